Background: an optimization exercise with open tools, aiming at small area. Do not read the settings as production practice.
At most, simulation tests tie the RTL to the original design; equivalence was not proved.
The runs stand in the order in which they began. Some may have run side by side, so a run need not build on the results above it, and the first need not be the original design.
The series may have gaps, and a smaller design here may also do less where the tests do not look.
Only the layout flow was run in runs 5 and 6; the RTL was not checked for function there.
No driver is modelled on the clock port, so clocking that relies on it looks cheaper here than on a real chip.
Power and IR drop assume default switching activity.

<file path="design/flow/design.v">
package display_pkg;
    localparam int hcount_w  = 11;     
    localparam int vcount_w  = 10;     
    localparam int rgb_w     = 12;     
    localparam int ow = 2 + hcount_w + vcount_w;
    localparam int pw = 1 + hcount_w + vcount_w;
    localparam int num_obj    = 5;     
    localparam int num_hearts = 3;
    localparam int score_max  = 999;   
    localparam int char_x = 10;
    localparam int char_w = 45;
    localparam int char_h = 40;
    localparam int coll_w  = 15;
    localparam int coll_h  = 16;
    localparam int shark_w = 40;
    localparam int shark_h = 20;
    localparam int heart_y  = 20;
    localparam int heart_w  = 40;
    localparam int heart_h  = 40;
    localparam int heart_x0 = 20;      
    localparam int heart_dx = 60;      
    localparam logic [rgb_w-1:0] color_char        = 12'hFA0;
    localparam logic [rgb_w-1:0] color_coll        = 12'hFF0;
    localparam logic [rgb_w-1:0] color_shark       = 12'h888;
    localparam logic [rgb_w-1:0] color_heart_full  = 12'hF00;
    localparam logic [rgb_w-1:0] color_heart_empty = 12'h444;
    localparam logic [rgb_w-1:0] color_sky         = 12'hBDF;   
    localparam logic [rgb_w-1:0] color_water       = 12'h00F;   
    localparam logic [1:0] kind_coll  = 2'd0;
    localparam logic [1:0] kind_shark = 2'd1;
    typedef struct packed {
        logic [1:0]          kind;
        logic [hcount_w-1:0] x;
        logic [vcount_w-1:0] y;
    } obj_word_t;
    typedef struct packed {
        logic                valid;
        logic [hcount_w-1:0] x;   
        logic [vcount_w-1:0] y;   
    } place_t;
    typedef struct packed {
        logic [3:0] hundreds;
        logic [3:0] tens;
        logic [3:0] ones;
    } digits_t;
endpackage
module frame_decode (
    input  logic                                          vclock,
    input  logic                                          reset,
    input  logic                                          vsync,    
    input  logic [display_pkg::vcount_w-1:0]              p_vpos,   
    input  logic [display_pkg::num_obj*display_pkg::ow-1:0] obj_words,
    input  logic [9:0]                                    score,
    input  logic [1:0]                                    health,
    output logic [display_pkg::pw-1:0]                    char_place,
    output logic [display_pkg::num_obj*display_pkg::pw-1:0] coll_places,
    output logic [display_pkg::num_obj*display_pkg::pw-1:0] shark_places,
    output logic [display_pkg::num_hearts-1:0]            heart_full,
    output logic [11:0]                                   digits
);
    localparam int hw = display_pkg::hcount_w;
    localparam int vw = display_pkg::vcount_w;
    localparam int ow = display_pkg::ow;
    localparam int pw = display_pkg::pw;
    logic                  vsync_q;      
    logic                  vsync_fall;
    logic [9:0]            score_c;      
    logic [15:0]           hund_prod;
    logic [3:0]            hund;
    logic [6:0]            rem;          
    logic [14:0]           tens_prod;
    logic [3:0]            tens;
    logic [3:0]            ones;
    logic [display_pkg::num_hearts-1:0] fill;
    logic                  char_valid;
    logic [vw-1:0]         char_y;       
    assign vsync_fall = ~vsync & vsync_q;
    assign score_c = (score > 10'(display_pkg::score_max)) ? 10'(display_pkg::score_max) : score;
    assign hund_prod = 16'(score_c) * 16'd41;
    assign hund      = hund_prod[15:12];
    assign rem       = 7'(score_c - hund * 10'd100);
    assign tens_prod = 15'(rem) * 15'd205;
    assign tens      = tens_prod[14:11];
    assign ones      = 4'(rem - tens * 7'd10);
    for (genvar k = 0; k < display_pkg::num_hearts; k++) begin : g_fill
        assign fill[k] = health > 2'(k);
    end
    always_ff @(posedge vclock) begin
        if (reset) begin
            vsync_q          <= 1'b1;
            char_valid       <= 1'b0;
            heart_full       <= '0;
            digits           <= '0;
        end else begin
            vsync_q <= vsync;
            if (vsync_fall) begin
                char_valid <= 1'b1;
                char_y     <= p_vpos;
                heart_full <= fill;
                digits     <= {hund, tens, ones};
            end
        end
    end
    assign char_place = {char_valid, hw'(display_pkg::char_x), char_y};
    for (genvar i = 0; i < display_pkg::num_obj; i++) begin : g_slot
        logic [ow-1:0]    word;
        logic [1:0]       kind;
        logic             c_valid;
        logic             s_valid;
        logic [hw+vw-1:0] c_pos;
        logic [hw+vw-1:0] s_pos;
        assign word = obj_words[i*ow +: ow];
        assign kind = word[ow-1 -: 2];
        always_ff @(posedge vclock) begin
            if (reset) begin
                c_valid <= 1'b0;
                s_valid <= 1'b0;
            end else if (vsync_fall) begin
                c_valid <= (word != '0) && (kind == display_pkg::kind_coll);
                s_valid <= (word != '0) && (kind == display_pkg::kind_shark);
            end
        end
        always_ff @(posedge vclock) begin
            if (!reset && vsync_fall) begin
                c_pos <= word[hw+vw-1:0];
                s_pos <= word[hw+vw-1:0];
            end
        end
        assign coll_places[i*pw +: pw]  = {c_valid, c_pos};
        assign shark_places[i*pw +: pw] = {s_valid, s_pos};
    end
endmodule
module sprite_hit_array #(
    parameter int count = 1,    
    parameter int spr_w = 8,    
    parameter int spr_h = 8     
) (
    input  logic                             vclock,
    input  logic                             reset,
    input  logic [count*display_pkg::pw-1:0] places,   
    input  logic [display_pkg::hcount_w-1:0] hcount,
    input  logic [display_pkg::vcount_w-1:0] vcount,
    output logic [count-1:0]                 hits
);
    localparam int hw = display_pkg::hcount_w;
    localparam int vw = display_pkg::vcount_w;
    localparam int pw = display_pkg::pw;
    logic [count-1:0] in_box;   
    for (genvar i = 0; i < count; i++) begin : g_box
        logic              valid;
        logic [hw-1:0]     px;      
        logic [vw-1:0]     py;      
        logic [hw:0]       x_end;   
        logic [vw:0]       y_end;
        logic              in_x;
        logic              in_y;
        assign valid = places[i*pw + pw-1];
        assign px    = places[i*pw + vw +: hw];
        assign py    = places[i*pw +: vw];
        assign x_end = {1'b0, px} + (hw + 1)'(spr_w - 1);   
        assign y_end = {1'b0, py} + (vw + 1)'(spr_h - 1);   
        assign in_x = (hcount >= px) && ({1'b0, hcount} <= x_end);
        assign in_y = (vcount >= py) && ({1'b0, vcount} <= y_end);
        assign in_box[i] = valid && in_x && in_y;
    end
    always_ff @(posedge vclock) begin
        if (reset) begin
            hits <= '0;
        end else begin
            hits <= in_box;
        end
    end
endmodule
module pixel_compose (
    input  logic                               vclock,
    input  logic                               reset,
    input  logic                               char_hit,
    input  logic [display_pkg::num_obj-1:0]    coll_hits,
    input  logic [display_pkg::num_obj-1:0]    shark_hits,
    input  logic [display_pkg::num_hearts-1:0] heart_hits,
    input  logic [display_pkg::num_hearts-1:0] heart_full,
    input  logic [display_pkg::vcount_w-1:0]   vcount,
    input  logic [display_pkg::vcount_w-1:0]   wave_prof,   
    output logic [display_pkg::rgb_w-1:0]      rgb
);
    logic             above_q;       
    logic             primed;        
    logic [display_pkg::rgb_w-1:0] heart_color;
    logic [display_pkg::rgb_w-1:0] color_next;
    always_ff @(posedge vclock) begin
        if (reset) begin
            primed <= 1'b0;
        end else begin
            primed <= 1'b1;
        end
    end
    always_ff @(posedge vclock) begin
        above_q <= (vcount <= wave_prof);   
    end
    always_comb begin
        heart_color = display_pkg::color_heart_empty;
        for (int k = display_pkg::num_hearts - 1; k >= 0; k--) begin
            if (heart_hits[k]) begin
                heart_color = heart_full[k] ? display_pkg::color_heart_full : display_pkg::color_heart_empty;
            end
        end
    end
    always_comb begin
        if (char_hit) begin
            color_next = display_pkg::color_char;         
        end else if (|coll_hits) begin
            color_next = display_pkg::color_coll;
        end else if (|shark_hits) begin
            color_next = display_pkg::color_shark;
        end else if (|heart_hits) begin
            color_next = heart_color;        
        end else if (above_q) begin
            color_next = display_pkg::color_sky;
        end else begin
            color_next = display_pkg::color_water;
        end
    end
    always_ff @(posedge vclock) begin
        if (reset) begin
            rgb <= '0;                       
        end else begin
            rgb <= primed ? color_next : '0;
        end
    end
endmodule
module display_top (
    input  logic         vclock,
    input  logic         reset,
    input  logic         vsync,       
    input  logic [10:0]  hcount,      
    input  logic [9:0]   vcount,      
    input  logic [9:0]   wave_prof,
    input  logic [9:0]   p_vpos,
    input  logic [114:0] obj_words,   
    input  logic [9:0]   score,
    input  logic [1:0]   health,
    output logic [11:0]  rgb,
    output logic [11:0]  digits       
);
    localparam int hw = display_pkg::hcount_w;
    localparam int vw = display_pkg::vcount_w;
    localparam int pw = display_pkg::pw;
    localparam int num_obj    = display_pkg::num_obj;
    localparam int num_hearts = display_pkg::num_hearts;
    logic [pw-1:0]            char_place;      
    logic [num_obj*pw-1:0]    coll_places;
    logic [num_obj*pw-1:0]    shark_places;
    logic [num_hearts*pw-1:0] heart_places;
    logic [num_hearts-1:0]    heart_full;
    logic                     char_hit;
    logic [num_obj-1:0]       coll_hit;
    logic [num_obj-1:0]       shark_hit;
    logic [num_hearts-1:0]    heart_hit;
    for (genvar k = 0; k < num_hearts; k++) begin : g_heart
        assign heart_places[k*pw +: pw] = {1'b1,
                                           hw'(display_pkg::heart_x0 + k * display_pkg::heart_dx),
                                           vw'(display_pkg::heart_y)};
    end
    frame_decode decode (
        .vclock(vclock), .reset(reset), .vsync(vsync),
        .p_vpos(p_vpos), .obj_words(obj_words), .score(score), .health(health),
        .char_place(char_place), .coll_places(coll_places),
        .shark_places(shark_places), .heart_full(heart_full), .digits(digits)
    );
    sprite_hit_array #(.count(1), .spr_w(display_pkg::char_w), .spr_h(display_pkg::char_h)) char_hits (
        .vclock(vclock), .reset(reset), .places(char_place),
        .hcount(hcount), .vcount(vcount), .hits(char_hit)
    );
    sprite_hit_array #(.count(num_obj), .spr_w(display_pkg::coll_w), .spr_h(display_pkg::coll_h)) coll_hits (
        .vclock(vclock), .reset(reset), .places(coll_places),
        .hcount(hcount), .vcount(vcount), .hits(coll_hit)
    );
    sprite_hit_array #(.count(num_obj), .spr_w(display_pkg::shark_w), .spr_h(display_pkg::shark_h)) shark_hits (
        .vclock(vclock), .reset(reset), .places(shark_places),
        .hcount(hcount), .vcount(vcount), .hits(shark_hit)
    );
    sprite_hit_array #(.count(num_hearts), .spr_w(display_pkg::heart_w), .spr_h(display_pkg::heart_h)) heart_hits (
        .vclock(vclock), .reset(reset), .places(heart_places),
        .hcount(hcount), .vcount(vcount), .hits(heart_hit)
    );
    pixel_compose compose (
        .vclock(vclock), .reset(reset),
        .char_hit(char_hit), .coll_hits(coll_hit), .shark_hits(shark_hit),
        .heart_hits(heart_hit), .heart_full(heart_full),
        .vcount(vcount), .wave_prof(wave_prof), .rgb(rgb)
    );
endmodule
</file>
<file path="design/flow/run.sh">
#!/bin/bash
# synth_recipe.tcl (not shown) runs the flow's synth.tcl, then flattens the netlist and writes it again
# the make line also repeats each setting of config.mk as NAME=value (left out here)
make -C /OpenROAD-flow-scripts/flow DESIGN_CONFIG=/design/flow/config.mk WORK_HOME=/design/flow/orfs CLKGATE_MAP_FILE= SYNTH_SCRIPT=/design/flow/synth_recipe.tcl finish
</file>
<file path="design/flow/config.mk">
export PLATFORM = sky130hd
export DESIGN_NAME = display_top
export DESIGN_NICKNAME = display_top
export VERILOG_FILES = /design/flow/design.v
export SDC_FILE = /design/flow/constraint.sdc
export NUM_CORES = 4
export LEC_CHECK = 0
export CAP_MARGIN = 20
export CORE_MARGIN = 2
export CORE_UTILIZATION = 40
export PLACE_DENSITY = 0.6
export SLEW_MARGIN = 20
</file>
<file path="design/flow/constraint.sdc">
create_clock -name core_clock -period 12.5 [get_ports {vclock}]
set_input_delay 2.5000 -clock core_clock [delete_from_list [all_inputs] [get_ports {vclock}]]
set_output_delay 2.5000 -clock core_clock [all_outputs]
set_load 0.01 [all_outputs]
</file>
==> flow_summary.yaml, run 1 <==
status:
  status: "timing/DRC/antenna clean"
sta:
  finalSetupViolCount: 0
  post-route-min-period_ps: 11700
  max_slew.worst_pin.slew_ps: 1064
  postLayoutSetupSlackWorst_ps: 797.2
  slew_violations: 0
  rsz_0062_raised_after_global_routing: "false"
  finalCritPeriodShare_pct: 93.62
  timing.clock.skew_ps: 12.30
  slew-limit-headroom_pct: 28.43
  setup_tns_ps: 0
  timing_hold_violations_final: 0
  clock.fmax_mhz: 85.45
die:
  starting_utilization_of_the_core_area_pct: 40.57
  coreArea_um2: 44220
  row_count: 77
  die_w_um: 215.8
  dieArea_um2: 46560
  dieHeight_um: 215.8
  boundaryPins: 195
clock_tree:
  post_cts_resized: 0
  htreeDepth: 4
  clockRootBuffer: "sky130_fd_sc_hd__clkbuf_16"
  insertion_delay_ps: 470
  post_cts_buffers: 0
  clkSlewWorstSetupHoldPaths_ps: 70
  clock_tree_from_tritoncts: "done"
  max-clock-path-buffers: 2
  cts_hold_repair.buffers: 0
  tritoncts_num_sinks: 168
  tritoncts.num_buffers: 17
yosys:
  synth-main-ff-cell: "sky130_fd_sc_hd__edfxtp_1"
  sequential_fraction_of_the_synthesis_area_pct: 25.16
  post_synth_inst_count: 1965
  async_set_or_reset_register_ratio_after_synthesis_pct: 0
  syn-mean-instance-area_um2: 9.130
  syn_area_um2: 17940
  ys_warn_count: 6
  synth_nets: 2570
  synth_cell_type_count: 64
  ys_ff_latch: 168
  synth-edff-count: 115
power:
  power_switching_share_pct: 42.94
  cellLeakagePower_uw: 0.009243
  vdd_ir_drop_max_mv: 0.3728
  powerDensity_nw_per_um2: 154.1
  combinationalPowerShare_pct: 64.6
  pwr-share-seq_pct: 20.0
  switchingPower_uw: 1410
  p_clk_share_pct: 15.4
  internal_power_uw: 1873
  finalPower_uw: 3283
global_routing:
  antenna_found_initial: 3
  grt_pass1_wl_mm: 82.70
  grt_start_max_net_pins: 57
  first_global_vias: 15640
  globalRouteTotalUtil_pct: 22.67
  globalRoute.totalOverflow: 0
final_layout:
  post_route_cells_drive_above_1_share_pct: 3.232
  finalInstanceArea_um2: 21300
  design.final.nets: 2789
  syn2layout_area_growth_pct: 18.70
placed_design:
  gp_congestion: 0.8791
  port-buffer-count: 194
  placement.cell_area_um2: 20740
  dpl_worst_slack_ps: 373.9
  dp_hpwl_mm: 41.05
min_path:
  worst_hold_startpoint: "decode.digits[5]"
  count_of_cells_along_the_worst_hold_path: 2
  worst_hold_path_type: "reg -> reg"
  holdPathEnd: "decode.digits[5]"
flow_run:
  drv_cap: 0
drt:
  routed_via_density: 5.499
  wirelength_per_cell_um: 18.71
  drt_drc_violations_left: 0
  firstDrtPassIters: 5
  detailroute.via_count: 15350
  route.antenna.remaining_nets: 0
  wirelength_mm: 52.21
  detail_route.iter0.violations: 832
critical_path:
  end_kind: "register"
  slowest_delay_ps: 590
  path_max_fanout: 5
  crit_arrival_ps: 12070
  r2r_endpoint: "shark_hits.hits[1]"
  crit_reg_reg_startpoint: "decode.g_slot[1].c_pos[11]"
  slowest_stage: "sky130_fd_sc_hd__clkdlybuf4s50_1"
  r2r_setup_slack_ps: 9080
  r2r_cells: 12
  critical_path_class: "in -> reg"
  setup.worst_path.start_class: "input port"
  timing.critical_path.required_ps: 12870
  critical-path-top-cell-by-count: "sky130_fd_sc_hd__ha_1"
Yosys cell counts, types with 43 or more instances:
cell | number | area share (%)
sky130_fd_sc_hd__a21oi_1 | 97 | 2.7
sky130_fd_sc_hd__dfxtp_1 | 53 | 5.9
sky130_fd_sc_hd__edfxtp_1 | 115 | 19
sky130_fd_sc_hd__ha_1 | 421 | 29
sky130_fd_sc_hd__inv_1 | 194 | 4.1
sky130_fd_sc_hd__nand2_1 | 138 | 2.9
sky130_fd_sc_hd__nand4_1 | 56 | 2.0
sky130_fd_sc_hd__nor2_1 | 111 | 2.3
sky130_fd_sc_hd__nor3_1 | 45 | 1.3
sky130_fd_sc_hd__o21a_1 | 43 | 1.8
sky130_fd_sc_hd__o21ai_0 | 98 | 2.7
sky130_fd_sc_hd__xnor2_1 | 178 | 8.7
sequential cells by signal (all words and copies together), names as in the netlist, 3 cells and up:
name / flops
decode.digits: 12
coll_hits.hits: 5
decode.heart_full: 3
decode.g_slot.c_pos: 105
decode.char_y: 10
decode.g_slot.s_valid: 5
decode.g_slot.c_valid: 5
heart_hits.hits: 3
shark_hits.hits: 5
compose.rgb: 10
metrics by stage:
| stage | instances | hold WS [ps] | util (%) |
|---|---|---|---|
| floorplan | 1965 | 431.2 | - |
| global placement | 2757 | 450.1 | 46.90 |
| detailed placement | 2757 | 450.2 | 46.90 |
| CTS | 2789 | 462.9 | 48.15 |
| global route | 2791 | 482.8 | 48.16 |
| finish | 2791 | 460.7 | 48.16 |
metal layers:
metal	global-route usage (%)	vias to the layer above	routed length (um)
met1	29.80	7218	24270
met2	37.55	395	24030
met5	0	-	0
li1	-	7675	-
met4	7.678	0	1320
met3	3.904	61	2587
placed cells by master (no fill, tap or decap), types with 5 or more instances in the layout:
cell,Yosys,layout
sky130_fd_sc_hd__a2111oi_0,14,14
sky130_fd_sc_hd__a211oi_1,13,13
sky130_fd_sc_hd__a21boi_0,10,10
sky130_fd_sc_hd__a21o_1,42,42
sky130_fd_sc_hd__a21oi_1,97,97
sky130_fd_sc_hd__a31oi_1,25,25
sky130_fd_sc_hd__and3_1,18,18
sky130_fd_sc_hd__and4_1,5,5
sky130_fd_sc_hd__buf_4,2,24
sky130_fd_sc_hd__clkbuf_16,0,18
sky130_fd_sc_hd__clkdlybuf4s50_1,0,194
sky130_fd_sc_hd__dfxtp_1,53,53
sky130_fd_sc_hd__edfxtp_1,115,115
sky130_fd_sc_hd__fa_1,13,13
sky130_fd_sc_hd__ha_1,421,421
sky130_fd_sc_hd__inv_1,194,194
sky130_fd_sc_hd__nand2_1,138,138
sky130_fd_sc_hd__nand2b_1,24,24
sky130_fd_sc_hd__nand3_1,39,39
sky130_fd_sc_hd__nand4_1,56,56
sky130_fd_sc_hd__nor2_1,111,110
sky130_fd_sc_hd__nor2b_1,27,26
sky130_fd_sc_hd__nor3_1,45,45
sky130_fd_sc_hd__nor4_1,42,42
sky130_fd_sc_hd__o2111ai_1,10,10
sky130_fd_sc_hd__o211ai_1,8,8
sky130_fd_sc_hd__o21a_1,43,43
sky130_fd_sc_hd__o21ai_0,98,98
sky130_fd_sc_hd__o22ai_1,13,13
sky130_fd_sc_hd__o31ai_1,5,5
sky130_fd_sc_hd__or2_2,6,6
sky130_fd_sc_hd__or3_1,13,13
sky130_fd_sc_hd__or4_1,11,11
sky130_fd_sc_hd__xnor2_1,178,178
sky130_fd_sc_hd__xor2_1,8,8
kinds of logic after synthesis:
| logic type | Yosys count | share of synthesized area (%) |
|---|---|---|
| compound gates | 416 | 15.07 |
| xor+xnor | 186 | 9.080 |
| fa+ha+maj | 434 | 30.81 |
| buf+inv | 212 | 4.477 |
| flops | 168 | 25.16 |
| simple gates | 549 | 15.40 |
power groups by stage:
stage          Clock, uW  Sequential [uW]  Combinational, uW
6_report             506              656               2120
5_1_grt              543              659               2420
3_3_place_gp           0              667               1990
2_1_floorplan          0              665               1570
4_1_cts              517              655               2120
3_5_place_dp           0              666               2100
worst max-delay path: cells and delay by family:
family,cells,cell delay [ps]
buf+inv,9,1060
compound gates,9,2140
simple gates,6,1060
fa+ha+maj,13,4360
xor+xnor,5,930
layout make-up:
| type | instances | area [um2] |
|---|---|---|
| flip-flops and latches | 168 | 4514 |
| well taps | 592 | 740.7 |
| clock inverters | 11 | 71.32 |
| inverters | 194 | 728.2 |
| diodes | 2 | 5.005 |
| clock buffers | 21 | 481.7 |
| repair buffers | 218 | 2122 |
| fillers | 4184 | 22920 |
| multi-input cells | 1585 | 12630 |
worst max path at each step:
| stage | from | to | slack (ps) | depth (start not counted) |
|---|---|---|---|---|
| after floorplan | score[6] | decode.digits[3] | 1870 | 41 |
| after global placement | score[6] | decode.digits[3] | 640 | 42 |
| after detailed placement | score[6] | decode.digits[3] | 370 | 42 |
| after CTS | score[6] | decode.digits[3] | 850 | 42 |
| after global routing | score[6] | decode.digits[3] | 90 | 42 |
| final | score[6] | decode.digits[3] | 800 | 42 |
==> inputs of run 2 (changes only) <==
==> design/flow/design.v (replaced) <==
package display_pkg;
    localparam int hcount_w  = 11;     
    localparam int vcount_w  = 10;     
    localparam int rgb_w     = 12;     
    localparam int ow = 2 + hcount_w + vcount_w;
    localparam int pw = 1 + hcount_w + vcount_w;
    localparam int num_obj    = 5;     
    localparam int num_hearts = 3;
    localparam int score_max  = 999;   
    localparam int char_x = 10;
    localparam int char_w = 45;
    localparam int char_h = 40;
    localparam int coll_w  = 15;
    localparam int coll_h  = 16;
    localparam int shark_w = 40;
    localparam int shark_h = 20;
    localparam int heart_y  = 20;
    localparam int heart_w  = 40;
    localparam int heart_h  = 40;
    localparam int heart_x0 = 20;      
    localparam int heart_dx = 60;      
    localparam logic [rgb_w-1:0] color_char        = 12'hFA0;
    localparam logic [rgb_w-1:0] color_coll        = 12'hFF0;
    localparam logic [rgb_w-1:0] color_shark       = 12'h888;
    localparam logic [rgb_w-1:0] color_heart_full  = 12'hF00;
    localparam logic [rgb_w-1:0] color_heart_empty = 12'h444;
    localparam logic [rgb_w-1:0] color_sky         = 12'hBDF;   
    localparam logic [rgb_w-1:0] color_water       = 12'h00F;   
    localparam logic [1:0] kind_coll  = 2'd0;
    localparam logic [1:0] kind_shark = 2'd1;
    typedef struct packed {
        logic [1:0]          kind;
        logic [hcount_w-1:0] x;
        logic [vcount_w-1:0] y;
    } obj_word_t;
    typedef struct packed {
        logic                valid;
        logic [hcount_w-1:0] x;   
        logic [vcount_w-1:0] y;   
    } place_t;
    typedef struct packed {
        logic [3:0] hundreds;
        logic [3:0] tens;
        logic [3:0] ones;
    } digits_t;
endpackage
module display_top (
    input  logic         vclock,
    input  logic         reset,
    input  logic         vsync,       
    input  logic [10:0]  hcount,      
    input  logic [9:0]   vcount,      
    input  logic [9:0]   wave_prof,
    input  logic [9:0]   p_vpos,
    input  logic [114:0] obj_words,   
    input  logic [9:0]   score,
    input  logic [1:0]   health,
    output logic [11:0]  rgb,
    output logic [11:0]  digits       
);
    localparam int num_obj = display_pkg::num_obj;
    logic                vsync_q;
    logic                frame;        
    logic                char_v;
    logic [9:0]          char_y;
    logic [num_obj-1:0]  c_v;          
    logic [num_obj-1:0]  s_v;          
    logic [10:0]         ox [num_obj];
    logic [9:0]          oy [num_obj];
    logic [1:0]          hlth;
    logic [9:0]          score_q;      
    assign frame = ~reset & ~vsync & vsync_q;
    always_ff @(posedge vclock) begin
        if (reset) begin
            vsync_q <= 1'b1;
            char_v  <= 1'b0;
            c_v     <= '0;
            s_v     <= '0;
            hlth    <= '0;
            score_q <= '0;
        end else begin
            vsync_q <= vsync;
            if (frame) begin
                char_v  <= 1'b1;
                hlth    <= health;
                score_q <= (score > 10'd999) ? 10'd999 : score;
                for (int i = 0; i < num_obj; i++) begin
                    c_v[i] <= (obj_words[23*i +: 23] != '0) && (obj_words[23*i+21 +: 2] == 2'd0);
                    s_v[i] <= (obj_words[23*i+21 +: 2] == 2'd1);
                end
            end
        end
    end
    always_ff @(posedge vclock) begin
        if (frame) begin
            char_y <= p_vpos;
            for (int i = 0; i < num_obj; i++) begin
                ox[i] <= obj_words[23*i+10 +: 11];
                oy[i] <= obj_words[23*i +: 10];
            end
        end
    end
    function automatic logic [11:0] addn(input logic [10:0] x, input logic [10:0] hn);
        logic c;
        logic [10:0] s;
        c = 1'b0;
        for (int i = 0; i < 11; i++) begin
            s[i] = x[i] ^ hn[i] ^ c;
            c    = (x[i] & hn[i]) | (x[i] & c) | (hn[i] & c);
        end
        addn = {c, s};
    endfunction
    function automatic logic lt_c(input logic [10:0] a, input logic [10:0] c);
        logic lt;
        lt = 1'b0;
        for (int i = 0; i < 11; i++)
            lt = (~a[i] & c[i]) | (~(a[i] ^ c[i]) & lt);
        lt_c = lt;
    endfunction
    logic [10:0]   hn;      
    logic [10:0]   vn;
    logic          char_hit;
    logic [num_obj-1:0] coll_hit, shark_hit;
    logic [11:0]   cd;
    assign hn = ~hcount;
    assign vn = ~{1'b0, vcount};
    assign cd = addn({1'b0, char_y}, vn);
    assign char_hit = char_v && !cd[11] && lt_c(~cd[10:0], 11'd40) &&
                      !lt_c(hcount, 11'd10) && lt_c(hcount, 11'd55);
    for (genvar i = 0; i < num_obj; i++) begin : g_obj
        logic [11:0] sx, sy;
        logic [10:0] dx, dy;
        assign sx = addn(ox[i], hn);
        assign sy = addn({1'b0, oy[i]}, vn);
        assign dx = ~sx[10:0];
        assign dy = ~sy[10:0];
        assign coll_hit[i]  = c_v[i] && !sx[11] && !sy[11] && lt_c(dx, 11'd15) && lt_c(dy, 11'd16);
        assign shark_hit[i] = s_v[i] && !sx[11] && !sy[11] && lt_c(dx, 11'd40) && lt_c(dy, 11'd20);
    end
    logic [1:0] hl_next;
    logic       heart_row, heart_hit, heart_full;
    assign hl_next   = frame ? health : hlth;
    assign heart_row = (vcount >= 10'd20) && (vcount <= 10'd59);
    always_comb begin
        heart_hit  = 1'b0;
        heart_full = 1'b0;
        if (hcount >= 11'd20 && hcount <= 11'd59) begin
            heart_hit  = heart_row;
            heart_full = hl_next != 2'd0;
        end else if (hcount >= 11'd80 && hcount <= 11'd119) begin
            heart_hit  = heart_row;
            heart_full = hl_next[1];
        end else if (hcount >= 11'd140 && hcount <= 11'd179) begin
            heart_hit  = heart_row;
            heart_full = hl_next == 2'd3;
        end
    end
    localparam logic [2:0] k_black = 3'd0;
    localparam logic [2:0] k_char  = 3'd1;
    localparam logic [2:0] k_coll  = 3'd2;
    localparam logic [2:0] k_shark = 3'd3;
    localparam logic [2:0] k_hfull = 3'd4;
    localparam logic [2:0] k_hempt = 3'd5;
    localparam logic [2:0] k_sky   = 3'd6;
    localparam logic [2:0] k_water = 3'd7;
    logic [2:0] code, c1, c2;
    always_comb begin
        if (char_hit)            code = k_char;
        else if (|coll_hit)      code = k_coll;
        else if (|shark_hit)     code = k_shark;
        else if (heart_hit)      code = heart_full ? k_hfull : k_hempt;
        else if (vcount <= wave_prof) code = k_sky;
        else                     code = k_water;
    end
    always_ff @(posedge vclock) begin
        if (reset) begin
            c1 <= k_black;
            c2 <= k_black;
        end else begin
            c1 <= code;
            c2 <= c1;
        end
    end
    always_comb begin
        case (c2)
            k_char:  rgb = display_pkg::color_char;
            k_coll:  rgb = display_pkg::color_coll;
            k_shark: rgb = display_pkg::color_shark;
            k_hfull: rgb = display_pkg::color_heart_full;
            k_hempt: rgb = display_pkg::color_heart_empty;
            k_sky:   rgb = display_pkg::color_sky;
            k_water: rgb = display_pkg::color_water;
            default: rgb = 12'h000;
        endcase
    end
    function automatic logic [3:0] add3(input logic [3:0] x);
        add3[3] = x[3] | (x[2] & (x[1] | x[0]));
        add3[2] = (x[3] & x[0]) | (x[2] & ~x[1] & ~x[0]);
        add3[1] = (x[3] & ~x[0]) | (~x[2] & x[1]) | (x[1] & x[0]);
        add3[0] = (x[3] & ~x[0]) | (~x[3] & ~x[2] & x[0]) | (x[2] & x[1] & ~x[0]);
    endfunction
    function automatic logic [11:0] to_bcd(input logic [9:0] b);
        logic [21:0] s;
        s = {12'd0, b};
        for (int i = 0; i < 10; i++) begin
            s[13:10] = add3(s[13:10]);
            s[17:14] = add3(s[17:14]);
            s[21:18] = add3(s[21:18]);
            s = {s[20:0], 1'b0};
        end
        to_bcd = s[21:10];
    endfunction
    assign digits = to_bcd(score_q);
endmodule
--- a/design/flow/config.mk
+++ b/design/flow/config.mk
@@ -6,4 +6,5 @@
 export NUM_CORES = 4
 export LEC_CHECK = 0
+export ABC_AREA = 1
 export CAP_MARGIN = 20
 export CORE_MARGIN = 2
==> flow_summary.yaml, run 2 <==
status:
  status: "timing/DRC/antenna clean"
yosys:
  ys_ff_latch: 145
  synth-edff-count: 115
  synthMostInstantiatedCell: "sky130_fd_sc_hd__nand2_1"
  ys_warn_count: 3
  syn-mean-instance-area_um2: 10.33
  post_synth_inst_count: 870
  sequential_fraction_of_the_synthesis_area_pct: 45.11
  synth_cell_type_count: 38
  synth_nets: 1153
  synth-main-ff-cell: "sky130_fd_sc_hd__edfxtp_1"
  top_post_synthesis_cells_by_count: "sky130_fd_sc_hd__nand2_1 (149), sky130_fd_sc_hd__inv_1 (148), sky130_fd_sc_hd__edfxtp_1 (115)"
  post_synth_main_area_contributors: "sky130_fd_sc_hd__edfxtp_1 (38%), sky130_fd_sc_hd__fa_1 (22%), sky130_fd_sc_hd__dfxtp_1 (6.7%), sky130_fd_sc_hd__nand2_1 (6.2%), sky130_fd_sc_hd__inv_1 (6.2%)"
  async_set_or_reset_register_ratio_after_synthesis_pct: 0
  syn_area_um2: 8987
  synth_top_area_cell: "sky130_fd_sc_hd__edfxtp_1"
  yosysTopAreaCellShare_pct: 38.42
final_layout:
  layout_commonest_cell: "sky130_fd_sc_hd__clkdlybuf4s50_1"
  reg.largest.list: "ox: 55 flops, oy: 50 flops"
  top_register: "ox"
  syn2layout_area_growth_pct: 31.88
  num_antenna_cells: 0
  largest_register_ffs: 55
  post_route_cells_drive_above_1_share_pct: 5.601
  design.final.nets: 1360
  most-common-layout-cells: "sky130_fd_sc_hd__clkdlybuf4s50_1 (194), sky130_fd_sc_hd__nand2_1 (149), sky130_fd_sc_hd__inv_1 (147)"
critical_path:
  critical_path_buf_inv_count: 4
  slowest_delay_ps: 850
  setup.worst_path.start_class: "input port"
  timing.critical_path.required_ps: 12860
  crit_path_start: "hcount[1]"
  critical_path_class: "in -> reg"
  cp_cell_sequence: "clkdlybuf4s50_1 > fa_1 > fa_1 > inv_1 > fa_1 > fa_1 > fa_1 > fa_1 > fa_1 > fa_1 > fa_1 > inv_1 > fa_1 > nor4_1 > inv_1 > o41ai_1 > nor2_1 > nand3b_1 > a21oi_1 > nor2_1"
  crit_arrival_ps: 8210
  path_max_fanout: 7
  path_delay_family: "adder cells"
  slowest_stage: "sky130_fd_sc_hd__clkdlybuf4s50_1"
  r2r_setup_slack_ps: 7010
  end_kind: "register"
  critical-path-top-cell-by-count: "sky130_fd_sc_hd__fa_1"
  crit_reg_reg_startpoint: "ox[3][0]"
drt:
  wirelength_per_cell_um: 17.94
  detail_route.iter0.violations: 385
  firstDrtPassIters: 5
  drt_drc_violations_left: 0
  routed_via_density: 5.028
  wirelength_mm: 24.56
  detailroute.via_count: 6883
  route.antenna.remaining_nets: 0
sta:
  clock.fmax_mhz: 127.4
  rsz_0062_raised_after_global_routing: "false"
  setup_tns_ps: 0
  max_slew.worst_pin.slew_ps: 870.0
  finalSetupViolCount: 0
  timing_hold_violations_final: 0
  post-route-min-period_ps: 7850
  slew-limit-headroom_pct: 41.82
  timing.clock.skew_ps: 5.148
  slew_violations: 0
  finalCritPeriodShare_pct: 62.80
  holdWs_ps: 437.8
power:
  pwr-share-seq_pct: 39.7
  p_clk_share_pct: 35.9
  combinationalPowerShare_pct: 24.4
  vdd_ir_drop_max_mv: 0.07589
  cellLeakagePower_uw: 0.004816
  powerDensity_nw_per_um2: 118.3
  switchingPower_uw: 420.5
  internal_power_uw: 982.1
  power_switching_share_pct: 29.98
flow_run:
  drv_cap: 0
placed_design:
  dp_hpwl_mm: 19.06
  gp_congestion: 0.8607
  port-buffer-count: 194
global_routing:
  grt_start_max_net_pins: 86
  globalRoute.totalOverflow: 0
  grt_pass1_wl_mm: 37.83
  globalRouteTotalUtil_pct: 21.53
  antenna_found_initial: 0
  first_global_vias: 7056
clock_tree:
  clock_tree_from_tritoncts: "done"
  tritoncts_num_sinks: 145
  htreeDepth: 4
  tritoncts.num_buffers: 17
  clkSlewWorstSetupHoldPaths_ps: 60
  insertion_delay_ps: 420
  post_cts_resized: 0
  clockRootBuffer: "sky130_fd_sc_hd__clkbuf_16"
  max-clock-path-buffers: 2
  post_cts_buffers: 0
  cts_hold_repair.buffers: 0
die:
  coreArea_um2: 21960
  row_count: 54
  dieArea_um2: 23680
  die_w_um: 153.9
  boundaryPins: 195
  starting_utilization_of_the_core_area_pct: 40.93
  dieHeight_um: 153.9
min_path:
  worst_hold_startpoint: "c1[0]"
  worst_hold_path_type: "reg -> reg"
run 2: cell count changes in the layout (fill, tap and decap cells not counted), sizes merged, moves of 27 or more:
cell,delta
a21o,-41
a21oi,-63
fa,+84
ha,-406
inv,-35
nand4,-36
nor2,-40
nor2b,-27
nor3,-29
o21a,-42
o21ai,-70
xnor2,-178
run 2: kinds of logic (layout without fill, tap and decap cells):
family / after synthesis / after routing / share of synthesized area [%]
flip-flops: 145 / 145 / 45.11
adder cells (fa/ha/maj): 112 / 112 / 23.69
AO/OA/AOI/OAI: 92 / 92 / 6.168
AND/OR/NAND/NOR: 355 / 355 / 17.83
multiplexers: 2 / 2 / 0.2228
buffers and inverters: 164 / 383 / 6.975
run 2: area by class of cell:
type                       instances  area [um2]
multi-input combinational        561        4307
inverter                         153       576.8
tap                              280       350.3
fill                            1925       10110
clock inverter                    14       147.6
timing repair buffer             199        1992
sequential                       145        4054
clock buffer                      17       425.4
run 2: through the flow:
step | util (%) | power [uW] | setup WS [ps] | cells | cell area [um2]
floorplan | - | 754.4 | 5295 | 870 | 8987
finish | 53.98 | 1403 | 4650 | 1369 | 11850
CTS | 53.89 | 1412 | 4635 | 1368 | 11830
detailed placement | 51.28 | 909.4 | 4200 | 1337 | 11260
global route | 53.98 | 1472 | 4272 | 1369 | 11850
global placement | 51.28 | 903.6 | 4337 | 1337 | 11260
run 2: worst paths after layout:
check,cells past startpoint,endpoint
max,20,c1[0]
min,2,c2[0]
min reg2reg,2,c2[0]
max reg2reg,21,c1[0]
run 2: power by group through the flow:
stage               Sequential (uW)  Clock, uW  Combinational, uW
floorplan                       565          0                189
global placement                567          0                337
detailed placement              567          0                342
CTS                             557        511                344
global route                    558        528                386
finish                          556        504                343
run 2: layer usage:
metal	up-vias	wire length, um	GRT usage (%)
li1	3324	-	-
met4	0	689	7.477
met1	3284	10490	28.07
met5	-	0	0
met3	34	1392	3.692
met2	241	11990	36.57
run 2: worst reg2reg max path: cells and delay by family (launching register included):
family          cells  cell delay (ps)
fa+ha+maj          11             3630
simple gates        4              650
compound gates      2              390
buf+inv             4              320
flops               1              420
==> inputs of run 3 (changes only) <==
==> design/flow/flow/run.sh (new file) <==
#!/bin/bash
# The standard layout, with two changes to how it is made:
#  - ABC's area script is flow/abc_area.script (registers are untouched);
#  - the port buffers are sky130_fd_sc_hd__buf_1 cells.
set -euo pipefail
rm -rf scripts_mod
cp -r "$FLOW_HOME/scripts" scripts_mod
cp flow/abc_area.script scripts_mod/abc_area.script
export BUFFER_PORTS_ARGS="-buffer_cell sky130_fd_sc_hd__buf_1"
bash standard.sh SCRIPTS_DIR="$PWD/scripts_mod" finish > standard.log 2>&1
==> design/flow/flow/abc_area.script (new file) <==
strash
dc2
dch
amap
==> design/flow/standard.sh (new file) <==
#!/bin/bash
# synth_recipe.tcl (not shown) runs the flow's synth.tcl, then flattens the netlist and writes it again
# the make line also repeats each setting of config.mk as NAME=value (left out here)
make -C /OpenROAD-flow-scripts/flow DESIGN_CONFIG=/design/flow/config.mk WORK_HOME=/design/flow/orfs CLKGATE_MAP_FILE= SYNTH_SCRIPT=/design/flow/synth_recipe.tcl "${@:-finish}"
--- a/design/flow/config.mk
+++ b/design/flow/config.mk
@@ -10,4 +10,5 @@
 export CORE_MARGIN = 2
 export CORE_UTILIZATION = 40
+export CTS_BUF_LIST = sky130_fd_sc_hd__clkbuf_8 sky130_fd_sc_hd__clkbuf_4
 export PLACE_DENSITY = 0.6
 export SLEW_MARGIN = 20
removed: design/flow/run.sh
==> flow_summary.yaml, run 3 <==
yosys:
  sequential_fraction_of_the_synthesis_area_pct: 47.37
  synth_cell_type_count: 44
  synth_nets: 1010
  synthMostInstantiatedCell: "sky130_fd_sc_hd__clkinv_1"
  syn-mean-instance-area_um2: 11.77
  synth-edff-count: 115
  post_synth_inst_count: 727
  synth_top_area_cell: "sky130_fd_sc_hd__edfxtp_1"
  syn_area_um2: 8558
  yosysTopAreaCellShare_pct: 40.35
  ys_warn_count: 3
  post_synth_main_area_contributors: "sky130_fd_sc_hd__edfxtp_1 (40%), sky130_fd_sc_hd__fa_1 (23%), sky130_fd_sc_hd__dfxtp_1 (7.0%), sky130_fd_sc_hd__clkinv_1 (5.7%), sky130_fd_sc_hd__nor2_1 (2.4%)"
  async_set_or_reset_register_ratio_after_synthesis_pct: 0
  top_post_synthesis_cells_by_count: "sky130_fd_sc_hd__clkinv_1 (130), sky130_fd_sc_hd__edfxtp_1 (115), sky130_fd_sc_hd__fa_1 (97)"
  synth-main-ff-cell: "sky130_fd_sc_hd__edfxtp_1"
  ys_ff_latch: 145
die:
  row_count: 53
  dieHeight_um: 150.3
  boundaryPins: 195
  starting_utilization_of_the_core_area_pct: 40.71
  dieArea_um2: 22580
  coreArea_um2: 21020
  die_w_um: 150.3
critical_path:
  setup.worst_path.start_class: "input port"
  critical_path_class: "in -> reg"
  path_max_fanout: 6
  timing.critical_path.required_ps: 12840
  end_kind: "register"
  r2r_cells: 22
  crit_arrival_ps: 8390
drt:
  route.antenna.remaining_nets: 0
  detailroute.via_count: 6410
  detail_route.iter0.violations: 332
  routed_via_density: 5.216
  wirelength_mm: 22.44
  wl_met3_mm: 1.548
  drt_drc_violations_left: 0
  firstDrtPassIters: 7
  drt-met1-wl_mm: 9.781
  route.met2.wl_mm: 10.79
  wirelength_per_cell_um: 18.26
  highest-signal-layer: "met4"
clock_tree:
  tritoncts_num_sinks: 145
  clkSlewWorstSetupHoldPaths_ps: 70
  post_cts_buffers: 0
  post_cts_resized: 0
  insertion_delay_ps: 460
  tritoncts.num_buffers: 17
  htreeDepth: 4
  clockRootBuffer: "sky130_fd_sc_hd__clkbuf_8"
  cts_hold_repair.buffers: 0
  max-clock-path-buffers: 2
  clock_tree_from_tritoncts: "done"
placed_design:
  gp_congestion: 0.8702
  placed_cells_incl_taps: 1196
  port-buffer-count: 194
  dp_hpwl_mm: 17.31
sta:
  holdWs_ps: 446.5
  finalCritPeriodShare_pct: 64.46
  timing.clock.skew_ps: 16.90
  rsz_0062_raised_after_global_routing: "false"
  finalSetupViolCount: 0
  setup_tns_ps: 0
  clock.fmax_mhz: 124.1
  slew-limit-headroom_pct: 30.84
  timing_hold_violations_final: 0
  post-route-min-period_ps: 8058
  slew_violations: 0
  max_slew.worst_pin.slew_ps: 1031
final_layout:
  design.final.nets: 1223
  layout_commonest_cell: "sky130_fd_sc_hd__buf_1"
  largest_register_ffs: 55
  multi_input_comb_area_um2: 4001
  reg.largest.list: "ox: 55 flops, oy: 50 flops"
  syn2layout_area_growth_pct: 17.25
  top_register: "ox"
  post_route_cells_drive_above_1_share_pct: 3.778
  n_fill_cell: 1930
  most-common-layout-cells: "sky130_fd_sc_hd__buf_1 (194), sky130_fd_sc_hd__clkinv_1 (130), sky130_fd_sc_hd__edfxtp_1 (115)"
  finish.cell_count_without_fillers: 1229
  final_core_utilization_pct: 47.74
  reg_area_um2: 4054
global_routing:
  grt_pass1_wl_mm: 33.87
  grt_start_max_net_pins: 73
  first_global_vias: 6130
  globalRouteTotalUtil_pct: 20.75
  antenna_found_initial: 0
  globalRoute.totalOverflow: 0
min_path:
  worst_hold_path_type: "reg -> reg"
  count_of_cells_along_the_worst_hold_path: 2
power:
  powerDensity_nw_per_um2: 118.7
  vdd_ir_drop_max_mv: 0.08248
  cellLeakagePower_uw: 0.003290
status:
  status: "timing/DRC/antenna clean"
flow_run:
  drv_cap: 0
-- run 3: cell count changes in the layout (fill, tap and decap cells not counted), sizes merged, moves of 8 or more --
| cell | delta |
|---|---|
| buf | +192 |
| or4 | +8 |
| nor2b | +10 |
| clkdlybuf4s50 | -194 |
| nand4 | -9 |
| o22ai | +11 |
| nand3 | -26 |
| clkinv | +135 |
| nand2 | -119 |
| inv | -155 |
| nor2 | -18 |
-- run 3: logic make-up (layout without fill, tap and decap cells) --
logic type,Yosys count,in the layout,synth area share (%)
flops,145,145,47.37
compound gates,117,117,8.728
simple gates,220,220,13.06
fa+ha+maj,112,112,24.88
buf+inv,133,359,5.965
other cells,0,1,0
-- run 3: worst max-delay path, cell delays in order --
cell                       delay, ps
sky130_fd_sc_hd__buf_1            70
sky130_fd_sc_hd__clkinv_1        280
sky130_fd_sc_hd__ha_1            330
sky130_fd_sc_hd__clkinv_1         50
sky130_fd_sc_hd__fa_1            170
sky130_fd_sc_hd__fa_1            170
sky130_fd_sc_hd__clkinv_1         70
sky130_fd_sc_hd__fa_1            370
sky130_fd_sc_hd__fa_1            380
sky130_fd_sc_hd__fa_1            390
sky130_fd_sc_hd__fa_1            390
sky130_fd_sc_hd__fa_1            380
sky130_fd_sc_hd__fa_1            390
sky130_fd_sc_hd__fa_1            370
sky130_fd_sc_hd__clkinv_1         70
sky130_fd_sc_hd__fa_1            380
sky130_fd_sc_hd__nand2b_1        130
sky130_fd_sc_hd__or4_1           410
sky130_fd_sc_hd__or4_1           560
sky130_fd_sc_hd__o41ai_1         100
sky130_fd_sc_hd__or4_1           210
sky130_fd_sc_hd__nor2_1           50
sky130_fd_sc_hd__nor2_1          100
sky130_fd_sc_hd__nor2_1           40
-- run 3: metal layers --
metal / vias to the layer above / GRT usage, %
met3: 22 / 4.758
met2: 261 / 33.89
met4: 0 / 5.142
met1: 3128 / 28.20
li1: 2999 / -
met5: - / 0
-- run 3: through the flow --
step | total power, uW | area, um2 | setup WS, ps
2_1_floorplan | 730.7 | 8561 | 3409
3_3_place_gp | 818.2 | 9638 | 4100
3_5_place_dp | 823.1 | 9638 | 3958
4_1_cts | 1199 | 10030 | 4425
5_1_grt | 1259 | 10030 | 4171
6_report | 1191 | 10030 | 4442
-- run 3: final cells by class --
| type | count | share of cell area [%] |
|---|---|---|
| diodes | 1 | 0.02494 |
| clock buffers | 18 | 2.406 |
| clock inverters | 14 | 1.521 |
| inverters | 130 | 4.863 |
| multi-input cells | 449 | 39.88 |
| flip-flops and latches | 145 | 40.40 |
| well taps | 275 | 3.429 |
| repair buffers | 197 | 7.481 |
-- run 3: report_power, final --
part	switching (uW)	total (uW)	internal (uW)
clock network	196	379	183
registers	11.5	555	544
logic	161	257	95.3
total	369	1190	822
-- run 3: path summary, 6_finish.rpt --
| path | endpoint | startpoint | slack (ps) |
|---|---|---|---|
| max reg2reg | c1[0] | ox[4][0] | 6570 |
| min | char_v | char_v | 450 |
| min reg2reg | char_v | char_v | 450 |
| max | c1[0] | hcount[0] | 4440 |
==> inputs of run 4 (changes only) <==
--- a/design/flow/design.v
+++ b/design/flow/design.v
@@ -60,4 +60,18 @@
 );
     localparam int num_obj = display_pkg::num_obj;
+    function automatic logic lt_c(input logic [10:0] a, input logic [10:0] c);
+        logic lt;
+        lt = 1'b0;
+        for (int i = 0; i < 11; i++)
+            lt = (~a[i] & c[i]) | (~(a[i] ^ c[i]) & lt);
+        lt_c = lt;
+    endfunction
+    function automatic logic le(input logic [9:0] a, input logic [9:0] b);
+        logic r;
+        r = 1'b1;
+        for (int i = 0; i < 10; i++)
+            r = (~a[i] & b[i]) | (~(a[i] ^ b[i]) & r);
+        le = r;
+    endfunction
     logic                vsync_q;
     logic                frame;        
@@ -84,5 +98,5 @@
                 char_v  <= 1'b1;
                 hlth    <= health;
-                score_q <= (score > 10'd999) ? 10'd999 : score;
+                score_q <= lt_c({1'b0, score}, 11'd1000) ? score : 10'd999;
                 for (int i = 0; i < num_obj; i++) begin
                     c_v[i] <= (obj_words[23*i +: 23] != '0) && (obj_words[23*i+21 +: 2] == 2'd0);
@@ -110,11 +124,4 @@
         end
         addn = {c, s};
-    endfunction
-    function automatic logic lt_c(input logic [10:0] a, input logic [10:0] c);
-        logic lt;
-        lt = 1'b0;
-        for (int i = 0; i < 11; i++)
-            lt = (~a[i] & c[i]) | (~(a[i] ^ c[i]) & lt);
-        lt_c = lt;
     endfunction
     logic [10:0]   hn;      
@@ -141,15 +148,15 @@
     logic       heart_row, heart_hit, heart_full;
     assign hl_next   = frame ? health : hlth;
-    assign heart_row = (vcount >= 10'd20) && (vcount <= 10'd59);
+    assign heart_row = !lt_c({1'b0, vcount}, 11'd20) && lt_c({1'b0, vcount}, 11'd60);
     always_comb begin
         heart_hit  = 1'b0;
         heart_full = 1'b0;
-        if (hcount >= 11'd20 && hcount <= 11'd59) begin
+        if (!lt_c(hcount, 11'd20) && lt_c(hcount, 11'd60)) begin
             heart_hit  = heart_row;
             heart_full = hl_next != 2'd0;
-        end else if (hcount >= 11'd80 && hcount <= 11'd119) begin
+        end else if (!lt_c(hcount, 11'd80) && lt_c(hcount, 11'd120)) begin
             heart_hit  = heart_row;
             heart_full = hl_next[1];
-        end else if (hcount >= 11'd140 && hcount <= 11'd179) begin
+        end else if (!lt_c(hcount, 11'd140) && lt_c(hcount, 11'd180)) begin
             heart_hit  = heart_row;
             heart_full = hl_next == 2'd3;
@@ -170,5 +177,5 @@
         else if (|shark_hit)     code = k_shark;
         else if (heart_hit)      code = heart_full ? k_hfull : k_hempt;
-        else if (vcount <= wave_prof) code = k_sky;
+        else if (le(vcount, wave_prof)) code = k_sky;
         else                     code = k_water;
     end
@@ -194,20 +201,32 @@
         endcase
     end
-    function automatic logic [3:0] add3(input logic [3:0] x);
-        add3[3] = x[3] | (x[2] & (x[1] | x[0]));
-        add3[2] = (x[3] & x[0]) | (x[2] & ~x[1] & ~x[0]);
-        add3[1] = (x[3] & ~x[0]) | (~x[2] & x[1]) | (x[1] & x[0]);
-        add3[0] = (x[3] & ~x[0]) | (~x[3] & ~x[2] & x[0]) | (x[2] & x[1] & ~x[0]);
+    function automatic logic [3:0] div5_step(input logic [2:0] r, input logic bit_in);
+        logic       q;
+        logic [2:0] n;
+        q    = r[2] | (r[1] & (r[0] | bit_in));
+        n[2] = (r[2] & bit_in) | (r[1] & ~r[0] & ~bit_in);
+        n[1] = (r[2] & ~bit_in) | (r[0] & (~r[1] | bit_in));
+        n[0] = (r[2] & ~bit_in) | (~r[2] & ~r[1] & bit_in) | (r[1] & r[0] & ~bit_in);
+        div5_step = {q, n};
     endfunction
     function automatic logic [11:0] to_bcd(input logic [9:0] b);
-        logic [21:0] s;
-        s = {12'd0, b};
-        for (int i = 0; i < 10; i++) begin
-            s[13:10] = add3(s[13:10]);
-            s[17:14] = add3(s[17:14]);
-            s[21:18] = add3(s[21:18]);
-            s = {s[20:0], 1'b0};
-        end
-        to_bcd = s[21:10];
+        logic [3:0] t;
+        logic [8:0] q1;    
+        logic [2:0] r1;
+        logic [5:0] q2;    
+        logic [2:0] r2;
+        r1 = 3'd0;
+        for (int i = 9; i >= 1; i--) begin
+            t = div5_step(r1, b[i]);
+            q1[i-1] = t[3];
+            r1 = t[2:0];
+        end
+        r2 = 3'd0;
+        for (int i = 6; i >= 1; i--) begin
+            t = div5_step(r2, q1[i]);
+            q2[i-1] = t[3];
+            r2 = t[2:0];
+        end
+        to_bcd = {q2[3:0], r2, q1[0], r1, b[0]};
     endfunction
     assign digits = to_bcd(score_q);
==> flow_summary.yaml, run 4 <==
critical_path:
  end_kind: "register"
  critical-path-top-cell-by-count: "sky130_fd_sc_hd__fa_1"
  r2r_endpoint: "c1[1]"
  setup.worst_path.start_class: "input port"
  path_max_fanout: 5
  crit_arrival_ps: 8500
  r2r_cells: 24
  r2r_setup_slack_ps: 6550
  critical_path_class: "in -> reg"
  timing.critical_path.required_ps: 12910
  crit_reg_reg_startpoint: "ox[2][0]"
  slowest_delay_ps: 410
  slowest_stage: "sky130_fd_sc_hd__fa_1"
yosys:
  yosysTopAreaCellShare_pct: 40.74
  ys_warn_count: 3
  post_synth_main_area_contributors: "sky130_fd_sc_hd__edfxtp_1 (41%), sky130_fd_sc_hd__fa_1 (23%), sky130_fd_sc_hd__dfxtp_1 (7.1%), sky130_fd_sc_hd__clkinv_1 (5.3%), sky130_fd_sc_hd__nor2_1 (2.6%)"
  synthMostInstantiatedCell: "sky130_fd_sc_hd__clkinv_1"
  sequential_fraction_of_the_synthesis_area_pct: 47.82
  top_post_synthesis_cells_by_count: "sky130_fd_sc_hd__clkinv_1 (119), sky130_fd_sc_hd__edfxtp_1 (115), sky130_fd_sc_hd__fa_1 (97)"
  synth-main-ff-cell: "sky130_fd_sc_hd__edfxtp_1"
  ys_ff_latch: 145
  async_set_or_reset_register_ratio_after_synthesis_pct: 0
  synth-edff-count: 115
  synth_cell_type_count: 45
  post_synth_inst_count: 706
  synth_top_area_cell: "sky130_fd_sc_hd__edfxtp_1"
  syn-mean-instance-area_um2: 12.01
  synth_nets: 988
  syn_area_um2: 8477
die:
  row_count: 53
  boundaryPins: 195
  dieHeight_um: 149.6
  die_w_um: 149.6
  coreArea_um2: 20890
  dieArea_um2: 22370
  starting_utilization_of_the_core_area_pct: 40.58
global_routing:
  grt_start_max_net_pins: 69
  grt_pass1_wl_mm: 34.49
  globalRoute.totalOverflow: 0
  globalRouteTotalUtil_pct: 21.26
  antenna_found_initial: 1
  first_global_vias: 6156
sta:
  holdWs_ps: 462.4
  finalSetupViolCount: 0
  finalCritPeriodShare_pct: 64.69
  slew_violations: 0
  timing_hold_violations_final: 0
  rsz_0062_raised_after_global_routing: "false"
  max_slew.worst_pin.slew_ps: 867.7
  clock.fmax_mhz: 123.7
  post-route-min-period_ps: 8086
  slew-limit-headroom_pct: 41.79
  postLayoutSetupSlackWorst_ps: 4414
  setup_tns_ps: 0
  timing.clock.skew_ps: 11.68
flow_run:
  drv_cap: 0
final_layout:
  layout_commonest_cell: "sky130_fd_sc_hd__buf_1"
  finalInstanceArea_um2: 10020
  reg_area_um2: 4054
  design.final.nets: 1202
  post_route_cells_drive_above_1_share_pct: 3.966
  most-common-layout-cells: "sky130_fd_sc_hd__buf_1 (194), sky130_fd_sc_hd__clkinv_1 (119), sky130_fd_sc_hd__edfxtp_1 (115)"
  multi_input_comb_area_um2: 3961
  largest_register_ffs: 55
  top_register: "ox"
  n_fill_cell: 1967
  reg.largest.list: "ox: 55 flops, oy: 50 flops"
  syn2layout_area_growth_pct: 18.17
drt:
  wirelength_per_cell_um: 18.78
  wirelength_mm: 22.70
  routed_via_density: 5.135
  firstDrtPassIters: 4
  detailroute.via_count: 6208
  drt_drc_violations_left: 0
  detail_route.iter0.violations: 425
  route.antenna.remaining_nets: 0
min_path:
  count_of_cells_along_the_worst_hold_path: 2
  worst_hold_startpoint: "score_q[0]"
  worst_hold_path_type: "reg -> reg"
  holdPathEnd: "score_q[0]"
clock_tree:
  tritoncts.num_buffers: 17
  post_cts_buffers: 0
  tritoncts_num_sinks: 145
  clock_tree_from_tritoncts: "done"
  cts_hold_repair.buffers: 0
  insertion_delay_ps: 470
  post_cts_resized: 0
  clkSlewWorstSetupHoldPaths_ps: 90
  clockRootBuffer: "sky130_fd_sc_hd__clkbuf_8"
  htreeDepth: 4
  max-clock-path-buffers: 2
power:
  vdd_ir_drop_max_mv: 0.07819
  pwr-share-seq_pct: 45.2
  cellLeakagePower_uw: 0.003263
  internal_power_uw: 863.8
  combinationalPowerShare_pct: 20.6
  switchingPower_uw: 365.6
  powerDensity_nw_per_um2: 122.7
  power_switching_share_pct: 29.74
  finalPower_uw: 1229
  p_clk_share_pct: 34.2
placed_design:
  placement.cell_area_um2: 9564
  dpl_worst_slack_ps: 3987
  dp_hpwl_mm: 17.75
  port-buffer-count: 194
  gp_congestion: 0.8441
status:
  status: "timing/DRC/antenna clean"
## run 4: changes by cell type after synthesis, moves of 4 or more
cell                       change
sky130_fd_sc_hd__nand4_1       +4
sky130_fd_sc_hd__nor2_1        +5
sky130_fd_sc_hd__o21a_1        +5
sky130_fd_sc_hd__a31oi_1       -4
sky130_fd_sc_hd__or4_1         -7
sky130_fd_sc_hd__or2_0         +4
sky130_fd_sc_hd__nand3_1       -6
sky130_fd_sc_hd__nor3_1        -5
sky130_fd_sc_hd__clkinv_1     -11
## run 4: how the worst max path moves through the flow
stage              start     to  slack [ps]  depth (start not counted)
2_1_floorplan      reset  c1[0]        3350                         10
3_3_place_gp   hcount[1]  c1[0]        4110                         22
3_5_place_dp   hcount[1]  c1[1]        3990                         23
4_1_cts        hcount[1]  c1[1]        4440                         23
5_1_grt        hcount[0]  c1[1]        4120                         26
6_report       hcount[0]  c1[1]        4410                         26
## run 4: layout make-up
cell class	instances	share of cell area (%)
Inverter	119	4.459
Sequential cell	145	40.47
Tap cell	275	3.435
Clock buffer	18	2.473
Multi-Input combinational cell	439	39.55
Antenna cell	1	0.02498
Clock inverter	14	2.023
Timing Repair Buffer	198	7.569
## run 4: power groups by stage
stage	clock, uW	combinational [uW]	sequential, uW
floorplan	0	161	565
global placement	0	248	567
detailed placement	0	253	567
CTS	427	255	556
global route	448	290	558
finish	420	253	556
## run 4: worst max-delay path: cells and delay by family
kind | cells | cell delay (ps)
fa+ha+maj | 11 | 3850
simple gates | 6 | 790
compound gates | 4 | 760
buf+inv | 5 | 600
## run 4: cell families (layout without fill, tap and decap cells)
group	Yosys count	after routing	share of synthesized area (%)
adder cells (fa/ha/maj)	111	111	24.97
other	0	1	0
buffers and inverters	122	349	5.535
flip-flops	145	145	47.82
AO/OA/AOI/OAI	117	117	9.078
AND/OR/NAND/NOR	211	211	12.59
## run 4: stage by stage
stage | std cells | utilization (%)
after detailed placement | 1176 | 45.79
after floorplan | 706 | -
after global routing | 1208 | 47.94
after CTS | 1208 | 47.94
after global placement | 1176 | 45.79
final | 1209 | 47.95
## run 4: per-layer routing
layer | wire [um] | track usage, % | share of wire [%]
met1 | 9774 | 28.49 | 43
met2 | 10790 | 34.72 | 48
met3 | 1722 | 4.848 | 7.6
met4 | 415 | 6.286 | 1.8
met5 | 0 | 0 | 0
==> inputs of run 5 (changes only) <==
--- a/design/flow/design.v
+++ b/design/flow/design.v
@@ -89,6 +89,4 @@
             vsync_q <= 1'b1;
             char_v  <= 1'b0;
-            c_v     <= '0;
-            s_v     <= '0;
             hlth    <= '0;
             score_q <= '0;
@@ -99,8 +97,4 @@
                 hlth    <= health;
                 score_q <= lt_c({1'b0, score}, 11'd1000) ? score : 10'd999;
-                for (int i = 0; i < num_obj; i++) begin
-                    c_v[i] <= (obj_words[23*i +: 23] != '0) && (obj_words[23*i+21 +: 2] == 2'd0);
-                    s_v[i] <= (obj_words[23*i+21 +: 2] == 2'd1);
-                end
             end
         end
@@ -108,4 +102,8 @@
     always_ff @(posedge vclock) begin
         if (frame) begin
+            for (int i = 0; i < num_obj; i++) begin
+                c_v[i] <= (obj_words[23*i +: 23] != '0) && (obj_words[23*i+21 +: 2] == 2'd0);
+                s_v[i] <= (obj_words[23*i+21 +: 2] == 2'd1);
+            end
             char_y <= p_vpos;
             for (int i = 0; i < num_obj; i++) begin
@@ -121,5 +119,5 @@
         for (int i = 0; i < 11; i++) begin
             s[i] = x[i] ^ hn[i] ^ c;
-            c    = (x[i] & hn[i]) | (x[i] & c) | (hn[i] & c);
+            c    = (x[i] & hn[i]) | (c & (x[i] ^ hn[i]));
         end
         addn = {c, s};
@@ -142,6 +140,6 @@
         assign dx = ~sx[10:0];
         assign dy = ~sy[10:0];
-        assign coll_hit[i]  = c_v[i] && !sx[11] && !sy[11] && lt_c(dx, 11'd15) && lt_c(dy, 11'd16);
-        assign shark_hit[i] = s_v[i] && !sx[11] && !sy[11] && lt_c(dx, 11'd40) && lt_c(dy, 11'd20);
+        assign coll_hit[i]  = c_v[i] && !sx[11] && !sy[11] && (&sx[10:4]) && (|sx[3:0]) && (&sy[9:4]);
+        assign shark_hit[i] = s_v[i] && !sx[11] && !sy[11] && (&sx[10:6]) && (sx[5] || (sx[4] && sx[3])) && (&sy[9:5]) && (sy[4] || (sy[3] && sy[2]));
     end
     logic [1:0] hl_next;
@@ -174,6 +172,6 @@
     always_comb begin
         if (char_hit)            code = k_char;
-        else if (|coll_hit)      code = k_coll;
-        else if (|shark_hit)     code = k_shark;
+        else if (char_v && |coll_hit)  code = k_coll;
+        else if (char_v && |shark_hit) code = k_shark;
         else if (heart_hit)      code = heart_full ? k_hfull : k_hempt;
         else if (le(vcount, wave_prof)) code = k_sky;
==> design/flow/flow/run.sh (replaced) <==
#!/bin/bash
# The standard layout, with three changes to how it is made:
#  - ABC's area script is flow/abc_area.script (registers are untouched);
#  - the port buffers are sky130_fd_sc_hd__buf_1 cells;
#  - clock tree synthesis inserts no dummy loads.
set -euo pipefail
rm -rf scripts_mod
cp -r "$FLOW_HOME/scripts" scripts_mod
cp flow/abc_area.script scripts_mod/abc_area.script
export BUFFER_PORTS_ARGS="-buffer_cell sky130_fd_sc_hd__buf_1"
export CTS_ARGS="-sink_clustering_enable -repair_clock_nets -dont_use_dummy_load -buf_list {sky130_fd_sc_hd__clkbuf_8 sky130_fd_sc_hd__clkbuf_4}"
bash standard.sh SCRIPTS_DIR="$PWD/scripts_mod" finish > standard.log 2>&1
==> flow_summary.yaml, run 5 <==
global_routing:
  grt_start_max_net_pins: 76
  antenna_found_initial: 1
  top_usage_layer: "met2"
  globalRoute.totalOverflow: 0
  globalRouteTotalUtil_pct: 19.90
  first_global_vias: 5898
  grt_util_met3_pct: 3.456
  global_route.usage.met1_pct: 26.37
  use_met2_pct: 33.53
  grt_pass1_wl_mm: 32.15
die:
  dieHeight_um: 149.2
  row_count: 53
  die_w_um: 149.2
  dieArea_um2: 22250
  starting_utilization_of_the_core_area_pct: 40.48
  boundaryPins: 195
  coreArea_um2: 20820
clock_tree:
  htreeDepth: 4
  insertion_delay_ps: 460
  clkSlewWorstSetupHoldPaths_ps: 60
  tritoncts.num_buffers: 17
  clock_tree_from_tritoncts: "done"
  post_cts_resized: 0
  post_cts_buffers: 0
  max-clock-path-buffers: 2
  tritoncts_num_sinks: 145
  clockRootBuffer: "sky130_fd_sc_hd__clkbuf_8"
  cts_hold_repair.buffers: 0
placed_design:
  dpl_worst_slack_ps: 3912
  placement.cell_area_um2: 9509
  dp_hpwl_mm: 16.70
  port-buffer-count: 194
  gp_congestion: 0.8466
status:
  status: "timing/DRC/antenna clean"
yosys:
  synth_top_area_cell: "sky130_fd_sc_hd__edfxtp_1"
  post_synth_inst_count: 659
  ys_ff_latch: 145
  top_post_synthesis_cells_by_count: "sky130_fd_sc_hd__edfxtp_1 (125), sky130_fd_sc_hd__fa_1 (97), sky130_fd_sc_hd__clkinv_1 (93)"
  ys_warn_count: 3
  syn_area_um2: 8429
  synth-edff-count: 125
  yosysTopAreaCellShare_pct: 44.53
  post_synth_main_area_contributors: "sky130_fd_sc_hd__edfxtp_1 (45%), sky130_fd_sc_hd__fa_1 (23%), sky130_fd_sc_hd__dfxtp_1 (4.7%), sky130_fd_sc_hd__clkinv_1 (4.1%), sky130_fd_sc_hd__ha_1 (3.1%)"
  synth-main-ff-cell: "sky130_fd_sc_hd__edfxtp_1"
  async_set_or_reset_register_ratio_after_synthesis_pct: 0
  synth_nets: 948
  sequential_fraction_of_the_synthesis_area_pct: 49.28
  synthMostInstantiatedCell: "sky130_fd_sc_hd__edfxtp_1"
  synth_cell_type_count: 44
  syn-mean-instance-area_um2: 12.79
power:
  power_switching_share_pct: 29.36
  p_clk_share_pct: 25.4
  powerDensity_nw_per_um2: 110.6
  internal_power_uw: 761.0
  pwr-share-seq_pct: 52.0
  cellLeakagePower_uw: 0.003164
  combinationalPowerShare_pct: 22.6
  vdd_ir_drop_max_mv: 0.05940
  switchingPower_uw: 316.2
sta:
  slew-limit-headroom_pct: 36.42
  slew_violations: 0
  max_slew.worst_pin.slew_ps: 953.7
  finalSetupViolCount: 0
  timing.clock.skew_ps: 26.65
  holdWs_ps: 471.5
  postLayoutSetupSlackWorst_ps: 4342
  clock.fmax_mhz: 122.6
  timing_hold_violations_final: 0
  setup_tns_ps: 0
  rsz_0062_raised_after_global_routing: "false"
  post-route-min-period_ps: 8158
  finalCritPeriodShare_pct: 65.26
final_layout:
  reg.largest.list: "ox: 55 flops, oy: 50 flops"
  n_fill_cell: 1952
  num_antenna_cells: 0
  design.final.nets: 1161
  final_core_utilization_pct: 46.79
  top_register: "ox"
  reg_area_um2: 4154
  largest_register_ffs: 55
  finalInstanceArea_um2: 9743
  multi_input_comb_area_um2: 3911
  layout_commonest_cell: "sky130_fd_sc_hd__buf_1"
  most-common-layout-cells: "sky130_fd_sc_hd__buf_1 (194), sky130_fd_sc_hd__edfxtp_1 (125), sky130_fd_sc_hd__fa_1 (97)"
  syn2layout_area_growth_pct: 15.59
  post_route_cells_drive_above_1_share_pct: 2.414
drt:
  detailroute.via_count: 5947
  detail_route.iter0.violations: 344
  wirelength_per_cell_um: 18.42
  routed_via_density: 5.194
  wirelength_mm: 21.09
  firstDrtPassIters: 5
  drt_drc_violations_left: 0
  route.antenna.remaining_nets: 0
critical_path:
  critical-path-top-cell-by-count: "sky130_fd_sc_hd__fa_1"
  crit_arrival_ps: 8530
  critical_path_buf_inv_count: 4
  path_max_fanout: 5
  path_delay_family: "adder cells"
  timing.critical_path.required_ps: 12870
  setup.worst_path.start_class: "input port"
  cp_cell_sequence: "buf_1 > clkinv_1 > ha_1 > clkinv_1 > fa_1 > clkinv_1 > fa_1 > fa_1 > fa_1 > fa_1 > fa_1 > fa_1 > fa_1 > fa_1 > fa_1 > nand4_1 > or4b_1 > or4_1 > a31oi_1 > or2_0 > nor2_1 > nor2_1"
  slowest_delay_ps: 500
  slowest_stage: "sky130_fd_sc_hd__or4b_1"
  critical_path_class: "in -> reg"
  end_kind: "register"
min_path:
  worst_hold_path_type: "reg -> reg"
flow_run:
  drv_cap: 0
==> run 5: cell types whose count changed in the layout (fill, tap and decap cells not counted), moves of 6 or more <==
cell and change:
sky130_fd_sc_hd__clkinv_1 -26, sky130_fd_sc_hd__nand2_1 -15, sky130_fd_sc_hd__dfxtp_1 -10, sky130_fd_sc_hd__edfxtp_1 +10, sky130_fd_sc_hd__nand3_1 -8, sky130_fd_sc_hd__ha_1 +7
sky130_fd_sc_hd__nor3_1 +7, sky130_fd_sc_hd__o41ai_1 -7, sky130_fd_sc_hd__o21ai_0 -6
==> run 5: kinds of logic after synthesis <==
family	count (synthesis)	share of synthesized area [%]
compound gates	105	8.283
simple gates	195	11.87
buf+inv	96	4.408
fa+ha+maj	118	26.15
flops	145	49.28
==> run 5: worst paths after layout <==
path	start	end	slack [ps]	cells past startpoint
worst max-delay path	hcount[0]	c1[1]	4340	22
worst min-delay path	c1[2]	c2[2]	470	1
worst max register to register	ox[1][0]	c1[1]	6390	20
worst min register to register	c1[2]	c2[2]	470	1
==> run 5: area by class of cell <==
class	instances	area share, %
inverter	93	3.583
multi-input combinational	418	40.14
sequential	145	42.64
timing repair buffer	197	7.705
tap	275	3.532
clock buffer	17	2.401
==> run 5: worst reg2reg max path: stages (launching register included) <==
cell,delay [ps]
sky130_fd_sc_hd__edfxtp_1,430
sky130_fd_sc_hd__ha_1,200
sky130_fd_sc_hd__clkinv_1,50
sky130_fd_sc_hd__fa_1,160
sky130_fd_sc_hd__clkinv_1,70
sky130_fd_sc_hd__fa_1,380
sky130_fd_sc_hd__fa_1,400
sky130_fd_sc_hd__fa_1,390
sky130_fd_sc_hd__fa_1,390
sky130_fd_sc_hd__fa_1,390
sky130_fd_sc_hd__fa_1,390
sky130_fd_sc_hd__fa_1,390
sky130_fd_sc_hd__fa_1,390
sky130_fd_sc_hd__fa_1,480
sky130_fd_sc_hd__nand4_1,80
sky130_fd_sc_hd__or4b_1,510
sky130_fd_sc_hd__or4_1,420
sky130_fd_sc_hd__a31oi_1,180
sky130_fd_sc_hd__or2_0,180
sky130_fd_sc_hd__nor2_1,50
sky130_fd_sc_hd__nor2_1,100
==> run 5: layer usage <==
metal,vias up,wire (um),part of all wire [%]
met5,-,8,0.038
met4,2,373,1.8
met3,30,1486,7.0
met2,243,10290,49
met1,2879,8928,42
li1,2793,-,-
==> run 5: through the flow <==
stage	power (uW)	cells
final	1077	1145
after global routing	1141	1145
after CTS	1088	1145
after detailed placement	815.5	1128
after global placement	810.9	1128
after floorplan	728.5	659
==> run 5: power by group through the flow <==
| stage | combinational (uW) | clock, uW | sequential (uW) |
|---|---|---|---|
| final | 243 | 274 | 561 |
| after global routing | 281 | 298 | 563 |
| after CTS | 245 | 282 | 561 |
| after detailed placement | 244 | 0 | 571 |
| after global placement | 240 | 0 | 571 |
| after floorplan | 157 | 0 | 571 |
==> inputs of run 6 (changes only) <==
--- a/design/flow/config.mk
+++ b/design/flow/config.mk
@@ -9,6 +9,6 @@
 export CAP_MARGIN = 20
 export CORE_MARGIN = 2
-export CORE_UTILIZATION = 40
+export CORE_UTILIZATION = 65
 export CTS_BUF_LIST = sky130_fd_sc_hd__clkbuf_8 sky130_fd_sc_hd__clkbuf_4
-export PLACE_DENSITY = 0.6
+export PLACE_DENSITY = 0.75
 export SLEW_MARGIN = 20
==> flow_summary.yaml, run 6 <==
final_layout:
  reg.largest.list: "ox: 55 flops, oy: 50 flops"
  most-common-layout-cells: "sky130_fd_sc_hd__buf_1 (194), sky130_fd_sc_hd__edfxtp_1 (125), sky130_fd_sc_hd__fa_1 (97)"
  top_register: "ox"
  post_route_cells_drive_above_1_share_pct: 2.526
  design.final.nets: 1162
  layout_commonest_cell: "sky130_fd_sc_hd__buf_1"
  num_antenna_cells: 0
  largest_register_ffs: 55
  finish.cell_count_without_fillers: 1043
  final_core_utilization_pct: 76.24
  syn2layout_area_growth_pct: 14.15
sta:
  timing.clock.skew_ps: 21.36
  holdWs_ps: 453.2
  finalSetupViolCount: 0
  clock.fmax_mhz: 122.1
  slew-limit-headroom_pct: 36.19
  setup_tns_ps: 0
  slew_violations: 0
  post-route-min-period_ps: 8187
  max_slew.worst_pin.slew_ps: 957.1
  rsz_0062_raised_after_global_routing: "false"
  timing_hold_violations_final: 0
  finalCritPeriodShare_pct: 65.50
yosys:
  synth-main-ff-cell: "sky130_fd_sc_hd__edfxtp_1"
  ys_ff_latch: 145
  synth_cell_type_count: 44
  syn_area_um2: 8429
  post_synth_main_area_contributors: "sky130_fd_sc_hd__edfxtp_1 (45%), sky130_fd_sc_hd__fa_1 (23%), sky130_fd_sc_hd__dfxtp_1 (4.7%), sky130_fd_sc_hd__clkinv_1 (4.1%), sky130_fd_sc_hd__ha_1 (3.1%)"
  synth_top_area_cell: "sky130_fd_sc_hd__edfxtp_1"
  async_set_or_reset_register_ratio_after_synthesis_pct: 0
  yosysTopAreaCellShare_pct: 44.53
  sequential_fraction_of_the_synthesis_area_pct: 49.28
  top_post_synthesis_cells_by_count: "sky130_fd_sc_hd__edfxtp_1 (125), sky130_fd_sc_hd__fa_1 (97), sky130_fd_sc_hd__clkinv_1 (93)"
  post_synth_inst_count: 659
  synth_nets: 948
  synth-edff-count: 125
  synthMostInstantiatedCell: "sky130_fd_sc_hd__edfxtp_1"
  ys_warn_count: 3
  syn-mean-instance-area_um2: 12.79
die:
  dieHeight_um: 117.9
  starting_utilization_of_the_core_area_pct: 66.80
  coreArea_um2: 12620
  boundaryPins: 195
  die_w_um: 117.9
  row_count: 41
  dieArea_um2: 13900
critical_path:
  crit_path_start: "hcount[0]"
  r2r_cells: 20
  setup.worst_path.start_class: "input port"
  critical_path_class: "in -> reg"
  timing.critical_path.required_ps: 12860
  r2r_endpoint: "c1[1]"
  r2r_setup_slack_ps: 6350
  crit_reg_reg_startpoint: "ox[1][0]"
  end_kind: "register"
  crit_arrival_ps: 8550
  path_max_fanout: 5
min_path:
  holdPathEnd: "c2[1]"
  worst_hold_startpoint: "c1[1]"
  count_of_cells_along_the_worst_hold_path: 1
  worst_hold_path_type: "reg -> reg"
clock_tree:
  insertion_delay_ps: 440
  clkSlewWorstSetupHoldPaths_ps: 60
  cts_hold_repair.buffers: 0
  post_cts_resized: 0
  tritoncts_num_sinks: 145
  post_cts_buffers: 0
  max-clock-path-buffers: 2
  clockRootBuffer: "sky130_fd_sc_hd__clkbuf_8"
  clock_tree_from_tritoncts: "done"
  htreeDepth: 4
  tritoncts.num_buffers: 17
placed_design:
  dp_hpwl_mm: 16.34
  gp_congestion: 0.9019
  placed_cells_incl_taps: 1026
  port-buffer-count: 194
global_routing:
  antenna_found_initial: 0
  grt_start_max_net_pins: 77
  globalRoute.totalOverflow: 0
  grt_pass1_wl_mm: 32.80
  first_global_vias: 6455
  globalRouteTotalUtil_pct: 32.17
flow_run:
  drv_cap: 0
drt:
  detail_route.iter0.violations: 586
  firstDrtPassIters: 5
  drt_drc_violations_left: 0
  route.antenna.remaining_nets: 0
  routed_via_density: 5.970
  wirelength_mm: 21.13
  detailroute.via_count: 6227
  wirelength_per_cell_um: 20.26
power:
  cellLeakagePower_uw: 0.003169
  finalPower_uw: 1084
  powerDensity_nw_per_um2: 112.7
  vdd_ir_drop_max_mv: 0.1463
status:
  status: "timing/DRC/antenna clean"
-- run 6: power by group --
part,switching (uW),internal (uW),leakage (uW)
sequential,11.5,549,0.00133
combinational,156,94.3,0.00171
clock,153,120,0.000122
-- run 6: area by class of cell --
class | count | area [um2]
repair buffers | 198 | 758.2
clock buffers | 17 | 234.0
flip-flops and latches | 145 | 4154
inverters | 93 | 349.1
well taps | 172 | 215.2
multi-input cells | 418 | 3911
fillers | 876 | 2998
-- run 6: logic make-up (layout without fill, tap and decap cells) --
logic type / Yosys count / in the layout / share of synthesized area (%)
AOI/OAI and AO/OA: 105 / 105 / 8.283
and+or+nand+nor: 195 / 195 / 11.87
DFF: 145 / 145 / 49.28
buffers and inverters: 96 / 308 / 4.408
adders and majority gates: 118 / 118 / 26.15
-- run 6: per-stage QoR --
step / instance area (um2) / setup slack (ps)
after floorplan: 8429 / 775.0
after global placement: 9388 / 4035
after detailed placement: 9388 / 3929
after CTS: 9622 / 4376
after global routing: 9622 / 4011
final: 9622 / 4313
-- run 6: routing by layer --
metal / GRT usage (%) / vias up / share of wire [%]
met1: 40.78 / 3042 / 38
met5: 0 / - / 0
met3: 7.122 / 53 / 8.0
met4: 14.08 / 0 / 3.7
met2: 53.78 / 340 / 51
li1: - / 2792 / -
-- run 6: worst max path at each step --
stage / end / slack, ps / depth (start not counted)
after floorplan: c1[0] / 780 / 10
after global placement: c1[0] / 4040 / 23
after detailed placement: c1[0] / 3930 / 23
after CTS: c1[0] / 4380 / 23
after global routing: c1[0] / 4010 / 23
final: c1[1] / 4310 / 22
-- run 6: worst max-delay path, cell delays in order --
cell and delay (ps):
sky130_fd_sc_hd__buf_1 100, sky130_fd_sc_hd__clkinv_1 200, sky130_fd_sc_hd__ha_1 270, sky130_fd_sc_hd__clkinv_1 50, sky130_fd_sc_hd__fa_1 160, sky130_fd_sc_hd__clkinv_1 70, sky130_fd_sc_hd__fa_1 370, sky130_fd_sc_hd__fa_1 390
sky130_fd_sc_hd__fa_1 390, sky130_fd_sc_hd__fa_1 390, sky130_fd_sc_hd__fa_1 410, sky130_fd_sc_hd__fa_1 410, sky130_fd_sc_hd__fa_1 390, sky130_fd_sc_hd__fa_1 400, sky130_fd_sc_hd__fa_1 490, sky130_fd_sc_hd__nand4_1 100
sky130_fd_sc_hd__or4b_1 510, sky130_fd_sc_hd__or4_1 420, sky130_fd_sc_hd__a31oi_1 180, sky130_fd_sc_hd__or2_0 180, sky130_fd_sc_hd__nor2_1 50, sky130_fd_sc_hd__nor2_1 110
==> inputs of run 7 (changes only) <==
--- a/design/flow/design.v
+++ b/design/flow/design.v
@@ -74,4 +74,9 @@
         le = r;
     endfunction
+    function automatic logic [9:0] clamp999(input logic [9:0] b);
+        logic over;
+        over = (&b[9:5]) & (b[4] | b[3]);
+        clamp999 = {b[9:5], b[4:3] & ~{2{over}}, b[2:0] | {3{over}}};
+    endfunction
     logic                vsync_q;
     logic                frame;        
@@ -96,5 +101,5 @@
                 char_v  <= 1'b1;
                 hlth    <= health;
-                score_q <= lt_c({1'b0, score}, 11'd1000) ? score : 10'd999;
+                score_q <= clamp999(score);
             end
         end
@@ -161,12 +166,12 @@
         end
     end
-    localparam logic [2:0] k_black = 3'd0;
-    localparam logic [2:0] k_char  = 3'd1;
-    localparam logic [2:0] k_coll  = 3'd2;
-    localparam logic [2:0] k_shark = 3'd3;
-    localparam logic [2:0] k_hfull = 3'd4;
-    localparam logic [2:0] k_hempt = 3'd5;
-    localparam logic [2:0] k_sky   = 3'd6;
-    localparam logic [2:0] k_water = 3'd7;
+    localparam logic [2:0] k_black = 3'b000;
+    localparam logic [2:0] k_char  = 3'b110;
+    localparam logic [2:0] k_coll  = 3'b111;
+    localparam logic [2:0] k_shark = 3'b010;
+    localparam logic [2:0] k_hfull = 3'b100;
+    localparam logic [2:0] k_hempt = 3'b101;
+    localparam logic [2:0] k_sky   = 3'b011;
+    localparam logic [2:0] k_water = 3'b001;
     logic [2:0] code, c1, c2;
     always_comb begin
--- a/design/flow/flow/run.sh
+++ b/design/flow/flow/run.sh
@@ -9,4 +9,4 @@
 cp flow/abc_area.script scripts_mod/abc_area.script
 export BUFFER_PORTS_ARGS="-buffer_cell sky130_fd_sc_hd__buf_1"
-export CTS_ARGS="-sink_clustering_enable -repair_clock_nets -dont_use_dummy_load -buf_list {sky130_fd_sc_hd__clkbuf_8 sky130_fd_sc_hd__clkbuf_4}"
+export CTS_ARGS="-sink_clustering_enable -repair_clock_nets -dont_use_dummy_load -buf_list {sky130_fd_sc_hd__clkbuf_4 sky130_fd_sc_hd__clkbuf_2}"
 bash standard.sh SCRIPTS_DIR="$PWD/scripts_mod" finish > standard.log 2>&1
==> design/flow/flow/abc_area.script (replaced) <==
strash
&get -n
&deepsyn -T 60
&put
dch
amap
--- a/design/flow/config.mk
+++ b/design/flow/config.mk
@@ -10,5 +10,4 @@
 export CORE_MARGIN = 2
 export CORE_UTILIZATION = 65
-export CTS_BUF_LIST = sky130_fd_sc_hd__clkbuf_8 sky130_fd_sc_hd__clkbuf_4
 export PLACE_DENSITY = 0.75
 export SLEW_MARGIN = 20
==> flow_summary.yaml, run 7 <==
status:
  status: "timing/DRC/antenna clean"
power:
  internal_power_uw: 709.1
  switchingPower_uw: 311.6
  p_clk_share_pct: 19.7
  pwr-share-seq_pct: 54.8
  finalPower_uw: 1021
  vdd_ir_drop_max_mv: 0.08052
  power_switching_share_pct: 30.53
  powerDensity_nw_per_um2: 108.3
  combinationalPowerShare_pct: 25.5
  cellLeakagePower_uw: 0.003063
final_layout:
  syn2layout_area_growth_pct: 12.82
  num_antenna_cells: 0
  layout_commonest_cell: "sky130_fd_sc_hd__buf_1"
  top_register: "ox"
  post_route_cells_drive_above_1_share_pct: 2.503
  final_core_utilization_pct: 75.00
  largest_register_ffs: 55
  finish.cell_count_without_fillers: 1011
  reg.largest.list: "ox: 55 flops, oy: 50 flops"
  most-common-layout-cells: "sky130_fd_sc_hd__buf_1 (194), sky130_fd_sc_hd__edfxtp_1 (125), sky130_fd_sc_hd__fa_1 (97)"
  design.final.nets: 1130
global_routing:
  grt_start_max_net_pins: 73
  globalRouteTotalUtil_pct: 30.29
  antenna_found_initial: 0
  grt_pass1_wl_mm: 30.91
  globalRoute.totalOverflow: 0
  first_global_vias: 6020
min_path:
  count_of_cells_along_the_worst_hold_path: 1
  worst_hold_path_type: "reg -> reg"
critical_path:
  critical_path_class: "reg -> out"
  end_kind: "output port"
  slowest_delay_ps: 410
  crit_arrival_ps: 6790
  timing.critical_path.required_ps: 10000
  r2r_setup_slack_ps: 6350
  critical-path-top-cell-by-count: "sky130_fd_sc_hd__nor2_1"
  r2r_cells: 21
  setup.worst_path.start_class: "register"
  path_max_fanout: 7
  slowest_stage: "sky130_fd_sc_hd__dfxtp_1"
drt:
  wirelength_per_cell_um: 19.60
  detail_route.iter0.violations: 534
  route.antenna.remaining_nets: 0
  drt_drc_violations_left: 0
  wirelength_mm: 19.81
  detailroute.via_count: 5977
  firstDrtPassIters: 5
  routed_via_density: 5.912
sta:
  timing_hold_violations_final: 0
  slew-limit-headroom_pct: 31.68
  rsz_0062_raised_after_global_routing: "false"
  post-route-min-period_ps: 9288
  holdWs_ps: 452.2
  slew_violations: 0
  max_slew.worst_pin.slew_ps: 1012
  timing.clock.skew_ps: 18.00
  clock.fmax_mhz: 107.7
  finalCritPeriodShare_pct: 74.30
  setup_tns_ps: 0
  finalSetupViolCount: 0
clock_tree:
  clkSlewWorstSetupHoldPaths_ps: 100
  tritoncts.num_buffers: 17
  htreeDepth: 4
  insertion_delay_ps: 560
  cts_hold_repair.buffers: 0
  max-clock-path-buffers: 2
  post_cts_buffers: 0
  clock_tree_from_tritoncts: "done"
  clockRootBuffer: "sky130_fd_sc_hd__clkbuf_4"
  post_cts_resized: 0
  tritoncts_num_sinks: 145
yosys:
  syn-mean-instance-area_um2: 13.26
  syn_area_um2: 8356
  synth-main-ff-cell: "sky130_fd_sc_hd__edfxtp_1"
  top_post_synthesis_cells_by_count: "sky130_fd_sc_hd__edfxtp_1 (125), sky130_fd_sc_hd__fa_1 (97), sky130_fd_sc_hd__clkinv_1 (95)"
  synthMostInstantiatedCell: "sky130_fd_sc_hd__edfxtp_1"
  yosysTopAreaCellShare_pct: 44.92
  synth_nets: 919
  ys_ff_latch: 145
  synth_cell_type_count: 41
  synth-edff-count: 125
  async_set_or_reset_register_ratio_after_synthesis_pct: 0
  ys_warn_count: 3
  post_synth_main_area_contributors: "sky130_fd_sc_hd__edfxtp_1 (45%), sky130_fd_sc_hd__fa_1 (23%), sky130_fd_sc_hd__dfxtp_1 (4.8%), sky130_fd_sc_hd__clkinv_1 (4.3%), sky130_fd_sc_hd__ha_1 (3.1%)"
  synth_top_area_cell: "sky130_fd_sc_hd__edfxtp_1"
  post_synth_inst_count: 630
  sequential_fraction_of_the_synthesis_area_pct: 49.72
placed_design:
  placed_cells_incl_taps: 994
  port-buffer-count: 194
  gp_congestion: 0.9312
  dp_hpwl_mm: 15.57
flow_run:
  drv_cap: 0
die:
  row_count: 41
  die_w_um: 117.4
  starting_utilization_of_the_core_area_pct: 66.48
  dieHeight_um: 117.4
  dieArea_um2: 13780
  coreArea_um2: 12570
  boundaryPins: 195
==> run 7: cell types whose count changed in the layout (fill, tap and decap cells not counted), moves of 5 or more <==
cell and change:
sky130_fd_sc_hd__nand2_1 -14, sky130_fd_sc_hd__o22ai_1 +5, sky130_fd_sc_hd__clkbuf_4 +17, sky130_fd_sc_hd__nor3_1 -8
sky130_fd_sc_hd__a311oi_1 -5, sky130_fd_sc_hd__nor2_1 -15, sky130_fd_sc_hd__or4_1 +6, sky130_fd_sc_hd__clkbuf_8 -17
sky130_fd_sc_hd__nand3_1 -9
==> run 7: worst paths after layout <==
kind	start	end
min reg2reg	c1[1]	c2[1]
min	c1[1]	c2[1]
max	score_q[9]	digits[2]
max reg2reg	ox[1][0]	c1[1]
==> run 7: power by group through the flow <==
stage	sequential [uW]	combinational, uW	clock [uW]
2_1_floorplan	571	166	0
3_3_place_gp	570	242	0
3_5_place_dp	571	258	0
4_1_cts	559	259	204
5_1_grt	561	295	224
6_report	559	260	201
==> run 7: per-stage QoR <==
| step | area, um2 | setup WS (ps) |
|---|---|---|
| after floorplan | 8356 | 661.3 |
| after global routing | 9427 | 2432 |
| after detailed placement | 9299 | 3859 |
| final | 9427 | 3212 |
| after global placement | 9299 | 4040 |
| after CTS | 9427 | 3244 |
==> run 7: metal layers <==
layer | vias up | global-route usage, % | part of all wire [%]
li1 | 2704 | - | -
met1 | 2942 | 40.41 | 40
met2 | 294 | 51.54 | 51
met3 | 37 | 4.864 | 7.2
met4 | 0 | 10.09 | 2.4
met5 | - | 0 | 0
==> run 7: cells by family (layout without fill, tap and decap cells) <==
kind of cell    Yosys count  in the layout  synth area share, %
compound gates           97             97                7.652
fa+ha+maj               118            118                26.39
simple gates            170            170                11.62
flops                   145            145                49.72
buf+inv                 100            309                4.627
==> run 7: final cells by class <==
cell class	count	area, um2
fillers	884	3142
inverters	95	356.6
flip-flops and latches	145	4154
repair buffers	197	750.7
well taps	172	215.2
clock buffers	17	127.6
multi-input cells	385	3822
==> run 7: critical path: cells and delay by family, from the launching register on <==
family / cells / cell delay (ps)
buffers and inverters: 8 / 1380
flip-flops: 1 / 410
AND/OR/NAND/NOR: 17 / 1980
AO/OA/AOI/OAI: 12 / 2450
==> inputs of run 8 (changes only) <==
==> design/flow/flow/run.sh (replaced) <==
#!/bin/bash
# The standard layout, with these changes to how it is made:
#  - ABC's area script is flow/abc_area.script (registers are untouched);
#  - after synthesis, flow/fapol.py turns full adder cells round (all inputs
#    and outputs complemented) where that saves inverters, and flow/reopt.ys
#    maps the other gates again with ABC; registers, adders and their names
#    are kept;
#  - the port buffers are sky130_fd_sc_hd__buf_1 cells;
#  - clock tree synthesis uses small buffers and inserts no dummy loads.
# Each tool's output goes to a log file of its own in this folder.
set -euo pipefail
rm -rf scripts_mod
cp -r "$FLOW_HOME/scripts" scripts_mod
cp flow/abc_area.script scripts_mod/abc_area.script
export BUFFER_PORTS_ARGS="-buffer_cell sky130_fd_sc_hd__buf_1"
export CTS_ARGS="-sink_clustering_enable -repair_clock_nets -dont_use_dummy_load -buf_list {sky130_fd_sc_hd__clkbuf_8 sky130_fd_sc_hd__clkbuf_4}"
R="$PWD/orfs/results/$FLOW_PLATFORM/display_top/base"
LIB="$FLOW_HOME/platforms/$FLOW_PLATFORM/lib/sky130_fd_sc_hd__tt_025C_1v80.lib"
bash standard.sh SCRIPTS_DIR="$PWD/scripts_mod" "$R/1_2_yosys.v" > synth.log 2>&1
cp "$R/1_2_yosys.v" synth_netlist.v
python3 flow/fapol.py synth_netlist.v fapol_netlist.v > fapol.log 2>&1
sed "s#LIBFILE#$LIB#g" flow/reopt.ys > reopt_run.ys
yosys -q -l reopt.log reopt_run.ys > /dev/null 2>&1
# keep the new netlist only if it has the same registers, by cell and name
regs() { grep -oE 'sky130_fd_sc_hd__[a-z]*df[a-z0-9_]* +[^ (]+' "$1" | sort; }
if [[ -s reopt_netlist.v ]] && diff <(regs synth_netlist.v) <(regs reopt_netlist.v) > regs_diff.log; then
  echo "using reopt_netlist.v" >> fapol.log
  cp reopt_netlist.v "$R/1_2_yosys.v"
else
  echo "registers differ, keeping synthesis's netlist" >> fapol.log
fi
bash standard.sh SCRIPTS_DIR="$PWD/scripts_mod" finish > standard.log 2>&1
==> design/flow/flow/fapol.py (new file) <==
#!/usr/bin/env python3
"""Choose the polarity of each full adder cell in a mapped netlist so that
fewer inverters are needed.  A full adder with all three inputs inverted
gives both outputs inverted, so a cell may be turned round by taking the
complement of every input and output.  Inverters are then rebuilt: one per
signal whose complement some pin needs.

usage: fapol.py IN.v OUT.v
"""
import re, sys, random

src = open(sys.argv[1]).read()
inst_re = re.compile(r'^(\s*)(sky130_fd_sc_hd__\w+)\s+(\S+)\s*\((.*?)\);\n', re.S | re.M)
pin_re = re.compile(r'\.(\w+)\(\s*((?:\\\S+\s)|[^()\s]+)\s*\)')
OUTS = {'X', 'Y', 'Q', 'Q_N', 'SUM', 'COUT', 'HI', 'LO'}

cells = []
for m in inst_re.finditer(src):
    pins = [(p, n.strip()) for p, n in pin_re.findall(m.group(4))]
    cells.append(dict(span=m.span(), ind=m.group(1), type=m.group(2), name=m.group(3), pins=pins))

def is_inv(c):
    t = c['type']
    return re.match(r'sky130_fd_sc_hd__(clk)?inv_\d+$', t) is not None

# ports
hdr = src[:src.index(');') + 2]
mod_ports = set()
for m in re.finditer(r'^\s*(output|input)\s+(\[[^\]]*\]\s*)?(\S+?)\s*;', src, re.M):
    mod_ports.add((m.group(1), m.group(3)))
out_ports = {n for d, n in mod_ports if d == 'output'}
def is_port_net(n):
    base = re.sub(r'\[\d+\]$', '', n)
    return base in out_ports

driver = {}
for c in cells:
    for p, n in c['pins']:
        if p in OUTS:
            driver[n] = (c, p)

def literal(n, depth=0):
    d = driver.get(n)
    if d and is_inv(d[0]) and not is_port_net(n) and depth < 8:
        a = dict(d[0]['pins'])['A']
        s, q = literal(a, depth + 1)
        return s, q ^ 1
    return n, 0

fas = [c for c in cells if c['type'].startswith('sky130_fd_sc_hd__fa_')]
fa_of_sig = {}
for i, c in enumerate(fas):
    pm = dict(c['pins'])
    fa_of_sig[pm['COUT']] = i
    fa_of_sig[pm['SUM']] = i

# demands: list of (signal, q, fa index or None)
removed = set()
demands = []   # (cell, pin, sig, q, fa_idx)
for c in cells:
    if is_inv(c):
        y = dict(c['pins'])['Y']
        if not is_port_net(y):
            removed.add(c['name'])
            continue
    fi = fas.index(c) if c['type'].startswith('sky130_fd_sc_hd__fa_') else None
    for p, n in c['pins']:
        if p in OUTS:
            continue
        s, q = literal(n)
        demands.append((c, p, s, q, fi))

p = [0] * len(fas)
def cost():
    need = {}
    for c, pin, s, q, fi in demands:
        qq = q ^ (p[fi] if fi is not None else 0)
        P = p[fa_of_sig[s]] if s in fa_of_sig else 0
        if qq != P:
            need[s] = 1
    return len(need)

orig_inv = len(removed)
best = cost()
pass
improved = True
while improved:
    improved = False
    for i in range(len(fas)):
        p[i] ^= 1
        c2 = cost()
        if c2 < best:
            best = c2; improved = True
        else:
            p[i] ^= 1
# try flipping whole chains (pairs of neighbours) once more
for _ in range(3):
    for i in range(len(fas)):
        for j in range(i + 1, min(i + 12, len(fas))):
            p[i] ^= 1; p[j] ^= 1
            c2 = cost()
            if c2 < best:
                best = c2
            else:
                p[i] ^= 1; p[j] ^= 1
print('inverters after:', best, 'flipped fa:', sum(p), file=sys.stderr)

# rebuild
def phys_name(s):
    return s
newwires = []
comp = {}
def comp_net(s):
    if s not in comp:
        k = len(comp)
        comp[s] = '_fapol_c%d_' % k
        newwires.append(comp[s])
    return comp[s]
# physical net for signal s with produced polarity P: if P==0 the net s, else net comp(s)
# (the flipped cell drives the complement net; s itself is then made by an inverter)
def P_of(s):
    return p[fa_of_sig[s]] if s in fa_of_sig else 0
need_inv = {}   # s -> True when an inverter is needed
pin_map = {}
for c, pin, s, q, fi in demands:
    qq = q ^ (p[fi] if fi is not None else 0)
    P = P_of(s)
    # net holding value s^qq
    if qq == 0:
        net = s
    else:
        net = comp_net(s)
    if qq != P:
        need_inv[s] = 1
    pin_map[(c['name'], pin)] = net
for c in fas:
    pm = dict(c['pins'])
    i = fas.index(c)
    if p[i]:
        pin_map[(c['name'], 'COUT')] = comp_net(pm['COUT'])
        pin_map[(c['name'], 'SUM')] = comp_net(pm['SUM'])

def fmt(n):
    return n + ' ' if n.startswith('\\') else n

out = []
pos = 0
ninv = 0
for c in cells:
    a, b = c['span']
    out.append(src[pos:a]); pos = b
    if c['name'] in removed:
        continue
    pins = []
    for pn, n in c['pins']:
        n2 = pin_map.get((c['name'], pn), n)
        pins.append('    .%s(%s)' % (pn, fmt(n2)))
    out.append('%s%s %s (\n%s\n%s);\n' % (c['ind'], c['type'], c['name'], ',\n'.join(pins), c['ind']))
ins = []
for s in need_inv:
    P = P_of(s)
    a_net, y_net = (s, comp_net(s)) if P == 0 else (comp_net(s), s)
    ins.append('  sky130_fd_sc_hd__inv_1 _fapol_i%d_ (\n    .A(%s),\n    .Y(%s)\n  );\n' % (ninv, fmt(a_net), fmt(y_net)))
    ninv += 1
rest = src[pos:]
k = rest.rindex('endmodule')
out.append(rest[:k] + ''.join(ins) + rest[k:])
txt = ''.join(out)
# declare new wires after the module header
decl = ''.join('  wire %s;\n' % w for w in newwires)
k = txt.index(');', txt.index('module')) + 3
txt = txt[:k] + decl + txt[k:]
open(sys.argv[2], 'w').write(txt)
print('inverters written:', ninv, file=sys.stderr)
==> design/flow/flow/reopt.abc (new file) <==
strash
&get -n
&deepsyn -T 60
&put
dch
amap
==> design/flow/flow/reopt.ys (new file) <==
# Maps the gates between registers, adders and ports again with ABC, after
# fapol.py has fixed the adders' polarity.  Registers, full and half adders
# stay as they are (blackboxes here), with their names.
read_liberty -ignore_miss_func LIBFILE
read_verilog fapol_netlist.v
hierarchy -top display_top
blackbox sky130_fd_sc_hd__fa_* sky130_fd_sc_hd__ha_* sky130_fd_sc_hd__*df* sky130_fd_sc_hd__conb_1
flatten
opt_clean -purge
abc -liberty LIBFILE -dont_use sky130_fd_sc_hd__probe_p_8 -dont_use sky130_fd_sc_hd__probec_p_8 -dont_use sky130_fd_sc_hd__lpflow_* -script flow/reopt.abc
opt_clean -purge
setundef -zero
hilomap -singleton -hicell sky130_fd_sc_hd__conb_1 HI -locell sky130_fd_sc_hd__conb_1 LO
splitnets
insbuf -buf sky130_fd_sc_hd__buf_1 A X
opt_clean -purge
stat -liberty LIBFILE
write_verilog -noattr -noexpr -nohex -nodec reopt_netlist.v
==> flow_summary.yaml, run 8 <==
clock_tree:
  insertion_delay_ps: 470
  tritoncts.num_buffers: 17
  post_cts_resized: 0
  max-clock-path-buffers: 2
  clockRootBuffer: "sky130_fd_sc_hd__clkbuf_8"
  post_cts_buffers: 0
  clock_tree_from_tritoncts: "done"
  htreeDepth: 4
  cts_hold_repair.buffers: 0
  tritoncts_num_sinks: 145
  clkSlewWorstSetupHoldPaths_ps: 60
power:
  powerDensity_nw_per_um2: 116.9
  finalPower_uw: 1092
  cellLeakagePower_uw: 0.003049
  vdd_ir_drop_max_mv: 0.09775
critical_path:
  setup.worst_path.start_class: "register"
  critical-path-top-cell-by-count: "sky130_fd_sc_hd__o21ai_0"
  end_kind: "output port"
  r2r_setup_slack_ps: 6300
  critical_path_class: "reg -> out"
  path_max_fanout: 6
  slowest_delay_ps: 480
  slowest_stage: "sky130_fd_sc_hd__o21ai_0"
  timing.critical_path.required_ps: 10000
  crit_arrival_ps: 6970
sta:
  slew-limit-headroom_pct: 35.78
  holdWs_ps: 458.2
  finalCritPeriodShare_pct: 75.73
  post-route-min-period_ps: 9466
  slew_violations: 0
  max_slew.worst_pin.slew_ps: 950.8
  clock.fmax_mhz: 105.6
  timing_hold_violations_final: 0
  rsz_0062_raised_after_global_routing: "false"
  finalSetupViolCount: 0
  setup_tns_ps: 0
  timing.clock.skew_ps: 28.49
die:
  boundaryPins: 195
  die_w_um: 116.1
  dieArea_um2: 13480
  row_count: 40
  starting_utilization_of_the_core_area_pct: 67.18
  coreArea_um2: 12160
  dieHeight_um: 116.1
final_layout:
  syn2layout_area_growth_pct: 14.40
  post_route_cells_drive_above_1_share_pct: 2.488
  largest_register_ffs: 55
  layout_commonest_cell: "sky130_fd_sc_hd__buf_1"
  reg.largest.list: "ox: 55 flops, oy: 50 flops"
  most-common-layout-cells: "sky130_fd_sc_hd__buf_1 (194), sky130_fd_sc_hd__edfxtp_1 (125), sky130_fd_sc_hd__fa_1 (97)"
  design.final.nets: 1095
  finalInstanceArea_um2: 9346
  final_core_utilization_pct: 76.85
  num_antenna_cells: 0
  top_register: "ox"
placed_design:
  gp_congestion: 0.9351
  placement.cell_area_um2: 9112
  port-buffer-count: 194
  dp_hpwl_mm: 15.38
drt:
  wirelength_per_cell_um: 20.50
  detail_route.iter0.violations: 591
  routed_via_density: 5.995
  route.antenna.remaining_nets: 0
  wirelength_mm: 19.93
  drt_drc_violations_left: 0
  detailroute.via_count: 5827
  firstDrtPassIters: 5
global_routing:
  grt_pass1_wl_mm: 30.29
  grt_start_max_net_pins: 77
  globalRoute.totalOverflow: 0
  first_global_vias: 5958
  globalRouteTotalUtil_pct: 32.14
  antenna_found_initial: 0
yosys:
  synth_nets: 885
  post_synth_inst_count: 596
  syn_area_um2: 8170
  syn-mean-instance-area_um2: 13.71
  ys_warn_count: 3
status:
  status: "timing/DRC/antenna clean"
min_path:
  worst_hold_path_type: "reg -> reg"
flow_run:
  drv_cap: 0
==> run 8: stage by stage <==
step,std cells,worst slack [ps]
2_1_floorplan,596,1450
3_3_place_gp,955,3909
3_5_place_dp,955,3774
4_1_cts,972,3239
5_1_grt,972,2077
6_report,972,3034
==> run 8: final timing paths <==
path,from,end,cells past startpoint
max,score_q[9],digits[1],34
min,c1[1],c2[1],1
max reg2reg,ox[2][0],c1[1],18
min reg2reg,c1[1],c2[1],1
==> run 8: area by class of cell <==
type | instances | area, um2
Sequential cell | 145 | 4154
Tap cell | 168 | 210.2
Fill cell | 780 | 2815
Multi-Input combinational cell | 383 | 3769
Clock buffer | 17 | 234.0
Inverter | 63 | 236.5
Timing Repair Buffer | 196 | 743.2
==> run 8: power by group <==
group | switching [uW] | internal, uW | leakage (uW)
logic | 163 | 99.5 | 0.00159
registers | 11.4 | 549 | 0.00133
clock network | 150 | 119 | 0.000122
==> run 8: worst max-delay path: cells and delay by family (launching register included) <==
kind | cells | cell delay [ps]
buf+inv | 8 | 1280
compound gates | 13 | 3050
flops | 1 | 360
simple gates | 13 | 1820
==> run 8: layer usage <==
| layer | global-route usage [%] | wire, um |
|---|---|---|
| met1 | 39.50 | 7536 |
| met2 | 54.42 | 10060 |
| met3 | 8.355 | 1564 |
| met4 | 14.44 | 767 |
| met5 | 0 | 0 |
==> inputs of run 9 (changes only) <==
--- a/design/flow/flow/run.sh
+++ b/design/flow/flow/run.sh
@@ -7,5 +7,5 @@
 #    are kept;
 #  - the port buffers are sky130_fd_sc_hd__buf_1 cells;
-#  - clock tree synthesis uses small buffers and inserts no dummy loads.
+#  - clock tree synthesis uses clkbuf_8/clkbuf_4 buffers and no dummy loads.
 # Each tool's output goes to a log file of its own in this folder.
 set -euo pipefail
@@ -19,5 +19,5 @@
 bash standard.sh SCRIPTS_DIR="$PWD/scripts_mod" "$R/1_2_yosys.v" > synth.log 2>&1
 cp "$R/1_2_yosys.v" synth_netlist.v
-python3 flow/fapol.py synth_netlist.v fapol_netlist.v > fapol.log 2>&1
+python3 flow/fapol.py synth_netlist.v fapol_netlist.v 0.3 > fapol.log 2>&1
 sed "s#LIBFILE#$LIB#g" flow/reopt.ys > reopt_run.ys
 yosys -q -l reopt.log reopt_run.ys > /dev/null 2>&1
--- a/design/flow/flow/fapol.py
+++ b/design/flow/flow/fapol.py
@@ -6,5 +6,5 @@
 signal whose complement some pin needs.
 
-usage: fapol.py IN.v OUT.v
+usage: fapol.py IN.v OUT.v [WEIGHT]   (WEIGHT: cost of a complement only plain gates need, default 1)
 """
 import re, sys, random
@@ -72,4 +72,8 @@
 
 p = [0] * len(fas)
+GATE_W = float(sys.argv[3]) if len(sys.argv) > 3 else 1.0
+def hard(c):
+    t = c['type']
+    return (t.startswith('sky130_fd_sc_hd__fa_') or 'df' in t or is_inv(c))
 def cost():
     need = {}
@@ -78,6 +82,8 @@
         P = p[fa_of_sig[s]] if s in fa_of_sig else 0
         if qq != P:
-            need[s] = 1
-    return len(need)
+            w = 1.0 if hard(c) else GATE_W
+            if need.get(s, 0) < w:
+                need[s] = w
+    return sum(need.values())
 
 orig_inv = len(removed)
--- a/design/flow/flow/reopt.ys
+++ b/design/flow/flow/reopt.ys
@@ -1,9 +1,9 @@
 # Maps the gates between registers, adders and ports again with ABC, after
-# fapol.py has fixed the adders' polarity.  Registers, full and half adders
+# fapol.py has fixed the adders' polarity.  Registers and full adders
 # stay as they are (blackboxes here), with their names.
 read_liberty -ignore_miss_func LIBFILE
 read_verilog fapol_netlist.v
 hierarchy -top display_top
-blackbox sky130_fd_sc_hd__fa_* sky130_fd_sc_hd__ha_* sky130_fd_sc_hd__*df* sky130_fd_sc_hd__conb_1
+blackbox sky130_fd_sc_hd__fa_* sky130_fd_sc_hd__*df* sky130_fd_sc_hd__conb_1
 flatten
 opt_clean -purge
==> flow_summary.yaml, run 9 <==
final_layout:
  post_route_cells_drive_above_1_share_pct: 2.615
  layout_commonest_cell: "sky130_fd_sc_hd__buf_1"
  num_antenna_cells: 0
  design.final.nets: 1073
  syn2layout_area_growth_pct: 14.48
  reg.largest.list: "ox: 55 flops, oy: 50 flops"
  top_register: "ox"
  most-common-layout-cells: "sky130_fd_sc_hd__buf_1 (194), sky130_fd_sc_hd__edfxtp_1 (125), sky130_fd_sc_hd__fa_1 (97)"
  largest_register_ffs: 55
sta:
  holdWs_ps: 460.3
  timing.clock.skew_ps: 31.68
  finalCritPeriodShare_pct: 76.92
  post-route-min-period_ps: 9615
  slew_violations: 0
  rsz_0062_raised_after_global_routing: "false"
  timing_hold_violations_final: 0
  clock.fmax_mhz: 104.0
  slew-limit-headroom_pct: 24.03
  setup_tns_ps: 0
  finalSetupViolCount: 0
  max_slew.worst_pin.slew_ps: 1111
yosys:
  syn-mean-instance-area_um2: 13.44
  ys_warn_count: 3
  post_synth_inst_count: 595
  synth_nets: 863
  syn_area_um2: 7994
clock_tree:
  clockRootBuffer: "sky130_fd_sc_hd__clkbuf_8"
  htreeDepth: 4
  cts_hold_repair.buffers: 0
  tritoncts.num_buffers: 17
  tritoncts_num_sinks: 145
  insertion_delay_ps: 450
  clock_tree_from_tritoncts: "done"
  max-clock-path-buffers: 2
  post_cts_resized: 0
  clkSlewWorstSetupHoldPaths_ps: 60
  post_cts_buffers: 0
drt:
  drt_drc_violations_left: 0
  detailroute.via_count: 5937
  routed_via_density: 6.249
  wirelength_per_cell_um: 21.59
  detail_route.iter0.violations: 615
  wirelength_mm: 20.51
  firstDrtPassIters: 5
  route.antenna.remaining_nets: 0
die:
  coreArea_um2: 12010
  dieHeight_um: 114.9
  die_w_um: 114.9
  dieArea_um2: 13200
  row_count: 40
  boundaryPins: 195
  starting_utilization_of_the_core_area_pct: 66.55
global_routing:
  antenna_found_initial: 0
  globalRoute.totalOverflow: 0
  first_global_vias: 6094
  grt_start_max_net_pins: 79
  globalRouteTotalUtil_pct: 32.69
  grt_pass1_wl_mm: 31.10
critical_path:
  end_kind: "output port"
  timing.critical_path.required_ps: 10000
  r2r_cells: 18
  slowest_stage: "sky130_fd_sc_hd__o21ai_0"
  critical_path_class: "reg -> out"
  crit_arrival_ps: 7110
  setup.worst_path.start_class: "register"
  slowest_delay_ps: 480
  path_max_fanout: 6
  critical-path-top-cell-by-count: "sky130_fd_sc_hd__clkinv_1"
placed_design:
  port-buffer-count: 194
  dp_hpwl_mm: 15.76
  gp_congestion: 0.9616
flow_run:
  drv_cap: 0
power:
  cellLeakagePower_uw: 0.002917
  powerDensity_nw_per_um2: 119.5
  vdd_ir_drop_max_mv: 0.1270
status:
  status: "timing/DRC/antenna clean"
min_path:
  worst_hold_path_type: "reg -> reg"
  count_of_cells_along_the_worst_hold_path: 1
==> run 9: routing by layer <==
layer | wire length, um | track usage, % | share of wire [%] | vias to the layer above
li1 | - | - | - | 2617
met1 | 7546 | 42.00 | 37 | 2879
met2 | 10640 | 56.27 | 52 | 381
met3 | 1684 | 6.326 | 8.2 | 60
met4 | 641 | 11.97 | 3.1 | 0
met5 | 0 | 0 | 0 | -
==> run 9: final cells by class <==
class / count / area, um2
clock buffer: 17 / 234.0
fill: 791 / 2860
inverter: 57 / 214.0
multi-input combinational: 388 / 3622
sequential: 145 / 4154
tap: 147 / 183.9
timing repair buffer: 196 / 743.2
==> run 9: path summary, 6_finish.rpt <==
kind	startpoint	endpoint	slack, ps
hold / removal	c1[1]	c2[1]	460
hold reg to reg	c1[1]	c2[1]	460
setup / recovery	score_q[9]	digits[2]	2890
setup reg to reg	ox[4][0]	c1[0]	6420
==> run 9: through the flow <==
step | worst slack, ps | instances | util, % | power [uW] | area [um2]
finish | 2885 | 950 | 76.19 | 1093 | 9151
global route | 2070 | 950 | 76.19 | 1151 | 9151
CTS | 3185 | 950 | 76.13 | 1094 | 9144
detailed placement | 3668 | 933 | 74.18 | 831.9 | 8910
global placement | 4021 | 933 | 74.18 | 814.8 | 8910
floorplan | 1450 | 595 | - | 736.0 | 7994
==> run 9: report_power, final <==
part	internal, uW	switching [uW]
registers	549	11.4
logic	97.2	168
clock network	120	148
total	766	327
==> run 9: critical path: cells and delay by family, from the launching register on <==
family          cells  cell delay, ps
buf+inv             9            1320
compound gates     13            3160
flops               1             360
simple gates       13            1810
==> inputs of run 10 (changes only) <==
--- a/design/flow/flow/run.sh
+++ b/design/flow/flow/run.sh
@@ -7,5 +7,6 @@
 #    are kept;
 #  - the port buffers are sky130_fd_sc_hd__buf_1 cells;
-#  - clock tree synthesis uses clkbuf_8/clkbuf_4 buffers and no dummy loads.
+#  - clock tree synthesis uses clkbuf_4 buffers and no dummy loads; then
+#    flow/post_cts.tcl makes the buffers with slow load edges clkbuf_8.
 # Each tool's output goes to a log file of its own in this folder.
 set -euo pipefail
@@ -14,5 +15,6 @@
 cp flow/abc_area.script scripts_mod/abc_area.script
 export BUFFER_PORTS_ARGS="-buffer_cell sky130_fd_sc_hd__buf_1"
-export CTS_ARGS="-sink_clustering_enable -repair_clock_nets -dont_use_dummy_load -buf_list {sky130_fd_sc_hd__clkbuf_8 sky130_fd_sc_hd__clkbuf_4}"
+export CTS_ARGS="-sink_clustering_enable -repair_clock_nets -dont_use_dummy_load -buf_list {sky130_fd_sc_hd__clkbuf_4}"
+export POST_CTS_TCL="$PWD/flow/post_cts.tcl"
 R="$PWD/orfs/results/$FLOW_PLATFORM/display_top/base"
 LIB="$FLOW_HOME/platforms/$FLOW_PLATFORM/lib/sky130_fd_sc_hd__tt_025C_1v80.lib"
==> design/flow/flow/post_cts.tcl (new file) <==
# After clock tree synthesis: a clock buffer whose loads see an edge slower
# than 100 ps (placement parasitics) becomes a clkbuf_8, then the placement
# is legalized again.  Only drive strength changes; the tree stays the same.
estimate_parasitics -placement
set changed 0
foreach inst [get_cells *] {
  if {[get_property $inst ref_name] != "sky130_fd_sc_hd__clkbuf_4"} { continue }
  set pin [get_pins -of_objects $inst -filter "direction == output"]
  set net [get_nets -of_objects $pin]
  set worst 0
  foreach l [get_pins -of_objects $net -filter "direction == input"] {
    set s [get_property $l slew_max]
    if {$s > $worst} { set worst $s }
  }
  if {$worst > 0.100} {
    puts "post_cts: [get_full_name $inst] worst load slew $worst, now clkbuf_8"
    replace_cell $inst sky130_fd_sc_hd__clkbuf_8
    incr changed
  }
}
puts "post_cts: upsized $changed clock buffers"
if {$changed > 0} {
  detailed_placement
  check_placement -verbose
  estimate_parasitics -placement
}
==> flow_summary.yaml, run 10 <==
status:
  status: "timing/DRC/antenna clean"
critical_path:
  crit_arrival_ps: 7130
  setup.worst_path.start_class: "register"
  timing.critical_path.required_ps: 10000
  critical-path-top-cell-by-count: "sky130_fd_sc_hd__clkinv_1"
  slowest_stage: "sky130_fd_sc_hd__o21ai_0"
  end_kind: "output port"
  critical_path_class: "reg -> out"
  slowest_delay_ps: 470
  r2r_setup_slack_ps: 6440
  path_max_fanout: 6
sta:
  timing_hold_violations_final: 0
  clock.fmax_mhz: 103.8
  timing.clock.skew_ps: 30.99
  finalSetupViolCount: 0
  finalCritPeriodShare_pct: 77.04
  rsz_0062_raised_after_global_routing: "false"
  slew_violations: 0
  max_slew.worst_pin.slew_ps: 1158
  slew-limit-headroom_pct: 20.83
  post-route-min-period_ps: 9630
  setup_tns_ps: 0
die:
  coreArea_um2: 12010
  row_count: 40
  dieArea_um2: 13200
  dieHeight_um: 114.9
  die_w_um: 114.9
  boundaryPins: 195
  starting_utilization_of_the_core_area_pct: 66.55
global_routing:
  grt_start_max_net_pins: 79
  first_global_vias: 6095
  antenna_found_initial: 0
  globalRouteTotalUtil_pct: 32.75
  globalRoute.totalOverflow: 0
  grt_pass1_wl_mm: 31.09
final_layout:
  top_register: "ox"
  finalInstanceArea_um2: 9095
  syn2layout_area_growth_pct: 13.77
  reg.largest.list: "ox: 55 flops, oy: 50 flops"
  num_antenna_cells: 0
  largest_register_ffs: 55
  n_fill_cell: 801
  layout_commonest_cell: "sky130_fd_sc_hd__buf_1"
  design.final.nets: 1073
  most-common-layout-cells: "sky130_fd_sc_hd__buf_1 (194), sky130_fd_sc_hd__edfxtp_1 (125), sky130_fd_sc_hd__fa_1 (97)"
  post_route_cells_drive_above_1_share_pct: 2.615
placed_design:
  placement.cell_area_um2: 8910
  port-buffer-count: 194
  dp_hpwl_mm: 15.76
  gp_congestion: 0.9616
yosys:
  syn-mean-instance-area_um2: 13.44
  post_synth_inst_count: 595
  synth_nets: 863
  syn_area_um2: 7994
  ys_warn_count: 3
drt:
  firstDrtPassIters: 6
  drt_drc_violations_left: 0
  wirelength_mm: 20.55
  route.antenna.remaining_nets: 0
  detail_route.iter0.violations: 620
  routed_via_density: 6.321
  route.met2.wl_mm: 10.57
  wl_met3_mm: 1.738
  drt-met1-wl_mm: 7.456
  highest-signal-layer: "met4"
  wirelength_per_cell_um: 21.63
  detailroute.via_count: 6005
clock_tree:
  clkSlewWorstSetupHoldPaths_ps: 80
  insertion_delay_ps: 450
  tritoncts_num_sinks: 145
  clock_tree_from_tritoncts: "done"
min_path:
  worst_hold_path_type: "reg -> reg"
power:
  vdd_ir_drop_max_mv: 0.08371
  powerDensity_nw_per_um2: 116.6
  cellLeakagePower_uw: 0.002894
flow_run:
  drv_cap: 0
==> run 10: final cells by class <==
cell class	count	area, um2	area share, %
multi-input combinational	388	3622	39.83
inverter	57	214.0	2.352
tap	147	183.9	2.022
timing repair buffer	196	743.2	8.172
sequential	145	4154	45.67
clock buffer	17	177.7	1.953
==> run 10: worst paths after layout <==
path	start	endpoint	cells past startpoint
worst max register to register	ox[0][0]	c1[0]	18
worst max-delay path	score_q[9]	digits[2]	35
worst min register to register	c1[1]	c2[1]	1
worst min-delay path	c1[1]	c2[1]	1
==> run 10: report_power, final <==
| part | switching (uW) | internal (uW) |
|---|---|---|
| Sequential | 11.4 | 549 |
| Clock | 145 | 90.0 |
| Combinational | 169 | 97.2 |
==> run 10: routing by layer <==
layer / vias up / GRT usage [%]
li1: 2617 / -
met1: 2929 / 41.58
met2: 387 / 56.00
met3: 72 / 6.431
met4: 0 / 13.65
met5: - / 0
==> run 10: critical path: cells and delay by family, from the launching register on <==
family,cells,cell delay (ps)
buffers and inverters,9,1330
AO/OA/AOI/OAI,13,3200
flip-flops,1,370
AND/OR/NAND/NOR,13,1810
==> run 10: metrics by stage <==
stage / hold WS [ps] / setup WS, ps / power, uW / util (%) / std cells
floorplan: 413.8 / 1450 / 736.0 / - / 595
global placement: 455.8 / 4021 / 814.8 / 74.18 / 933
detailed placement: 446.7 / 3668 / 831.9 / 74.18 / 933
global route: 471.3 / 2067 / 1116 / 75.72 / 950
finish: 464.9 / 2870 / 1061 / 75.72 / 950
==> inputs of run 11 (changes only) <==
--- a/design/flow/design.v
+++ b/design/flow/design.v
@@ -124,5 +124,5 @@
         for (int i = 0; i < 11; i++) begin
             s[i] = x[i] ^ hn[i] ^ c;
-            c    = (x[i] & hn[i]) | (c & (x[i] ^ hn[i]));
+            c    = (x[i] & hn[i]) | (x[i] & c) | (hn[i] & c);
         end
         addn = {c, s};
==> flow_summary.yaml, run 11 <==
status:
  status: "timing/DRC/antenna clean"
final_layout:
  num_antenna_cells: 0
  layout_commonest_cell: "sky130_fd_sc_hd__buf_1"
  post_route_cells_drive_above_1_share_pct: 2.516
  multi_input_comb_area_um2: 3570
  n_fill_cell: 834
  reg_area_um2: 4154
  design.final.nets: 1065
  most-common-layout-cells: "sky130_fd_sc_hd__buf_1 (194), sky130_fd_sc_hd__edfxtp_1 (125), sky130_fd_sc_hd__fa_1 (97)"
  syn2layout_area_growth_pct: 13.84
  reg.largest.list: "ox: 55 flops, oy: 50 flops"
  top_register: "ox"
  largest_register_ffs: 55
flow_run:
  drv_cap: 0
sta:
  setup_tns_ps: 0
  timing_hold_violations_final: 0
  slew_violations: 0
  timing.clock.skew_ps: 26.59
  finalSetupViolCount: 0
  holdWs_ps: 457.8
  post-route-min-period_ps: 8307
  slew-limit-headroom_pct: 28.01
  clock.fmax_mhz: 120.4
  finalCritPeriodShare_pct: 66.46
  rsz_0062_raised_after_global_routing: "false"
  max_slew.worst_pin.slew_ps: 1066
critical_path:
  r2r_cells: 18
  crit_arrival_ps: 8610
  worstSetupPathDepth: 19
  slowest_delay_ps: 550
  critical-path-top-cell-by-count: "sky130_fd_sc_hd__fa_1"
  path_delay_family: "adder cells"
  path_max_fanout: 5
  critical_path_buf_inv_count: 2
  critical_path_class: "in -> reg"
  end_kind: "register"
  timing.critical_path.required_ps: 12800
  cp_cell_sequence: "buf_1 > clkinv_1 > fa_1 > fa_1 > fa_1 > fa_1 > fa_1 > fa_1 > fa_1 > fa_1 > fa_1 > fa_1 > nand4b_1 > or3_1 > or4b_1 > o21ai_0 > o41ai_1 > a21oi_1 > nor3_1"
  setup.worst_path.start_class: "input port"
  slowest_stage: "sky130_fd_sc_hd__or4b_1"
die:
  dieHeight_um: 114.6
  die_w_um: 114.6
  row_count: 40
  boundaryPins: 195
  dieArea_um2: 13120
  starting_utilization_of_the_core_area_pct: 66.42
  coreArea_um2: 11960
drt:
  firstDrtPassIters: 5
  detailroute.via_count: 5767
  route.antenna.remaining_nets: 0
  drt_drc_violations_left: 0
  wirelength_per_cell_um: 20.95
  wirelength_mm: 19.73
  routed_via_density: 6.122
  detail_route.iter0.violations: 510
yosys:
  syn-mean-instance-area_um2: 13.54
  synth_nets: 855
  syn_area_um2: 7945
  ys_warn_count: 3
  post_synth_inst_count: 587
global_routing:
  globalRouteTotalUtil_pct: 32.10
  grt_pass1_wl_mm: 30.20
  globalRoute.totalOverflow: 0
  grt_start_max_net_pins: 85
  antenna_found_initial: 0
  first_global_vias: 5882
min_path:
  count_of_cells_along_the_worst_hold_path: 2
  worst_hold_path_type: "reg -> reg"
placed_design:
  gp_congestion: 0.8966
  dp_hpwl_mm: 15.18
  port-buffer-count: 194
clock_tree:
  insertion_delay_ps: 450
  clkSlewWorstSetupHoldPaths_ps: 80
  clock_tree_from_tritoncts: "done"
  tritoncts_num_sinks: 145
power:
  powerDensity_nw_per_um2: 113.0
  vdd_ir_drop_max_mv: 0.1032
  cellLeakagePower_uw: 0.002907
-- run 11: layout make-up --
cell class | instances | share of cell area [%]
Multi-Input combinational cell | 381 | 39.47
Inverter | 56 | 2.324
Timing Repair Buffer | 196 | 8.217
Tap cell | 147 | 2.033
Sequential cell | 145 | 45.93
Clock buffer | 17 | 2.033
-- run 11: final timing paths --
check	slack [ps]	to	startpoint
max	4190	c1[0]	hcount[1]
min	460	hlth[0]	hlth[0]
min reg2reg	460	hlth[0]	hlth[0]
max reg2reg	6340	c1[0]	ox[3][0]
-- run 11: metal layers --
metal | track usage [%] | routed length, um | vias up
li1 | - | - | 2595
met1 | 41.56 | 7694 | 2863
met2 | 55.42 | 10200 | 271
met3 | 6.723 | 1404 | 38
met4 | 9.431 | 430 | 0
met5 | 0 | 0 | -
-- run 11: report_power, final --
group	internal, uW	switching, uW
clock network	93.5	150
logic	83.0	135
registers	549	11.8
total	725	297
-- run 11: metrics by stage --
step                area (um2)  worst slack [ps]  std cells  utilization [%]  power [uW]
finish                    9045              4193        942            75.62        1022
global route              9045              3910        942            75.62        1070
detailed placement        8861              3738        925            74.08       788.4
global placement          8861              3879        925            74.08       775.2
floorplan                 7945              2225        587                -       707.7
-- run 11: tightest hold or removal path, stage by stage, from the launching register on --
cell	delay, ps
sky130_fd_sc_hd__dfxtp_1	310
sky130_fd_sc_hd__a22oi_1	70
sky130_fd_sc_hd__clkinv_1	50
==> inputs of run 12 (changes only) <==
--- a/design/flow/design.v
+++ b/design/flow/design.v
@@ -139,10 +139,7 @@
                       !lt_c(hcount, 11'd10) && lt_c(hcount, 11'd55);
     for (genvar i = 0; i < num_obj; i++) begin : g_obj
-        logic [11:0] sx, sy;
-        logic [10:0] dx, dy;
+        logic [11:0] sx, sy;    
         assign sx = addn(ox[i], hn);
         assign sy = addn({1'b0, oy[i]}, vn);
-        assign dx = ~sx[10:0];
-        assign dy = ~sy[10:0];
         assign coll_hit[i]  = c_v[i] && !sx[11] && !sy[11] && (&sx[10:4]) && (|sx[3:0]) && (&sy[9:4]);
         assign shark_hit[i] = s_v[i] && !sx[11] && !sy[11] && (&sx[10:6]) && (sx[5] || (sx[4] && sx[3])) && (&sy[9:5]) && (sy[4] || (sy[3] && sy[2]));
==> flow_summary.yaml, run 12 <==
status:
  status: "timing/DRC/antenna clean"
die:
  starting_utilization_of_the_core_area_pct: 66.72
  dieHeight_um: 115.0
  row_count: 40
  dieArea_um2: 13230
  boundaryPins: 195
  coreArea_um2: 12010
  die_w_um: 115.0
global_routing:
  grt_start_max_net_pins: 80
  globalRouteTotalUtil_pct: 32.19
  antenna_found_initial: 0
  globalRoute.totalOverflow: 0
  first_global_vias: 5938
  grt_pass1_wl_mm: 30.48
final_layout:
  reg.largest.list: "ox: 55 flops, oy: 50 flops"
  num_antenna_cells: 0
  finish.cell_count_without_fillers: 962
  design.final.nets: 1085
  post_route_cells_drive_above_1_share_pct: 2.454
  largest_register_ffs: 55
  layout_commonest_cell: "sky130_fd_sc_hd__buf_1"
  syn2layout_area_growth_pct: 13.72
  finalInstanceArea_um2: 9114
  most-common-layout-cells: "sky130_fd_sc_hd__buf_1 (194), sky130_fd_sc_hd__edfxtp_1 (125), sky130_fd_sc_hd__fa_1 (97)"
  top_register: "ox"
critical_path:
  path_delay_family: "simple AND/OR/NAND/NOR gates"
  slowest_delay_ps: 440
  crit_arrival_ps: 6480
  end_kind: "output port"
  setup.worst_path.start_class: "register"
  critical_path_class: "reg -> out"
  timing.critical_path.required_ps: 10000
  slowest_stage: "sky130_fd_sc_hd__o21ai_0"
  critical_path_buf_inv_count: 8
  r2r_setup_slack_ps: 6530
  path_max_fanout: 5
  critical-path-top-cell-by-count: "sky130_fd_sc_hd__nor2_1"
min_path:
  worst_hold_path_type: "reg -> reg"
yosys:
  syn_area_um2: 8014
  post_synth_inst_count: 607
  syn-mean-instance-area_um2: 13.20
  ys_warn_count: 3
  synth_nets: 875
flow_run:
  drv_cap: 0
clock_tree:
  tritoncts_num_sinks: 145
  clock_tree_from_tritoncts: "done"
  insertion_delay_ps: 430
  clkSlewWorstSetupHoldPaths_ps: 90
sta:
  post-route-min-period_ps: 8975
  timing.clock.skew_ps: 22.74
  rsz_0062_raised_after_global_routing: "false"
  slew-limit-headroom_pct: 18.21
  timing_hold_violations_final: 0
  setup_tns_ps: 0
  clock.fmax_mhz: 111.4
  finalCritPeriodShare_pct: 71.80
  slew_violations: 0
  finalSetupViolCount: 0
  max_slew.worst_pin.slew_ps: 1211
  postLayoutSetupSlackWorst_ps: 3525
placed_design:
  placed_cells_incl_taps: 945
  dp_hpwl_mm: 15.18
  port-buffer-count: 194
  dpl_worst_slack_ps: 4030
  gp_congestion: 0.9344
  placement.cell_area_um2: 8930
power:
  finalPower_uw: 1091
  powerDensity_nw_per_um2: 119.8
  vdd_ir_drop_max_mv: 0.09548
  cellLeakagePower_uw: 0.002905
drt:
  detail_route.iter0.violations: 484
  routed_via_density: 6.096
  drt_drc_violations_left: 0
  wirelength_per_cell_um: 20.66
  detailroute.via_count: 5864
  wirelength_mm: 19.88
  firstDrtPassIters: 5
  route.antenna.remaining_nets: 0
-- run 12: cell types whose count changed in the layout (fill, tap and decap cells not counted), moves of 3 or more --
cell,previous run,this run
sky130_fd_sc_hd__and3_1,3,0
sky130_fd_sc_hd__clkinv_1,56,61
sky130_fd_sc_hd__nand4b_1,9,2
sky130_fd_sc_hd__nor2_1,58,70
sky130_fd_sc_hd__nor3_1,20,16
sky130_fd_sc_hd__nor4_1,27,30
sky130_fd_sc_hd__o21a_1,1,4
sky130_fd_sc_hd__o21ai_0,19,25
sky130_fd_sc_hd__o22ai_1,12,18
sky130_fd_sc_hd__or2_0,4,14
sky130_fd_sc_hd__or3_1,7,2
sky130_fd_sc_hd__or4b_1,1,4
-- run 12: per-stage QoR --
stage | hold slack (ps) | utilization, %
2_1_floorplan | 413.8 | -
3_3_place_gp | 459.8 | 74.34
3_5_place_dp | 460.5 | 74.34
5_1_grt | 477.6 | 75.88
6_report | 468.5 | 75.88
-- run 12: cell type report --
| class | count | area [um2] |
|---|---|---|
| inverters | 61 | 229.0 |
| well taps | 147 | 183.9 |
| multi-input cells | 396 | 3620 |
| fillers | 810 | 2898 |
| flip-flops and latches | 145 | 4154 |
| clock buffers | 17 | 183.9 |
| repair buffers | 196 | 743.2 |
-- run 12: path summary, 6_finish.rpt --
kind,from,endpoint,depth (start not counted)
setup / recovery,score_q[8],digits[1],35
hold / removal,c1[1],c2[1],1
setup reg to reg,ox[1][0],c1[0],19
hold reg to reg,c1[1],c2[1],1
-- run 12: power breakdown --
| part | internal [uW] | switching [uW] |
|---|---|---|
| clock network | 93.4 | 144 |
| logic | 108 | 185 |
| registers | 549 | 12.2 |
| total | 751 | 341 |
-- run 12: metal layers --
layer / vias to the layer above / wire, um / GRT usage (%)
li1: 2635 / - / -
met3: 39 / 1788 / 8.171
met1: 2850 / 7769 / 42.70
met2: 340 / 9814 / 53.10
met4: 0 / 505 / 10.52
met5: - / 0 / 0

[port drivers added, routing unchanged]
How much do the figures lean on ideal ports? The routed layouts below were timed once more, with nothing changed but the port constraints. Step 1, drivers: a clkbuf_16 drives vclock and a buf_2 each remaining input, both assumed. Step 2 also shifts input and output timing later by t, the mid clock arrival at the registers, as if the neighbouring blocks saw the same clock. Slacks: ideal ports / drivers / drivers and shift; pairs: ideal ports / drivers.
run | t, ns | setup WS [ns] | clock arrival spread, ns | worst register clock-pin slew, ns | worst slew at a driven data input, ns
run 1 | 0.515 | 0.797 / 0.823 / 0.308 | 0.013 / 0.014 | 0.07 / 0.07 | 0.08
run 2 | 0.466 | 4.650 / 4.628 / 4.162 | 0.008 / 0.008 | 0.07 / 0.07 | 0.08
run 3 | 0.492 | 4.442 / 4.460 / 3.968 | 0.019 / 0.019 | 0.09 / 0.09 | 0.07
run 4 | 0.500 | 4.414 / 4.428 / 3.928 | 0.012 / 0.012 | 0.09 / 0.09 | 0.08
run 5 | 0.481 | 4.342 / 4.360 / 3.879 | 0.032 / 0.032 | 0.09 / 0.09 | 0.07
run 6 | 0.472 | 4.313 / 4.293 / 3.821 | 0.021 / 0.022 | 0.08 / 0.08 | 0.06
run 7 | 0.583 | 3.212 / 3.177 / 3.760 | 0.025 / 0.025 | 0.11 / 0.11 | 0.06
run 8 | 0.489 | 3.034 / 2.997 / 3.486 | 0.038 / 0.038 | 0.09 / 0.09 | 0.06
run 9 | 0.473 | 2.885 / 2.845 / 3.318 | 0.032 / 0.032 | 0.08 / 0.08 | 0.06
run 10 | 0.467 | 2.870 / 2.832 / 3.299 | 0.034 / 0.034 | 0.10 / 0.10 | 0.06
run 11 | 0.467 | 4.193 / 4.197 / 3.730 | 0.037 / 0.038 | 0.10 / 0.10 | 0.07
run 12 | 0.461 | 3.525 / 3.486 / 3.940 | 0.025 / 0.025 | 0.09 / 0.09 | 0.05
After both steps setup and hold are still met in every run listed. For run 6, which loses most, drivers alone change the setup slack by -0.020 ns; drivers and shift together by -0.492 ns.
